This design comes from an exercise in tuning for small area on the open sky130 flow, not from production work. Function was checked by simulation only, so behaviour that the tests miss may differ from the original. Runs are listed by start time; runs that overlapped did not see each other's results, and the first one shown may already differ from the original design. Not every run is shown, and edits may drop behaviour that the tests do not exercise. No activity file was given, so power comes from the tool's default toggle rates.

`flow/constraint.sdc`:
```
create_clock -name core_clock -period 10.0 [get_ports {clk_100mhz}]
set_input_delay 2.0000 -clock core_clock [delete_from_list [all_inputs] [get_ports {clk_100mhz}]]
set_output_delay 2.0000 -clock core_clock [all_outputs]
set_load 0.01 [all_outputs]
```
`flow/config.mk`:
```
export PLATFORM = sky130hd
export DESIGN_NAME = t2mi_pps_top
export DESIGN_NICKNAME = t2mi_pps_top
export VERILOG_FILES = /design/flow/design.v
export SDC_FILE = /design/flow/constraint.sdc
export NUM_CORES = 4
export LEC_CHECK = 0
export CAP_MARGIN = 20
export CORE_MARGIN = 2
export CORE_UTILIZATION = 40
export SLEW_MARGIN = 20
```
`flow/design.v`:
```
`timescale 1ns/1ps
package t2mi_pps_pkg;
    localparam logic [7:0] timestamp_packet_type = 8'h20;  
    localparam int header_bytes            = 6;   
    localparam int crc_bytes               = 4;   
    localparam int timestamp_payload_bytes = 11;  
    localparam int lock_packet_count       = 2;   
    localparam int ext_tolerance_ticks     = 16;  
    localparam int led_stretch_cycles      = 255;
    typedef logic [7:0]  byte_t;
    typedef logic [39:0] seconds_t;        
    typedef logic [26:0] ticks_t;          
    typedef logic [26:0] delay_t;
    typedef logic [7:0]  err_count_t;
    typedef logic [15:0] payload_index_t;
    typedef struct packed {
        logic           valid;
        byte_t          packet_type;
        payload_index_t index;
        byte_t          data;
        logic           last;
    } payload_beat_t;
    typedef struct packed {
        logic     valid;
        seconds_t seconds;
        ticks_t   subseconds;
    } timestamp_t;
    typedef enum logic [1:0] {src_none, src_t2mi, src_ext} pps_source_t;
endpackage
`timescale 1ns/1ps
module t2mi_packet_parser (
    input  logic          clk_100mhz,
    input  logic          rst_n_sync,
    input  logic          t2mi_valid,
    input  t2mi_pps_pkg::byte_t         t2mi_data,
    input  logic          t2mi_sync,    
    output t2mi_pps_pkg::payload_beat_t beat,
    output logic          sync_locked,
    output t2mi_pps_pkg::err_count_t    error_count
);
    typedef enum logic [1:0] {st_idle, st_header, st_payload, st_crc} parser_state_t;
    parser_state_t  state;
    t2mi_pps_pkg::payload_index_t byte_cnt;      
    t2mi_pps_pkg::payload_index_t payload_len;   
    t2mi_pps_pkg::byte_t          pkt_type;
    t2mi_pps_pkg::byte_t          len_hi;
    logic [1:0]     lock_cnt;      
    logic [16:0]    len_round;     
    logic           last_payload;
    assign len_round    = {1'b0, len_hi, t2mi_data} + 17'd7;
    assign last_payload = (byte_cnt == payload_len - 1'b1);
    always_ff @(posedge clk_100mhz or negedge rst_n_sync) begin
        if (!rst_n_sync) begin
            state       <= st_idle;
            byte_cnt    <= '0;
            payload_len <= '0;
            pkt_type    <= '0;
            len_hi      <= '0;
            lock_cnt    <= '0;
            sync_locked <= 1'b0;
            error_count <= '0;
            beat        <= '0;
        end else begin
            beat.valid <= 1'b0;  
            beat.last  <= 1'b0;
            if (t2mi_valid && t2mi_sync) begin
                if (state != st_idle) begin
                    if (error_count != '1) error_count <= error_count + 1'b1;  
                    sync_locked <= 1'b0;
                    lock_cnt    <= '0;
                end
                pkt_type <= t2mi_data;  
                byte_cnt <= t2mi_pps_pkg::payload_index_t'(1);
                state    <= st_header;
            end else if (t2mi_valid) begin
                case (state)
                    st_header: begin
                        byte_cnt <= byte_cnt + 1'b1;
                        if (byte_cnt == t2mi_pps_pkg::payload_index_t'(4)) len_hi <= t2mi_data;
                        if (byte_cnt == t2mi_pps_pkg::payload_index_t'(t2mi_pps_pkg::header_bytes - 1)) begin
                            payload_len <= {2'b00, len_round[16:3]};
                            byte_cnt    <= '0;
                            state       <= (len_round[16:3] == '0) ? st_crc : st_payload;
                        end
                    end
                    st_payload: begin
                        beat.valid       <= 1'b1;
                        beat.packet_type <= pkt_type;
                        beat.index       <= byte_cnt;
                        beat.data        <= t2mi_data;
                        beat.last        <= last_payload;
                        byte_cnt         <= byte_cnt + 1'b1;
                        if (last_payload) begin
                            byte_cnt <= '0;
                            state    <= st_crc;
                        end
                    end
                    st_crc: begin
                        byte_cnt <= byte_cnt + 1'b1;
                        if (byte_cnt == t2mi_pps_pkg::payload_index_t'(t2mi_pps_pkg::crc_bytes - 1)) begin
                            state <= st_idle;  
                            if (lock_cnt == 2'(t2mi_pps_pkg::lock_packet_count - 1)) sync_locked <= 1'b1;
                            else lock_cnt <= lock_cnt + 1'b1;
                        end
                    end
                    default: ;  
                endcase
            end
        end
    end
endmodule
`timescale 1ns/1ps
module timestamp_extractor (
    input  logic          clk_100mhz,
    input  logic          rst_n_sync,
    input  t2mi_pps_pkg::payload_beat_t beat,
    output t2mi_pps_pkg::timestamp_t    stamp
);
    t2mi_pps_pkg::seconds_t    sec_shift;    
    logic [39:0] frac_shift;   
    logic        stamp_valid;
    logic        is_ts;
    assign is_ts = beat.valid && (beat.packet_type == t2mi_pps_pkg::timestamp_packet_type);
    always_ff @(posedge clk_100mhz or negedge rst_n_sync) begin
        if (!rst_n_sync) begin
            stamp_valid <= 1'b0;
        end else begin
            stamp_valid <= is_ts && beat.last &&
                           (beat.index == t2mi_pps_pkg::payload_index_t'(t2mi_pps_pkg::timestamp_payload_bytes - 1));
        end
    end
    always_ff @(posedge clk_100mhz) begin
        if (is_ts) begin
            if (beat.index == '0) begin
                sec_shift  <= '0;
                frac_shift <= '0;
            end else if (beat.index <= t2mi_pps_pkg::payload_index_t'(5)) begin
                sec_shift <= {sec_shift[31:0], beat.data};
            end else if (beat.index < t2mi_pps_pkg::payload_index_t'(t2mi_pps_pkg::timestamp_payload_bytes)) begin
                frac_shift <= {frac_shift[31:0], beat.data};
            end
        end
    end
    always_comb begin
        stamp.valid      = stamp_valid;
        stamp.seconds    = sec_shift;
        stamp.subseconds = frac_shift[39:13];  
    end
endmodule
`timescale 1ns/1ps
module time_of_day_counter #(
    parameter int ticks_per_second = 100_000_000
) (
    input  logic       clk_100mhz,
    input  logic       rst_n_sync,
    input  t2mi_pps_pkg::timestamp_t stamp,
    input  t2mi_pps_pkg::delay_t     cable_delay,
    input  t2mi_pps_pkg::delay_t     antenna_delay,
    output t2mi_pps_pkg::seconds_t   time_seconds,
    output t2mi_pps_pkg::ticks_t     time_subseconds,
    output logic       time_valid,
    output logic       pps           
);
    localparam logic [28:0] tps_w = 29'(ticks_per_second);
    logic [28:0] sum_ticks;   
    t2mi_pps_pkg::ticks_t      load_ticks;
    logic [1:0]  load_carry;  
    logic        stamp_ok;
    assign sum_ticks = 29'(stamp.subseconds) + 29'(cable_delay) + 29'(antenna_delay);
    assign stamp_ok  = stamp.valid && (29'(stamp.subseconds) < tps_w);
    always_comb begin
        if (sum_ticks >= {tps_w[27:0], 1'b0}) begin
            load_ticks = t2mi_pps_pkg::ticks_t'(sum_ticks - {tps_w[27:0], 1'b0});
            load_carry = 2'd2;
        end else if (sum_ticks >= tps_w) begin
            load_ticks = t2mi_pps_pkg::ticks_t'(sum_ticks - tps_w);
            load_carry = 2'd1;
        end else begin
            load_ticks = t2mi_pps_pkg::ticks_t'(sum_ticks);
            load_carry = 2'd0;
        end
    end
    always_ff @(posedge clk_100mhz or negedge rst_n_sync) begin
        if (!rst_n_sync) begin
            time_seconds    <= '0;
            time_subseconds <= '0;
            time_valid      <= 1'b0;
            pps             <= 1'b0;
        end else if (stamp_ok) begin
            time_seconds    <= stamp.seconds + t2mi_pps_pkg::seconds_t'(load_carry);
            time_subseconds <= load_ticks;
            time_valid      <= 1'b1;  
            pps             <= 1'b0;  
        end else if (time_valid) begin
            if (time_subseconds == t2mi_pps_pkg::ticks_t'(ticks_per_second - 1)) begin
                time_subseconds <= '0;
                time_seconds    <= time_seconds + 1'b1;
                pps             <= 1'b1;
            end else begin
                time_subseconds <= time_subseconds + 1'b1;
                pps             <= 1'b0;
            end
        end
    end
endmodule
`timescale 1ns/1ps
module ext_pps_monitor #(
    parameter int ticks_per_second = 100_000_000
) (
    input  logic clk_100mhz,
    input  logic rst_n_sync,
    input  logic ext_pps_in,
    output logic ext_pulse,       
    output logic ext_pps_locked
);
    localparam t2mi_pps_pkg::ticks_t period_lo = t2mi_pps_pkg::ticks_t'(ticks_per_second - t2mi_pps_pkg::ext_tolerance_ticks);
    localparam t2mi_pps_pkg::ticks_t period_hi = t2mi_pps_pkg::ticks_t'(ticks_per_second + t2mi_pps_pkg::ext_tolerance_ticks);
    logic   sync_ff1, sync_ff2, sync_ff3;  
    t2mi_pps_pkg::ticks_t period_cnt;                    
    logic   have_ref;                      
    logic   good_once;                     
    logic   period_ok;
    assign period_ok = (period_cnt >= period_lo) && (period_cnt <= period_hi);
    always_ff @(posedge clk_100mhz or negedge rst_n_sync) begin
        if (!rst_n_sync) begin
            sync_ff1  <= 1'b0;
            sync_ff2  <= 1'b0;
            sync_ff3  <= 1'b0;
            ext_pulse <= 1'b0;
        end else begin
            sync_ff1  <= ext_pps_in;
            sync_ff2  <= sync_ff1;
            sync_ff3  <= sync_ff2;
            ext_pulse <= sync_ff2 && !sync_ff3;  
        end
    end
    always_ff @(posedge clk_100mhz or negedge rst_n_sync) begin
        if (!rst_n_sync) begin
            period_cnt     <= '0;
            have_ref       <= 1'b0;
            good_once      <= 1'b0;
            ext_pps_locked <= 1'b0;
        end else if (ext_pulse) begin
            period_cnt <= t2mi_pps_pkg::ticks_t'(1);
            have_ref   <= 1'b1;
            if (have_ref && period_ok) begin
                if (good_once) ext_pps_locked <= 1'b1;  
                good_once <= 1'b1;
            end else if (have_ref) begin
                good_once      <= 1'b0;  
                ext_pps_locked <= 1'b0;
            end
        end else if (have_ref) begin
            if (period_cnt > period_hi) begin
                have_ref       <= 1'b0;  
                good_once      <= 1'b0;
                ext_pps_locked <= 1'b0;
            end else begin
                period_cnt <= period_cnt + 1'b1;
            end
        end
    end
endmodule
`timescale 1ns/1ps
module pps_source_select (
    input  logic        clk_100mhz,
    input  logic        rst_n_sync,
    input  logic        time_valid,
    input  logic        sync_locked,
    input  logic        ext_pps_locked,
    input  logic        t2mi_pps,
    input  logic        ext_pulse,
    output logic        pps_out,
    output t2mi_pps_pkg::pps_source_t active_source
);
    always_ff @(posedge clk_100mhz or negedge rst_n_sync) begin
        if (!rst_n_sync) begin
            active_source <= t2mi_pps_pkg::src_none;
        end else if (time_valid && sync_locked) begin
            active_source <= t2mi_pps_pkg::src_t2mi;
        end else if (ext_pps_locked) begin
            active_source <= t2mi_pps_pkg::src_ext;  
        end else begin
            active_source <= t2mi_pps_pkg::src_none;
        end
    end
    always_ff @(posedge clk_100mhz or negedge rst_n_sync) begin
        if (!rst_n_sync) begin
            pps_out <= 1'b0;
        end else begin
            case (active_source)
                t2mi_pps_pkg::src_t2mi: pps_out <= t2mi_pps;
                t2mi_pps_pkg::src_ext:  pps_out <= ext_pulse;
                default:  pps_out <= 1'b0;  
            endcase
        end
    end
endmodule
`timescale 1ns/1ps
module status_leds (
    input  logic        clk_100mhz,
    input  logic        rst_n_sync,
    input  logic        sync_locked,
    input  logic        pps_out,
    input  t2mi_pps_pkg::err_count_t  error_count,
    input  t2mi_pps_pkg::pps_source_t active_source,
    input  logic        ext_pps_locked,
    output logic        led_sync,
    output logic        led_pps,
    output logic        led_error,
    output logic        led_ext_pps
);
    logic [7:0] stretch_cnt;  
    always_ff @(posedge clk_100mhz or negedge rst_n_sync) begin
        if (!rst_n_sync) begin
            stretch_cnt <= '0;
        end else if (pps_out) begin
            stretch_cnt <= 8'(t2mi_pps_pkg::led_stretch_cycles);  
        end else if (stretch_cnt != '0) begin
            stretch_cnt <= stretch_cnt - 1'b1;
        end
    end
    assign led_pps     = (stretch_cnt != '0);
    assign led_error   = (error_count != '0) || (active_source == t2mi_pps_pkg::src_ext);  
    assign led_sync    = sync_locked;
    assign led_ext_pps = ext_pps_locked;
endmodule
`timescale 1ns/1ps
module t2mi_pps_top #(
    parameter int ticks_per_second = 100_000
) (
    input  logic        clk_100mhz,
    input  logic        rst_n_sync,         
    input  logic        t2mi_valid,
    input  t2mi_pps_pkg::byte_t       t2mi_data,
    input  logic        t2mi_sync,
    input  logic        ext_pps_in,
    input  t2mi_pps_pkg::delay_t      cable_delay,        
    input  t2mi_pps_pkg::delay_t      antenna_delay,
    output logic        pps_out,
    output t2mi_pps_pkg::seconds_t    time_seconds,
    output t2mi_pps_pkg::ticks_t      time_subseconds,
    output logic        time_valid,
    output logic        sync_locked,
    output logic        ext_pps_locked,
    output t2mi_pps_pkg::pps_source_t active_source,
    output t2mi_pps_pkg::err_count_t  parser_error_count,
    output logic        led_sync,
    output logic        led_pps,
    output logic        led_error,
    output logic        led_ext_pps
);
    t2mi_pps_pkg::payload_beat_t beat;
    t2mi_pps_pkg::timestamp_t    stamp;
    logic          t2mi_pps;   
    logic          ext_pulse;  
    t2mi_packet_parser u_t2mi_packet_parser (
        .clk_100mhz  (clk_100mhz),
        .rst_n_sync  (rst_n_sync),
        .t2mi_valid  (t2mi_valid),
        .t2mi_data   (t2mi_data),
        .t2mi_sync   (t2mi_sync),
        .beat        (beat),
        .sync_locked (sync_locked),
        .error_count (parser_error_count)
    );
    timestamp_extractor u_timestamp_extractor (
        .clk_100mhz (clk_100mhz),
        .rst_n_sync (rst_n_sync),
        .beat       (beat),
        .stamp      (stamp)
    );
    time_of_day_counter #(.ticks_per_second(ticks_per_second)) u_time_of_day_counter (
        .clk_100mhz      (clk_100mhz),
        .rst_n_sync      (rst_n_sync),
        .stamp           (stamp),
        .cable_delay     (cable_delay),
        .antenna_delay   (antenna_delay),
        .time_seconds    (time_seconds),
        .time_subseconds (time_subseconds),
        .time_valid      (time_valid),
        .pps             (t2mi_pps)
    );
    ext_pps_monitor #(.ticks_per_second(ticks_per_second)) u_ext_pps_monitor (
        .clk_100mhz     (clk_100mhz),
        .rst_n_sync     (rst_n_sync),
        .ext_pps_in     (ext_pps_in),
        .ext_pulse      (ext_pulse),
        .ext_pps_locked (ext_pps_locked)
    );
    pps_source_select u_pps_source_select (
        .clk_100mhz     (clk_100mhz),
        .rst_n_sync     (rst_n_sync),
        .time_valid     (time_valid),
        .sync_locked    (sync_locked),
        .ext_pps_locked (ext_pps_locked),
        .t2mi_pps       (t2mi_pps),
        .ext_pulse      (ext_pulse),
        .pps_out        (pps_out),
        .active_source  (active_source)
    );
    status_leds u_status_leds (
        .clk_100mhz     (clk_100mhz),
        .rst_n_sync     (rst_n_sync),
        .sync_locked    (sync_locked),
        .pps_out        (pps_out),
        .error_count    (parser_error_count),
        .active_source  (active_source),
        .ext_pps_locked (ext_pps_locked),
        .led_sync       (led_sync),
        .led_pps        (led_pps),
        .led_error      (led_error),
        .led_ext_pps    (led_ext_pps)
    );
endmodule
```
`flow/run.sh`:
```
#!/bin/bash
# synth_recipe.tcl (not shown) runs the flow's synth.tcl, then flattens the netlist and writes it again
# the make line also repeats each setting of config.mk as NAME=value (left out here)
make -C /OpenROAD-flow-scripts/flow DESIGN_CONFIG=/design/flow/config.mk WORK_HOME=/design/flow/orfs CLKGATE_MAP_FILE= SYNTH_SCRIPT=/design/flow/synth_recipe.tcl finish
```
==> results.py, run 1 <==
metrics = {
    "drt": {
        "dr.pass1.iters": 5,
        "wire_per_inst_um": 17.7,
        "wl_um": 46100,
        "route.detailed.drc": 0,
        "num_vias": 14300,
        "antenna_left": 0,
        "via_per_inst": 5.49,
        "drtIter0Drc": 1001,
    },
    "timing": {
        "setup-tns-final_ns": 0,
        "min_period_over_period": 0.882,
        "period_needed_ns": 8.82,
        "tightestPinTransition_ns": 1.01,
        "finalHoldViolCount": 0,
        "fin_ws_ns": 1.18,
        "setup_viol": 0,
        "grt_setup_unrepaired": "false",
        "slew_headroom": 0.326,
        "skew_ns": 0.0120,
        "max_freq_mhz": 113,
        "drv_slew": 0,
    },
    "power": {
        "p_sw_mw": 1.24,
        "pwr-share-comb": 0.276,
        "power.density_nw_per_um2": 180,
        "p_int_mw": 2.53,
        "clock_power_share": 0.334,
        "power_leakage_nw": 8.27,
        "vdd_drop_max_mv": 0.189,
        "switching_share": 0.328,
        "seqPwrFrac": 0.390,
    },
    "hold_path": {
        "min-delay-start": "u_ext_pps_monitor.sync_ff1$_DFF_PN0_",
        "min_to": "u_ext_pps_monitor.sync_ff2$_DFF_PN0_",
        "hold_class": "reg2reg",
        "holdPathStages": 0,
    },
    "global_routing": {
        "grt.busiest_layer": "met2",
        "met3_usage": 0.0400,
        "use_met2": 0.345,
        "grt_pass1_wl_um": 75300,
        "grt_max_degree": 98,
        "use_met1": 0.275,
        "overflow": 0,
        "groute.usage.overall": 0.208,
        "grt_antenna_before_repair": 1,
        "grt_pass1_vias": 14200,
    },
    "critical_path": {
        "path_common_cell": "fa_1",
        "reg2reg_from": "u_timestamp_extractor.frac_shift[14]$_SDFFCE_PN0P_",
        "crit_fanout": 16,
        "slowest_delay_ns": 0.55,
        "critPathCaptureType": "flip-flop",
        "arrival_ns": 9.28,
        "critPathRequiredTime_ns": 10.45,
        "start_kind": "primary input",
        "critPathKind": "in2reg",
        "crit_buf_inv": 3,
        "slowest_stage": "xor2_1",
        "rrSetupSlack_ns": 2.65,
        "crit_family": "simple AND/OR/NAND/NOR gates",
        "r2r_end": "u_time_of_day_counter.time_seconds[36]$_DFFE_PN0P_",
        "r2r.worst_path.cells": 25,
    },
    "cts": {
        "cts_resized": 0,
        "cts_tree": "done",
        "clk_pin_slew_ns": 0.05,
        "cts_buffers": 35,
        "holdBufCountCts": 0,
        "clock_path_buffers": 3,
        "clk_latency_ns": 0.54,
        "post_cts_buffers": 0,
        "clock-sinks": 288,
        "cts_root_buffer": "clkbuf_16",
        "htree_levels": 2,
    },
    "floorplan": {
        "die-area_um2": 45700,
        "io-pin-count": 152,
        "fp.dieW_um": 214,
        "num_rows": 76,
        "start_util": 0.407,
        "core_um2": 43300,
        "fp.dieH_um": 214,
    },
    "finish": {
        "diodes": 0,
        "area_growth_syn_to_layout_pct": 18.6,
        "n_fill_cell": 4051,
        "final_cell_area_um2": 20900,
        "drive_gt1_frac": 0.0690,
        "fin_util": 0.483,
        "final_net_count": 2131,
    },
    "synth": {
        "synth_ff_type": "dfrtp_1",
        "synthDistinctLibCells": 89,
        "seq_area_frac_synth": 0.432,
        "synth-edff-count": 80,
        "postSynthCellCount": 1852,
        "synthArstFlopShare": 0.722,
        "syn-cell-area_um2": 17600,
        "synth_area_per_cell_um2": 9.51,
        "ys_warn_count": 6,
        "synth-seq-cells": 288,
    },
    "placement": {
        "place_area_um2": 19700,
        "gp_congestion": 0.895,
        "io_buffer_count": 151,
        "dp_hpwl_um": 34200,
        "post-place-ws_ns": 0.676,
    },
    "status": {
        "outcome": "no timing/DRC/antenna violations",
    },
    "job": {
        "drv_cap": 0,
    },
}
stage by stage:
stage,cells,hold slack [ns],total power [mW]
after floorplan,1852,0.331,2.19
after global placement,2535,0.333,2.51
final,2600,0.352,3.77
after global routing,2600,0.362,3.99
after detailed placement,2535,0.345,2.53
after CTS,2599,0.357,3.81
flip-flops by register name, summed over array words and instances (netlist names), 2 cells and up:
signal and count:
u_timestamp_extractor.frac_shift 40, u_time_of_day_counter.time_seconds 40, u_t2mi_packet_parser.payload_len 14, u_t2mi_packet_parser.state 2, u_timestamp_extractor.sec_shift 40, u_t2mi_packet_parser.len_hi 8, u_t2mi_packet_parser.beat 34, u_ext_pps_monitor.period_cnt 27
u_t2mi_packet_parser.lock_cnt 2, u_status_leds.stretch_cnt 8, u_t2mi_packet_parser.byte_cnt 16, u_t2mi_packet_parser.error_count 8, u_time_of_day_counter.time_subseconds 27, u_t2mi_packet_parser.pkt_type 8, u_pps_source_select.active_source 2
worst reg2reg max path: cells and delay by family, from the launching register on:
family	cells	cell delay (ns)
and+or+nand+nor	10	2.18
AOI/OAI and AO/OA	6	1.83
adders and majority gates	5	1.66
xor gates and xnor gates	2	0.72
DFF	1	0.45
buffers and inverters	2	0.44
layout by cell type (no fill, tap or decap), types with 47 or more instances in the layout:
master             n
nand2_1          219
dfrtp_1          208
clkdlybuf4s50_1  150
o21ai_0          142
nor2_1           129
and2_1            88
a21oi_1           84
xor2_1            84
edfxtp_1          80
xnor2_1           78
nand3_1           69
and3_1            54
ha_1              47
worst max path at each step:
stage          slack [ns]  depth (start not counted)      startpoint                                                  to
3_3_place_gp         0.88                         26  cable_delay[1]  u_time_of_day_counter.time_seconds[36]$_DFFE_PN0P_
3_5_place_dp         0.68                         26  cable_delay[1]  u_time_of_day_counter.time_seconds[36]$_DFFE_PN0P_
5_1_grt              0.53                         26  cable_delay[1]  u_time_of_day_counter.time_seconds[36]$_DFFE_PN0P_
6_report             1.18                         26  cable_delay[1]  u_time_of_day_counter.time_seconds[36]$_DFFE_PN0P_
4_1_cts              1.25                         26  cable_delay[1]  u_time_of_day_counter.time_seconds[36]$_DFFE_PN0P_
2_1_floorplan        2.17                         26  cable_delay[1]  u_time_of_day_counter.time_seconds[36]$_DFFE_PN0P_
cell usage after synthesis, types with 4 or more instances:
library cell,n,area share
nand2b_1,19,0.0067
mux2i_1,13,0.0074
and3_1,54,0.019
a211oi_1,17,0.0072
or4_1,12,0.0051
o21a_1,9,0.0038
fa_1,29,0.033
xnor2_1,78,0.039
o21bai_1,5,0.0021
a211o_1,5,0.0025
a221oi_1,4,0.0020
a21o_1,13,0.0055
a31oi_1,15,0.0053
nor4_1,33,0.012
a31o_2,5,0.0025
o2111ai_1,4,0.0020
and2_1,88,0.031
ha_1,47,0.033
and4_1,8,0.0040
nor2b_1,7,0.0025
nor3_1,42,0.012
nor2_1,131,0.028
o21ai_1,4,0.0011
a21oi_1,84,0.024
buf_2,7,0.0020
nand2_1,219,0.047
clkbuf_1,55,0.012
nor3b_1,9,0.0038
xor2_1,84,0.042
nor4b_1,7,0.0035
a22oi_1,4,0.0017
mux2_2,39,0.025
o21ai_0,142,0.040
nand4_1,43,0.015
nand3_1,69,0.020
o22ai_1,5,0.0018
o211ai_1,13,0.0055
o31ai_1,12,0.0051
or3_1,16,0.0057
edfxtp_1,80,0.14
dfrtp_1,208,0.30
inv_1,43,0.0092
cell type report:
type                            instances  area [um^2]  area share
Multi-Input combinational cell       1452         9610       0.460
Sequential cell                       288         7610       0.364
Timing Repair Buffer                  166         1640      0.0787
Clock buffer                           45          965      0.0462
Tap cell                              585          732      0.0350
Clock inverter                         19          169     0.00808
Inverter                               45          169     0.00808
metal layers:
metal  routed length (um)  share of wire
met1                20300           0.44
met2                21800           0.47
met3                 2750          0.060
met4                 1220          0.027
met5                   13        0.00028
cells by family after synthesis:
family / count (synthesis) / synth area share
flops: 288 / 0.432
mux: 53 / 0.0332
compound gates: 383 / 0.135
buf+inv: 112 / 0.0252
fa+ha+maj: 77 / 0.0669
simple gates: 776 / 0.226
xor+xnor: 163 / 0.0815
power by group through the flow:
stage	sequential (mW)	clock (mW)	combinational (mW)
5_1_grt	1.49	1.34	1.17
3_3_place_gp	1.48	0	1.03
2_1_floorplan	1.45	0	0.740
4_1_cts	1.47	1.29	1.05
3_5_place_dp	1.49	0	1.04
6_report	1.47	1.26	1.04
==> inputs of run 2 (changes only) <==
==> flow/design.v (replaced) <==
`timescale 1ns/1ps
module t2mi_pps_top #(
    parameter int ticks_per_second = 100_000
) (
    input  logic        clk_100mhz,
    input  logic        rst_n_sync,
    input  logic        t2mi_valid,
    input  logic [7:0]  t2mi_data,
    input  logic        t2mi_sync,
    input  logic        ext_pps_in,
    input  logic [26:0] cable_delay,
    input  logic [26:0] antenna_delay,
    output logic        pps_out,
    output logic [39:0] time_seconds,
    output logic [26:0] time_subseconds,
    output logic        time_valid,
    output logic        sync_locked,
    output logic        ext_pps_locked,
    output logic [1:0]  active_source,
    output logic [7:0]  parser_error_count,
    output logic        led_sync,
    output logic        led_pps,
    output logic        led_error,
    output logic        led_ext_pps
);
    localparam int TPS = ticks_per_second;
    localparam int TW  = 17;                   
    localparam int SW  = TW + 2;                
    localparam int PW  = 17;                   
    localparam logic [1:0] ST_IDLE = 2'd0, ST_HDR = 2'd1, ST_PAY = 2'd2, ST_CRC = 2'd3;
    logic [1:0]  st;
    logic [12:0] cnt;       
    logic        rem;       
    logic        ts;        
    logic        lock1;     
    logic        f1, sv;    
    wire byte_in  = t2mi_valid && !t2mi_sync;
    wire sync_in  = t2mi_valid && t2mi_sync;
    wire pay_last = (cnt[12:1] == '0) && !(cnt[0] && rem);
    wire len_zero = (cnt[12:5] == '0) && (t2mi_data == '0);
    wire ts_len   = (cnt[12:5] == '0) && (t2mi_data >= 8'd81) && (t2mi_data <= 8'd88);
    always_ff @(posedge clk_100mhz or negedge rst_n_sync) begin
        if (!rst_n_sync) begin
            st                 <= ST_IDLE;
            lock1              <= 1'b0;
            sync_locked        <= 1'b0;
            parser_error_count <= '0;
        end else if (sync_in) begin
            if (st != ST_IDLE) begin
                if (parser_error_count != '1) parser_error_count <= parser_error_count + 1'b1;
                sync_locked <= 1'b0;
                lock1       <= 1'b0;
            end
            st <= ST_HDR;
        end else if (byte_in) begin
            case (st)
                ST_HDR: if (cnt[2:0] == 3'd5) st <= len_zero ? ST_CRC : ST_PAY;
                ST_PAY: if (pay_last) st <= ST_CRC;
                ST_CRC: if (cnt[1:0] == 2'd3) begin
                    st <= ST_IDLE;
                    if (lock1) sync_locked <= 1'b1;
                    lock1 <= 1'b1;
                end
                default: ;
            endcase
        end
    end
    always_ff @(posedge clk_100mhz) begin
        if (sync_in) begin
            cnt[2:0] <= 3'd1;
            ts       <= (t2mi_data == 8'h20);
        end else if (byte_in) begin
            case (st)
                ST_HDR: begin
                    cnt[2:0] <= cnt[2:0] + 1'b1;
                    if (cnt[2:0] == 3'd4) cnt[12:5] <= t2mi_data;
                    if (cnt[2:0] == 3'd5) begin
                        cnt[4:0] <= {t2mi_data[7:4], t2mi_data[3] | (ts && ts_len)};
                        rem      <= (t2mi_data[2:0] != '0) && !(ts && ts_len);
                        ts       <= ts && ts_len;
                    end
                end
                ST_PAY: begin
                    if (pay_last) cnt[1:0] <= 2'd0;
                    else          cnt      <= cnt - 1'b1;
                end
                ST_CRC: cnt[1:0] <= cnt[1:0] + 1'b1;
                default: ;
            endcase
        end
    end
    wire ts_byte = byte_in && (st == ST_PAY) && ts;
    logic [39:0]   st_sec;
    logic [TW-1:0] st_sub;
    logic          st_hi_ok;    
    always_ff @(posedge clk_100mhz) begin
        if (ts_byte) begin
            if (cnt[3:0] >= 4'd6) st_sec <= {st_sec[31:0], t2mi_data};
            if (cnt[3:0] == 4'd5) st_hi_ok <= (t2mi_data == '0);
            if (cnt[3:0] == 4'd4) begin
                st_hi_ok      <= st_hi_ok && (t2mi_data[7:6] == '0);
                st_sub[16:11] <= t2mi_data[5:0];
            end
            if (cnt[3:0] == 4'd3) st_sub[10:3] <= t2mi_data;
            if (cnt[3:0] == 4'd2) st_sub[2:0]  <= t2mi_data[7:5];
        end
    end
    always_ff @(posedge clk_100mhz or negedge rst_n_sync) begin
        if (!rst_n_sync) begin
            f1 <= 1'b0;
            sv <= 1'b0;
        end else begin
            f1 <= ts_byte && (cnt[3:0] == 4'd1);
            sv <= f1;
        end
    end
    logic [TW-1:0] tsub;
    logic          t2mi_pps;
    wire          stamp_ok = sv && st_hi_ok && (st_sub < TW'(TPS));
    wire [SW-1:0] sum      = SW'(st_sub) + SW'(cable_delay[TW-1:0]) + SW'(antenna_delay[TW-1:0]);
    wire          ge2      = (sum >= SW'(2 * TPS));
    wire          ge1      = (sum >= SW'(TPS));
    wire [TW-1:0] load_t   = ge2 ? TW'(sum - SW'(2 * TPS)) : ge1 ? TW'(sum - SW'(TPS)) : TW'(sum);
    wire [1:0]    load_c   = {ge2, ge1 && !ge2};
    wire          wrap     = (tsub == TW'(TPS - 1));
    wire [39:0] sec_base = stamp_ok ? st_sec : time_seconds;
    wire [1:0]  sec_inc  = stamp_ok ? load_c : {1'b0, time_valid && wrap};
    always_ff @(posedge clk_100mhz or negedge rst_n_sync) begin
        if (!rst_n_sync) begin
            time_seconds <= '0;
            tsub         <= '0;
            time_valid   <= 1'b0;
            t2mi_pps     <= 1'b0;
        end else begin
            time_seconds <= sec_base + 40'(sec_inc);
            if (stamp_ok)        tsub <= load_t;
            else if (time_valid) tsub <= wrap ? '0 : tsub + 1'b1;
            time_valid <= time_valid || stamp_ok;
            t2mi_pps   <= !stamp_ok && time_valid && wrap;
        end
    end
    assign time_subseconds = 27'(tsub);
    localparam int LO = TPS - 16;
    localparam int HI = TPS + 16;
    logic          s1, s2, s3, ext_pulse;
    logic [PW-1:0] pcnt;        
    logic          have_ref, good_once;
    wire p_over = (pcnt == PW'(HI + 1));
    wire p_ok   = (pcnt >= PW'(LO)) && !p_over;
    always_ff @(posedge clk_100mhz) begin
        pcnt <= ext_pulse ? PW'(1) : pcnt + 1'b1;
    end
    always_ff @(posedge clk_100mhz or negedge rst_n_sync) begin
        if (!rst_n_sync) begin
            s1             <= 1'b0;
            s2             <= 1'b0;
            s3             <= 1'b0;
            ext_pulse      <= 1'b0;
            have_ref       <= 1'b0;
            good_once      <= 1'b0;
            ext_pps_locked <= 1'b0;
        end else begin
            s1        <= ext_pps_in;
            s2        <= s1;
            s3        <= s2;
            ext_pulse <= s2 && !s3;
            if (ext_pulse) begin
                have_ref <= 1'b1;
                if (have_ref) begin
                    if (p_ok) begin
                        if (good_once) ext_pps_locked <= 1'b1;
                        good_once <= 1'b1;
                    end else begin
                        good_once      <= 1'b0;
                        ext_pps_locked <= 1'b0;
                    end
                end
            end else if (have_ref && p_over) begin
                have_ref       <= 1'b0;
                good_once      <= 1'b0;
                ext_pps_locked <= 1'b0;
            end
        end
    end
    logic [7:0] stretch;
    always_ff @(posedge clk_100mhz or negedge rst_n_sync) begin
        if (!rst_n_sync) begin
            active_source <= 2'd0;
            pps_out       <= 1'b0;
            stretch       <= '0;
        end else begin
            active_source <= (time_valid && sync_locked) ? 2'd1 : ext_pps_locked ? 2'd2 : 2'd0;
            pps_out       <= (active_source == 2'd1) ? t2mi_pps :
                             (active_source == 2'd2) ? ext_pulse : 1'b0;
            if (pps_out)              stretch <= 8'd255;
            else if (stretch != '0)   stretch <= stretch - 1'b1;
        end
    end
    assign led_pps     = (stretch != '0);
    assign led_error   = (parser_error_count != '0) || (active_source == 2'd2);
    assign led_sync    = sync_locked;
    assign led_ext_pps = ext_pps_locked;
endmodule
==> run 2 against run 1 <==
Compared with the run above:
- highest routed layer is now met4
- critical path type unchanged
- largest power group unchanged
- via count shrank 41%
- largest cell class unchanged
- non-clock buffer count shrank 37
- maximum frequency rose by 6.4%
- die area down 37%
- clock power fell by 42%
- still clean
- flip-flop and latch count down 107
- final area fell by 37%
==> results.py, run 2 <==
metrics = {
    "synth": {
        "synth_area_per_cell_um2": 9.97,
        "synthArstFlopShare": 0.503,
        "synth_compound_area_frac": 0.136,
        "synthAdderAreaFrac": 0.0760,
        "yosys.area.top_type_share": 0.208,
        "postSynthCellCount": 1097,
        "synth_area_leaders": "dfrtp_1, edfxtp_1, nand2_1, xor2_1, ha_1",
        "synthTopCellsByCount": "nand2_1, dfrtp_1, nor2_1",
        "yosysTopAreaCell": "dfrtp_1",
        "synth.most_common_cell": "nand2_1",
        "ys_warn_count": 1,
        "synth_ff_type": "dfrtp_1",
        "synth-seq-cells": 181,
        "synth_xor_area_frac": 0.0784,
        "seq_area_frac_synth": 0.437,
        "synthDistinctLibCells": 86,
        "synth_comb_area_leader": "simple AND/OR/NAND/NOR gates",
        "synthMuxAreaShare": 0.0371,
        "synthSimpleGateAreaFrac": 0.200,
        "syn-cell-area_um2": 10900,
        "synth-edff-count": 70,
    },
    "cts": {
        "clock_path_buffers": 2,
        "post_cts_buffers": 0,
        "clock-sinks": 181,
        "clk_latency_ns": 0.43,
        "htree_levels": 4,
        "clk_pin_slew_ns": 0.08,
        "cts_tree": "done",
        "cts_root_buffer": "clkbuf_16",
        "cts_buffers": 17,
        "holdBufCountCts": 0,
        "cts_resized": 0,
    },
    "drt": {
        "met3_length_um": 1000,
        "drtIter0Drc": 514,
        "wire_per_inst_um": 17.1,
        "routed.top_layer": "met4",
        "wl_um": 26800,
        "antenna_left": 0,
        "num_vias": 8447,
        "dr.pass1.iters": 5,
        "via_per_inst": 5.40,
        "route.detailed.drc": 0,
        "met2_length_um": 12400,
        "wl_met1_um": 13000,
    },
    "finish": {
        "drive_gt1_frac": 0.0645,
        "register_area_um2": 4780,
        "final_net_count": 1333,
        "n_fill_cell": 2512,
        "fin_util": 0.487,
        "layout_commonest_cell": "nand2_1",
        "reg_top3": "st_sec: 40 flops, time_seconds: 40 flops",
        "fin_cells": 1565,
        "diodes": 0,
        "final_cell_area_um2": 13100,
        "area_growth_syn_to_layout_pct": 19.8,
        "multi_input_area_um2": 5830,
        "layout_common_cells": "nand2_1, clkdlybuf4s50_1, dfrtp_1",
    },
    "timing": {
        "slew_headroom": 0.385,
        "max_freq_mhz": 121,
        "grt_setup_unrepaired": "false",
        "fin_ws_ns": 1.71,
        "tightestPinTransition_ns": 0.921,
        "finalHoldViolCount": 0,
        "drv_slew": 0,
        "period_needed_ns": 8.29,
        "skew_ns": 0.0133,
        "setup_viol": 0,
        "finalHoldWorstSlack_ns": 0.354,
        "setup-tns-final_ns": 0,
        "min_period_over_period": 0.829,
    },
    "floorplan": {
        "start_util": 0.407,
        "num_rows": 60,
        "die-area_um2": 28700,
        "io-pin-count": 152,
        "fp.dieH_um": 169,
        "core_um2": 26900,
        "fp.dieW_um": 169,
    },
    "job": {
        "drv_cap": 0,
    },
    "power": {
        "power_leakage_nw": 5.12,
        "power.density_nw_per_um2": 173,
        "finalPower_mw": 2.26,
        "vdd_drop_max_mv": 0.120,
    },
    "critical_path": {
        "arrival_ns": 8.58,
        "r2r.worst_path.cells": 22,
        "crit_fanout": 8,
        "path_common_cell": "fa_1",
        "critPathCapture": "time_seconds[30]$_DFF_PN0_",
        "slowest_stage": "nor4b_2",
        "path_cells": "clkdlybuf4s50_1 -> fa_1 -> ha_1 -> fa_1 -> a211o_1 -> and2_4 -> o311ai_4 -> a211oi_2 -> a311oi_4 -> nor4b_1 -> and4b_1 -> o21ai_2 -> o21bai_1 -> ha_1 -> inv_1 -> fa_1 -> nor4_1 -> buf_4 -> nand4_1 -> nor4b_2 -> nand2_1 -> xor2_1 -> mux2i_1",
        "startpoint": "antenna_delay[1]",
        "critPathKind": "in2reg",
        "start_kind": "primary input",
        "r2r_end": "time_seconds[30]$_DFF_PN0_",
        "reg2reg_from": "st_sub[1]$_DFFE_PP_",
        "critPathCaptureType": "flip-flop",
        "critPathRequiredTime_ns": 10.28,
        "rrSetupSlack_ns": 3.39,
        "slowest_delay_ns": 0.62,
    },
    "hold_path": {
        "hold_class": "reg2reg",
        "min-delay-start": "s1$_DFF_PN0_",
    },
    "global_routing": {
        "overflow": 0,
        "groute.usage.overall": 0.193,
        "grt_pass1_wl_um": 44100,
        "grt_max_degree": 58,
        "grt_antenna_before_repair": 1,
        "grt_pass1_vias": 8370,
    },
    "placement": {
        "dp.cells": 1533,
        "post-place-ws_ns": 1.18,
        "gp_congestion": 0.896,
        "dp_hpwl_um": 20100,
        "place_area_um2": 12400,
        "io_buffer_count": 121,
    },
    "status": {
        "outcome": "no timing/DRC/antenna violations",
    },
}
[run 2: how the worst min path moves through the flow]
stage	cells past startpoint	slack (ns)	to
3_5_place_dp	0	0.34	sv$_DFF_PN0_
5_1_grt	0	0.38	s2$_DFF_PN0_
2_1_floorplan	0	0.33	s2$_DFF_PN0_
6_report	0	0.35	s2$_DFF_PN0_
3_3_place_gp	0	0.33	s2$_DFF_PN0_
4_1_cts	0	0.36	s2$_DFF_PN0_
[run 2: logic make-up after synthesis]
group	count (synthesis)
mux	40
xor+xnor	97
compound gates	214
other cells	1
simple gates	430
flops	181
buf+inv	79
fa+ha+maj	55
[run 2: final cells by class]
cell class,instances,share of cell area
flip-flops and latches,181,0.365
inverters,36,0.0103
clock buffers,17,0.0325
repair buffers,129,0.0969
clock inverters,15,0.0179
multi-input cells,846,0.445
well taps,341,0.0326
[run 2: report_power, final]
group	internal [mW]	leakage, nW	switching [mW]
clock network	0.410	0.317	0.326
registers	0.829	1.79	0.0829
logic	0.278	3.02	0.335
total	1.52	5.12	0.744
[run 2: layer usage]
metal  track usage  vias up
met5             0        -
met4        0.0528        0
met3        0.0278       20
met2         0.309      191
met1         0.274     4059
li1              -     4177
[run 2: critical path: cells and delay by family]
kind / cells / cell delay (ns)
AOI/OAI and AO/OA: 6 / 1.55
xor gates and xnor gates: 1 / 0.16
adders and majority gates: 5 / 1.77
buffers and inverters: 3 / 0.80
muxes: 1 / 0.08
and+or+nand+nor: 7 / 2.21
==> inputs of run 3 (changes only) <==
--- a/flow/config.mk
+++ b/flow/config.mk
@@ -8,4 +8,6 @@
 export CAP_MARGIN = 20
 export CORE_MARGIN = 2
 export CORE_UTILIZATION = 40
+export CTS_BUF_LIST = sky130_fd_sc_hd__clkbuf_8
+export CTS_CLUSTER_SIZE = 50
 export SLEW_MARGIN = 20
==> run 3 against run 2 <==
Compared with the run above:
- clock power decreased by 23%
- total power fell by 7.4%
- synthesized cell count did not move
- maximum frequency rose by 0.41%
- flip-flop and latch count unchanged
- via count rose by 0.51%
- wire length is 0.31% lower
- sequential share of layout area rose by 0.54 points
- die area unchanged
- count of clock-buffer cells in the layout did not move
- worst setup slack improved by 0.034 ns
- critical path type unchanged
- largest power group unchanged
==> results.py, run 3 <==
metrics = {
    "timing": {
        "drv_slew": 0,
        "slew_headroom": 0.388,
        "skew_ns": 0.0152,
        "fin_ws_ns": 1.74,
        "setup_viol": 0,
        "min_period_over_period": 0.826,
        "grt_setup_unrepaired": "false",
        "finalHoldWorstSlack_ns": 0.362,
        "tightestPinTransition_ns": 0.916,
        "max_freq_mhz": 121,
        "finalHoldViolCount": 0,
        "period_needed_ns": 8.26,
        "setup-tns-final_ns": 0,
    },
    "critical_path": {
        "critPathRequiredTime_ns": 10.33,
        "slowest_delay_ns": 0.62,
        "path_cells": "clkdlybuf4s50_1 -> fa_1 -> ha_1 -> fa_1 -> a211o_1 -> and2_4 -> o311ai_4 -> a211oi_2 -> a311oi_4 -> nor4b_1 -> and4b_1 -> o21ai_2 -> o21bai_1 -> ha_1 -> inv_1 -> fa_1 -> nor4_1 -> buf_4 -> nand4_1 -> nor4b_2 -> nand2_1 -> xor2_1 -> mux2i_1",
        "critPathCaptureType": "flip-flop",
        "start_kind": "primary input",
        "crit_fanout": 8,
        "crit_buf_inv": 3,
        "path_common_cell": "fa_1",
        "slowest_stage": "nor4b_2",
        "arrival_ns": 8.59,
        "critPathKind": "in2reg",
        "crit_family": "simple AND/OR/NAND/NOR gates",
    },
    "global_routing": {
        "grt_pass1_wl_um": 44000,
        "use_met1": 0.274,
        "groute.usage.overall": 0.192,
        "grt_max_degree": 58,
        "overflow": 0,
        "met3_usage": 0.0299,
        "grt.busiest_layer": "met2",
        "grt_antenna_before_repair": 1,
        "use_met2": 0.306,
        "grt_pass1_vias": 8354,
    },
    "cts": {
        "clock_path_buffers": 2,
        "cts_root_buffer": "clkbuf_8",
        "clk_latency_ns": 0.47,
        "cts_resized": 0,
        "post_cts_buffers": 0,
        "clock-sinks": 181,
        "cts_tree": "done",
        "cts_buffers": 17,
        "holdBufCountCts": 0,
        "htree_levels": 4,
        "clk_pin_slew_ns": 0.11,
    },
    "drt": {
        "dr.pass1.iters": 4,
        "via_per_inst": 5.42,
        "route.detailed.drc": 0,
        "wl_um": 26700,
        "drtIter0Drc": 552,
        "num_vias": 8490,
        "wire_per_inst_um": 17.1,
        "antenna_left": 0,
    },
    "placement": {
        "dp_hpwl_um": 20100,
        "gp_congestion": 0.896,
        "dp.cells": 1533,
        "io_buffer_count": 121,
        "post-place-ws_ns": 1.18,
    },
    "status": {
        "outcome": "no timing/DRC/antenna violations",
    },
    "synth": {
        "synth_area_leaders": "dfrtp_1, edfxtp_1, nand2_1, xor2_1, ha_1",
        "synth-edff-count": 70,
        "synthDistinctLibCells": 86,
        "synth.most_common_cell": "nand2_1",
        "synth_ff_type": "dfrtp_1",
        "syn-cell-area_um2": 10900,
        "synth_area_per_cell_um2": 9.97,
        "synth-seq-cells": 181,
        "seq_area_frac_synth": 0.437,
        "ys_warn_count": 1,
        "synthTopCellsByCount": "nand2_1, dfrtp_1, nor2_1",
        "yosysTopAreaCell": "dfrtp_1",
        "synthArstFlopShare": 0.503,
        "yosys.area.top_type_share": 0.208,
        "postSynthCellCount": 1097,
    },
    "power": {
        "seqPwrFrac": 0.435,
        "pwr-share-comb": 0.292,
        "p_sw_uw": 725,
        "switching_share": 0.346,
        "finalPower_mw": 2.10,
        "power.density_nw_per_um2": 162,
        "vdd_drop_max_mv": 0.120,
        "power_leakage_nw": 5.04,
        "clock_power_share": 0.272,
        "p_int_mw": 1.37,
    },
    "finish": {
        "reg_top3": "st_sec: 40 flops, time_seconds: 40 flops",
        "final_net_count": 1333,
        "multi_input_area_um2": 5830,
        "n_fill_cell": 2533,
        "area_growth_syn_to_layout_pct": 18.1,
        "drive_gt1_frac": 0.0645,
        "fin_cells": 1565,
        "diodes": 0,
        "layout_commonest_cell": "nand2_1",
        "layout_common_cells": "nand2_1, clkdlybuf4s50_1, dfrtp_1",
        "register_area_um2": 4780,
    },
    "floorplan": {
        "num_rows": 60,
        "core_um2": 26900,
        "fp.dieW_um": 169,
        "die-area_um2": 28700,
        "fp.dieH_um": 169,
        "io-pin-count": 152,
        "start_util": 0.407,
    },
    "job": {
        "drv_cap": 0,
    },
    "hold_path": {
        "hold_class": "reg2reg",
    },
}
## run 3: cell counts after synthesis
Identical to the previous run, type by type.
## run 3: cells by family (layout without fill, tap and decap cells)
group / count (synthesis) / after routing / synth area share
buf+inv: 79 / 197 / 0.0347
fa+ha+maj: 55 / 55 / 0.0760
mux: 40 / 40 / 0.0371
compound gates: 214 / 214 / 0.136
simple gates: 430 / 430 / 0.200
flops: 181 / 181 / 0.437
other cells: 1 / 10 / 0.000343
xor+xnor: 97 / 97 / 0.0784
## run 3: area by class of cell
cell class | count | area share
Clock buffer | 17 | 0.0181
Clock inverter | 15 | 0.0181
Inverter | 36 | 0.0105
Multi-Input combinational cell | 846 | 0.452
Sequential cell | 181 | 0.370
Tap cell | 341 | 0.0331
Timing Repair Buffer | 129 | 0.0983
## run 3: worst register-to-register path, cell delays in order, from the launching register on
cell and delay, ns:
edfxtp_1 0.46, fa_1 0.46, ha_1 0.24, fa_1 0.43, a211o_1 0.34, and2_4 0.18, o311ai_4 0.31, a211oi_2 0.15
a311oi_4 0.42, nor4b_1 0.31, and4b_1 0.49, o21ai_2 0.17, o21bai_1 0.16, ha_1 0.20, inv_1 0.06, fa_1 0.45
nor4_1 0.32, buf_4 0.19, nand4_1 0.16, nor4b_2 0.62, nand2_1 0.14, xor2_1 0.16, mux2i_1 0.08
## run 3: worst paths after layout
path	from	to	slack [ns]	depth (start not counted)
worst max-delay path	antenna_delay[1]	time_seconds[30]$_DFF_PN0_	1.74	23
worst min-delay path	s1$_DFF_PN0_	s2$_DFF_PN0_	0.36	0
worst max register to register	st_sub[1]$_DFFE_PP_	time_seconds[30]$_DFF_PN0_	3.35	22
worst min register to register	s1$_DFF_PN0_	s2$_DFF_PN0_	0.36	0
max in group asynchronous	rst_n_sync	sync_locked$_DFFE_PN0P_	7.38	2
min in group asynchronous	rst_n_sync	time_seconds[36]$_DFF_PN0_	1.51	1
## run 3: through the flow
stage | utilization | area, um^2
4_1_cts | 0.480 | 12900
6_report | 0.480 | 12900
3_3_place_gp | 0.463 | 12400
2_1_floorplan | - | 11000
3_5_place_dp | 0.463 | 12400
5_1_grt | 0.480 | 12900
## run 3: power groups by stage
stage                     registers [mW]  clock network [mW]  logic, mW
after floorplan                    0.912                   0      0.425
after global placement             0.926                   0      0.602
after detailed placement           0.926                   0      0.611
after CTS                          0.911               0.586      0.615
after global routing               0.924               0.617      0.690
final                              0.912               0.571      0.612
## run 3: routing by layer
layer  vias to the layer above  wire length [um]  part of all wire
met5                         -                 0                 0
met4                         0               450             0.017
met3                        25              1130             0.042
met2                       210             12300              0.46
met1                      4088             12800              0.48
li1                       4167                 -                 -
==> inputs of run 4 (changes only) <==
--- a/flow/design.v
+++ b/flow/design.v
@@ -39,6 +39,22 @@
     wire pay_last = (cnt[12:1] == '0) && !(cnt[0] && rem);
     wire len_zero = (cnt[12:5] == '0) && (t2mi_data == '0);
     wire ts_len   = (cnt[12:5] == '0) && (t2mi_data >= 8'd81) && (t2mi_data <= 8'd88);
+    logic [7:0]  err_inc;
+    logic [8:0]  err_cy;
+    logic [12:0] cnt_dec;
+    logic [13:0] cnt_bw;
+    always_comb begin
+        err_cy[0] = 1'b1;
+        for (int i = 0; i < 8; i++) begin
+            err_inc[i]  = parser_error_count[i] ^ err_cy[i];
+            err_cy[i+1] = parser_error_count[i] & err_cy[i];
+        end
+        cnt_bw[0] = 1'b1;
+        for (int i = 0; i < 13; i++) begin
+            cnt_dec[i]  = cnt[i] ^ cnt_bw[i];
+            cnt_bw[i+1] = !cnt[i] & cnt_bw[i];
+        end
+    end
     always_ff @(posedge clk_100mhz or negedge rst_n_sync) begin
         if (!rst_n_sync) begin
             st                 <= ST_IDLE;
@@ -47,7 +63,7 @@
             parser_error_count <= '0;
         end else if (sync_in) begin
             if (st != ST_IDLE) begin
-                if (parser_error_count != '1) parser_error_count <= parser_error_count + 1'b1;
+                if (!err_cy[8]) parser_error_count <= err_inc;
                 sync_locked <= 1'b0;
                 lock1       <= 1'b0;
             end
@@ -82,7 +98,7 @@
                 end
                 ST_PAY: begin
                     if (pay_last) cnt[1:0] <= 2'd0;
-                    else          cnt      <= cnt - 1'b1;
+                    else          cnt      <= cnt_dec;
                 end
                 ST_CRC: cnt[1:0] <= cnt[1:0] + 1'b1;
                 default: ;
@@ -114,17 +130,84 @@
             sv <= f1;
         end
     end
+    localparam logic [SW-1:0] T1 = SW'(TPS);
+    localparam logic [SW-1:0] T2 = SW'(2 * TPS);
     logic [TW-1:0] tsub;
     logic          t2mi_pps;
-    wire          stamp_ok = sv && st_hi_ok && (st_sub < TW'(TPS));
-    wire [SW-1:0] sum      = SW'(st_sub) + SW'(cable_delay[TW-1:0]) + SW'(antenna_delay[TW-1:0]);
-    wire          ge2      = (sum >= SW'(2 * TPS));
-    wire          ge1      = (sum >= SW'(TPS));
-    wire [TW-1:0] load_t   = ge2 ? TW'(sum - SW'(2 * TPS)) : ge1 ? TW'(sum - SW'(TPS)) : TW'(sum);
-    wire [1:0]    load_c   = {ge2, ge1 && !ge2};
-    wire          wrap     = (tsub == TW'(TPS - 1));
+    logic          sub_lt;
+    always_comb begin
+        sub_lt = 1'b0;    
+        for (int i = 0; i < TW; i++)
+            sub_lt = T1[i] ? (!st_sub[i] || sub_lt) : (!st_sub[i] && sub_lt);
+    end
+    wire stamp_ok = sv && st_hi_ok && sub_lt;
+    logic [SW-1:0] sum;
+    logic [TW:0]   cs_c;    
+    logic [TW-1:0] cs_s;
+    logic [SW:0]   rc;
+    always_comb begin
+        cs_c[0] = 1'b0;
+        for (int i = 0; i < TW; i++) begin
+            cs_s[i]   = st_sub[i] ^ cable_delay[i] ^ antenna_delay[i];
+            cs_c[i+1] = (st_sub[i] & cable_delay[i]) | (st_sub[i] & antenna_delay[i]) |
+                        (cable_delay[i] & antenna_delay[i]);
+        end
+        rc[0] = 1'b0;
+        for (int i = 0; i < SW; i++) begin
+            logic a, b;
+            a = (i < TW) ? cs_s[i] : 1'b0;
+            b = (i <= TW) ? cs_c[i] : 1'b0;
+            sum[i]  = a ^ b ^ rc[i];
+            rc[i+1] = (a & b) | (a & rc[i]) | (b & rc[i]);
+        end
+    end
+    logic [SW-1:0] d1, d2;
+    logic          b1, b2;
+    always_comb begin
+        b1 = 1'b0;
+        b2 = 1'b0;
+        for (int i = 0; i < SW; i++) begin
+            d1[i] = sum[i] ^ T1[i] ^ b1;
+            d2[i] = sum[i] ^ T2[i] ^ b2;
+            b1 = T1[i] ? (!sum[i] || b1) : (!sum[i] && b1);
+            b2 = T2[i] ? (!sum[i] || b2) : (!sum[i] && b2);
+        end
+    end
+    wire          ge1    = !b1;
+    wire          ge2    = !b2;
+    wire [TW-1:0] load_t = ge2 ? d2[TW-1:0] : ge1 ? d1[TW-1:0] : sum[TW-1:0];
+    wire [1:0]    load_c = {ge2, ge1 && !ge2};
+    wire          wrap   = (tsub == TW'(TPS - 1));    
     wire [39:0] sec_base = stamp_ok ? st_sec : time_seconds;
-    wire [1:0]  sec_inc  = stamp_ok ? load_c : {1'b0, time_valid && wrap};
+    wire [1:0]  sec_inc  = stamp_ok ? load_c : {1'b0, wrap};
+    logic [39:0] sec_next;
+    logic [40:0] sec_cy;
+    logic        c2;
+    logic [4:0]  blk_cin;
+    always_comb begin
+        sec_next[0] = sec_base[0] ^ sec_inc[0];
+        sec_cy[1]   = sec_base[0] & sec_inc[0];
+        sec_next[1] = sec_base[1] ^ sec_inc[1] ^ sec_cy[1];
+        c2          = (sec_base[1] & sec_inc[1]) | (sec_base[1] & sec_cy[1]) | (sec_inc[1] & sec_cy[1]);
+        blk_cin[0]  = c2;
+        for (int k = 1; k < 5; k++)
+            blk_cin[k] = blk_cin[k-1] & (&sec_base[8*k-6 +: 8]);
+        sec_cy = '0;
+        for (int i = 2; i < 40; i++) begin
+            if ((i - 2) % 8 == 0) sec_cy[i] = blk_cin[(i - 2) / 8];
+            sec_next[i]  = sec_base[i] ^ sec_cy[i];
+            sec_cy[i+1]  = sec_base[i] & sec_cy[i];
+        end
+    end
+    logic [TW-1:0] tsub_inc;
+    logic [TW:0]   tsub_cy;
+    always_comb begin
+        tsub_cy[0] = time_valid;
+        for (int i = 0; i < TW; i++) begin
+            tsub_inc[i]  = tsub[i] ^ tsub_cy[i];
+            tsub_cy[i+1] = tsub[i] & tsub_cy[i];
+        end
+    end
     always_ff @(posedge clk_100mhz or negedge rst_n_sync) begin
         if (!rst_n_sync) begin
             time_seconds <= '0;
@@ -132,11 +215,10 @@
             time_valid   <= 1'b0;
             t2mi_pps     <= 1'b0;
         end else begin
-            time_seconds <= sec_base + 40'(sec_inc);
-            if (stamp_ok)        tsub <= load_t;
-            else if (time_valid) tsub <= wrap ? '0 : tsub + 1'b1;
-            time_valid <= time_valid || stamp_ok;
-            t2mi_pps   <= !stamp_ok && time_valid && wrap;
+            time_seconds <= sec_next;
+            tsub         <= stamp_ok ? load_t : wrap ? '0 : tsub_inc;
+            time_valid   <= time_valid || stamp_ok;
+            t2mi_pps     <= !stamp_ok && wrap;
         end
     end
     assign time_subseconds = 27'(tsub);
@@ -145,10 +227,23 @@
     logic          s1, s2, s3, ext_pulse;
     logic [PW-1:0] pcnt;        
     logic          have_ref, good_once;
+    localparam logic [PW-1:0] PLO = PW'(LO);
+    logic [PW-1:0] pcnt_inc;
+    logic [PW:0]   pcnt_cy;
+    logic          p_lt;
+    always_comb begin
+        pcnt_cy[0] = 1'b1;
+        p_lt       = 1'b0;    
+        for (int i = 0; i < PW; i++) begin
+            pcnt_inc[i]  = pcnt[i] ^ pcnt_cy[i];
+            pcnt_cy[i+1] = pcnt[i] & pcnt_cy[i];
+            p_lt         = PLO[i] ? (!pcnt[i] || p_lt) : (!pcnt[i] && p_lt);
+        end
+    end
     wire p_over = (pcnt == PW'(HI + 1));
-    wire p_ok   = (pcnt >= PW'(LO)) && !p_over;
+    wire p_ok   = !p_lt && !p_over;
     always_ff @(posedge clk_100mhz) begin
-        pcnt <= ext_pulse ? PW'(1) : pcnt + 1'b1;
+        pcnt <= ext_pulse ? PW'(1) : pcnt_inc;
     end
     always_ff @(posedge clk_100mhz or negedge rst_n_sync) begin
         if (!rst_n_sync) begin
@@ -183,6 +278,15 @@
         end
     end
     logic [7:0] stretch;
+    logic [7:0] str_dec;
+    logic [8:0] str_bw;      
+    always_comb begin
+        str_bw[0] = 1'b1;
+        for (int i = 0; i < 8; i++) begin
+            str_dec[i]  = stretch[i] ^ str_bw[i];
+            str_bw[i+1] = !stretch[i] & str_bw[i];
+        end
+    end
     always_ff @(posedge clk_100mhz or negedge rst_n_sync) begin
         if (!rst_n_sync) begin
             active_source <= 2'd0;
@@ -192,11 +296,11 @@
             active_source <= (time_valid && sync_locked) ? 2'd1 : ext_pps_locked ? 2'd2 : 2'd0;
             pps_out       <= (active_source == 2'd1) ? t2mi_pps :
                              (active_source == 2'd2) ? ext_pulse : 1'b0;
-            if (pps_out)              stretch <= 8'd255;
-            else if (stretch != '0)   stretch <= stretch - 1'b1;
-        end
-    end
-    assign led_pps     = (stretch != '0);
+            if (pps_out)         stretch <= 8'd255;
+            else if (!str_bw[8]) stretch <= str_dec;
+        end
+    end
+    assign led_pps     = !str_bw[8];
     assign led_error   = (parser_error_count != '0) || (active_source == 2'd2);
     assign led_sync    = sync_locked;
     assign led_ext_pps = ext_pps_locked;
==> flow/flow/run.sh (new file) <==
#!/bin/bash
# Own layout flow:
#   1. the standard synthesis (standard.sh), unchanged;
#   2. its combinational logic re-mapped by ABC for area (the flip-flops, their
#      names and cell types are kept exactly as the standard synthesis made them);
#   3. the standard layout of that netlist, with the smallest buffer on ports.
# Each tool's full output goes to a log file in the work folder.
set -euo pipefail
W=$(pwd)
R=$W/orfs/results/$FLOW_PLATFORM/t2mi_pps_top/base
YOSYS=$FLOW_HOME/../tools/install/yosys/bin/yosys
command -v yosys >/dev/null 2>&1 && YOSYS=$(command -v yosys)
LIB=$FLOW_HOME/platforms/$FLOW_PLATFORM/lib/sky130_fd_sc_hd__tt_025C_1v80.lib

bash standard.sh synth > flow_synth.log 2>&1
cp $R/1_2_yosys.v $W/std_synth.v

DU=$(sed -n '/DONT_USE_CELLS/,/^$/p' $FLOW_HOME/platforms/$FLOW_PLATFORM/config.mk \
     | grep -o 'sky130_fd_sc_hd__[a-z0-9_]*' | sed 's/^/-dont_use /' | tr '\n' ' ')
sed -e "s|@LIB@|$LIB|g" -e "s|@DU@|$DU|g" -e "s|@IN@|$W/std_synth.v|g" \
    -e "s|@OUT@|$W/remap_synth.v|g" -e "s|@ABC@|$W/flow/area.abc|g" \
    -e "s|@TOP@|$FLOW_TOP|g" flow/remap.ys > remap.ys
$YOSYS -l flow_remap.log -q remap.ys > /dev/null 2>&1

cp $W/remap_synth.v $R/1_2_yosys.v
touch $R/1_2_yosys.v
rm -f $R/1_synth.odb $R/1_synth.sdc

export BUFFER_PORTS_ARGS="-buffer_cell sky130_fd_sc_hd__buf_1"
bash standard.sh finish > flow_layout.log 2>&1
==> flow/flow/area.abc (new file) <==
strash
balance
rewrite
refactor
balance
rewrite
rewrite -z
balance
refactor -z
rewrite -z
balance
dch -f
amap
topo
==> flow/flow/remap.ys (new file) <==
# Re-map the standard synthesis's combinational logic for area.
read_liberty -ignore_miss_func -ignore_miss_dir @LIB@
read_verilog @IN@
hierarchy -top @TOP@
# flip-flops and tie cells stay as they are
setattr -mod -set keep_hierarchy 1 sky130_fd_sc_hd__df* sky130_fd_sc_hd__edf* sky130_fd_sc_hd__conb_1
flatten
opt_clean
abc -liberty @LIB@ @DU@ -script @ABC@
opt_clean -purge
hilomap -singleton -hicell sky130_fd_sc_hd__conb_1 HI -locell sky130_fd_sc_hd__conb_1 LO
splitnets
opt_clean -purge
blackbox sky130_fd_sc_hd__*
tee -o @OUT@.stat stat -liberty @LIB@
write_verilog -noattr -nohex -nodec @OUT@
==> flow/standard.sh (new file) <==
#!/bin/bash
# synth_recipe.tcl (not shown) runs the flow's synth.tcl, then flattens the netlist and writes it again
# the make line also repeats each setting of config.mk as NAME=value (left out here)
make -C /OpenROAD-flow-scripts/flow DESIGN_CONFIG=/design/flow/config.mk WORK_HOME=/design/flow/orfs CLKGATE_MAP_FILE= SYNTH_SCRIPT=/design/flow/synth_recipe.tcl "${@:-finish}"
removed: flow/run.sh
==> run 4 against run 3 <==
Compared with the run above:
- still clean on timing, DRC and antenna
- hold slack worse by 0.0067 ns
- worst setup slack got worse by 0.73 ns
- critical path depth rose by 26
- maximum frequency down 8.1%
- first-iteration DRC count fell by 15%
==> results.py, run 4 <==
metrics = {
    "finish": {
        "final_cell_area_um2": 10200,
        "drive_gt1_frac": 0.0537,
        "diodes": 0,
        "layout_commonest_cell": "nor2_1",
        "fin_util": 0.470,
        "area_growth_syn_to_layout_pct": 16.2,
        "layout_common_cells": "nor2_1, buf_1, nand2_1",
        "reg_top3": "st_sec: 40 flops, time_seconds: 40 flops",
        "fin_cells": 1434,
        "final_net_count": 1208,
    },
    "cts": {
        "post_cts_buffers": 0,
        "cts_tree": "done",
        "cts_root_buffer": "clkbuf_8",
        "clock_path_buffers": 2,
        "clk_latency_ns": 0.48,
        "htree_levels": 4,
        "cts_buffers": 17,
        "clk_pin_slew_ns": 0.12,
        "clock-sinks": 181,
    },
    "synth": {
        "synth_area_per_cell_um2": 8.96,
        "ys_warn_count": 1,
        "postSynthCellCount": 980,
        "syn-cell-area_um2": 8780,
    },
    "placement": {
        "place_area_um2": 9730,
        "post-place-ws_ns": 0.102,
        "dp.cells": 1402,
        "gp_congestion": 0.889,
        "dp_hpwl_um": 15500,
        "io_buffer_count": 121,
    },
    "global_routing": {
        "grt_antenna_before_repair": 0,
        "grt_pass1_wl_um": 34100,
        "grt_pass1_vias": 7010,
        "groute.usage.overall": 0.181,
        "overflow": 0,
        "grt_max_degree": 57,
    },
    "timing": {
        "period_needed_ns": 8.99,
        "setup-tns-final_ns": 0,
        "skew_ns": 0.0267,
        "drv_slew": 0,
        "finalHoldWorstSlack_ns": 0.355,
        "tightestPinTransition_ns": 0.671,
        "slew_headroom": 0.551,
        "setup_viol": 0,
        "min_period_over_period": 0.899,
        "finalHoldViolCount": 0,
        "max_freq_mhz": 111,
        "fin_ws_ns": 1.01,
    },
    "drt": {
        "wire_per_inst_um": 14.6,
        "via_per_inst": 5.27,
        "drtIter0Drc": 471,
        "wl_um": 21000,
        "num_vias": 7559,
        "dr.pass1.iters": 5,
        "route.detailed.drc": 0,
        "antenna_left": 0,
    },
    "critical_path": {
        "crit_fanout": 4,
        "critPathKind": "in2reg",
        "start_kind": "primary input",
        "crit_family": "simple AND/OR/NAND/NOR gates",
        "slowest_stage": "or3_1",
        "critPathCaptureType": "flip-flop",
        "crit_buf_inv": 4,
        "arrival_ns": 9.36,
        "slowest_delay_ns": 0.37,
        "critPathRequiredTime_ns": 10.37,
    },
    "floorplan": {
        "fp.dieH_um": 152,
        "core_um2": 21700,
        "io-pin-count": 152,
        "num_rows": 54,
        "die-area_um2": 23100,
        "start_util": 0.405,
        "fp.dieW_um": 152,
    },
    "power": {
        "finalPower_mw": 1.69,
        "power_leakage_nw": 3.65,
        "power.density_nw_per_um2": 166,
        "vdd_drop_max_mv": 0.173,
    },
    "hold_path": {
        "hold_class": "reg2reg",
    },
    "status": {
        "outcome": "no timing/DRC/antenna violations",
    },
    "job": {
        "drv_cap": 0,
    },
}
run 4: per-layer routing:
layer  vias up  share of wire  GRT usage
met5         -              0          0
met4         0          0.012     0.0512
met3        22          0.040     0.0321
met2       167           0.46      0.296
met1      3483           0.48      0.248
li1       3887              -          -
run 4: final cells by class:
cell class                 count  area (um^2)
clock buffer                  17          234
clock inverter                15          168
fill                        2130        11500
inverter                      94          353
multi-input combinational    714         3770
sequential                   181         4780
tap                          280          350
timing repair buffer         133          548
run 4: worst paths after layout:
kind	start	end	slack [ns]	cells past startpoint
worst max-delay path	cable_delay[1]	time_seconds[39]$_DFF_PN0_	1.01	49
worst min-delay path	f1$_DFF_PN0_	sv$_DFF_PN0_	0.36	0
worst max register to register	st_sub[0]$_DFFE_PP_	time_seconds[39]$_DFF_PN0_	2.36	48
worst min register to register	f1$_DFF_PN0_	sv$_DFF_PN0_	0.36	0
max in group asynchronous	rst_n_sync	st[0]$_DFFE_PN0P_	7.34	2
min in group asynchronous	rst_n_sync	time_seconds[38]$_DFF_PN0_	1.53	1
run 4: where the power goes:
part,internal (mW),switching [mW],total (mW)
logic,0.118,0.206,0.323
registers,0.816,0.0506,0.867
clock network,0.209,0.292,0.500
total,1.14,0.548,1.69
run 4: timing repair:
| action | CTS | global route |
|---|---|---|
| endpoints found under the setup margin | 0 | 19 |
| resized for setup | 0 | 21 |
| hold buffers | 0 | 0 |
==> inputs of run 5 (changes only) <==
--- a/flow/design.v
+++ b/flow/design.v
@@ -36,7 +36,7 @@
     logic        f1, sv;    
     wire byte_in  = t2mi_valid && !t2mi_sync;
     wire sync_in  = t2mi_valid && t2mi_sync;
-    wire pay_last = (cnt[12:1] == '0) && !(cnt[0] && rem);
+    wire pay_last = (ts || (cnt[12:4] == '0)) && (cnt[3:1] == '0) && !(cnt[0] && rem);
     wire len_zero = (cnt[12:5] == '0) && (t2mi_data == '0);
     wire ts_len   = (cnt[12:5] == '0) && (t2mi_data >= 8'd81) && (t2mi_data <= 8'd88);
     logic [7:0]  err_inc;
@@ -97,8 +97,14 @@
                     end
                 end
                 ST_PAY: begin
-                    if (pay_last) cnt[1:0] <= 2'd0;
-                    else          cnt      <= cnt_dec;
+                    if (pay_last)  cnt[1:0] <= 2'd0;
+                    else if (ts)   cnt[3:0] <= cnt_dec[3:0];
+                    else           cnt      <= cnt_dec;
+                    if (ts) begin
+                        if (cnt[3:0] == 4'd5) cnt[4]    <= (t2mi_data == '0);
+                        if (cnt[3:0] == 4'd4) cnt[4]    <= cnt[4] && (t2mi_data[7:6] == '0);
+                        if (cnt[3:0] == 4'd3) cnt[12:5] <= t2mi_data;
+                    end
                 end
                 ST_CRC: cnt[1:0] <= cnt[1:0] + 1'b1;
                 default: ;
@@ -107,18 +113,15 @@
     end
     wire ts_byte = byte_in && (st == ST_PAY) && ts;
     logic [39:0]   st_sec;
-    logic [TW-1:0] st_sub;
-    logic          st_hi_ok;    
+    logic [16:11]  st_sub_hi;
+    logic [2:0]    st_sub_lo;
+    wire  [TW-1:0] st_sub   = {st_sub_hi, cnt[12:5], st_sub_lo};
+    wire           st_hi_ok = cnt[4];    
     always_ff @(posedge clk_100mhz) begin
         if (ts_byte) begin
             if (cnt[3:0] >= 4'd6) st_sec <= {st_sec[31:0], t2mi_data};
-            if (cnt[3:0] == 4'd5) st_hi_ok <= (t2mi_data == '0);
-            if (cnt[3:0] == 4'd4) begin
-                st_hi_ok      <= st_hi_ok && (t2mi_data[7:6] == '0);
-                st_sub[16:11] <= t2mi_data[5:0];
-            end
-            if (cnt[3:0] == 4'd3) st_sub[10:3] <= t2mi_data;
-            if (cnt[3:0] == 4'd2) st_sub[2:0]  <= t2mi_data[7:5];
+            if (cnt[3:0] == 4'd4) st_sub_hi <= t2mi_data[5:0];
+            if (cnt[3:0] == 4'd2) st_sub_lo <= t2mi_data[7:5];
         end
     end
     always_ff @(posedge clk_100mhz or negedge rst_n_sync) begin
@@ -225,26 +228,25 @@
     localparam int LO = TPS - 16;
     localparam int HI = TPS + 16;
     logic          s1, s2, s3, ext_pulse;
-    logic [PW-1:0] pcnt;        
     logic          have_ref, good_once;
-    localparam logic [PW-1:0] PLO = PW'(LO);
-    logic [PW-1:0] pcnt_inc;
-    logic [PW:0]   pcnt_cy;
-    logic          p_lt;
-    always_comb begin
-        pcnt_cy[0] = 1'b1;
-        p_lt       = 1'b0;    
-        for (int i = 0; i < PW; i++) begin
-            pcnt_inc[i]  = pcnt[i] ^ pcnt_cy[i];
-            pcnt_cy[i+1] = pcnt[i] & pcnt_cy[i];
-            p_lt         = PLO[i] ? (!pcnt[i] || p_lt) : (!pcnt[i] && p_lt);
-        end
-    end
-    wire p_over = (pcnt == PW'(HI + 1));
-    wire p_ok   = !p_lt && !p_over;
+    localparam logic [16:0] L_SEED = 17'h00001;   
+    localparam logic [16:0] L_LOM1 = 17'h13887;   
+    localparam logic [16:0] L_HI   = 17'h08cac;   
+    localparam logic [16:0] L_OVER = 17'h11958;   
+    logic [16:0] lfsr;
+    logic        win;
     always_ff @(posedge clk_100mhz) begin
-        pcnt <= ext_pulse ? PW'(1) : pcnt_inc;
+        if (ext_pulse) begin
+            lfsr <= L_SEED;
+            win  <= 1'b0;
+        end else begin
+            lfsr <= {lfsr[15:0], lfsr[16] ^ lfsr[13]};
+            if (lfsr == L_LOM1)    win <= 1'b1;
+            else if (lfsr == L_HI) win <= 1'b0;
+        end
     end
+    wire p_over = (lfsr == L_OVER);
+    wire p_ok   = win;
     always_ff @(posedge clk_100mhz or negedge rst_n_sync) begin
         if (!rst_n_sync) begin
             s1             <= 1'b0;
==> run 5 against run 4 <==
Compared with the run above:
- still clean
- clock skew is 0.014 ns lower
- synthesized cell count is 2.3% lower
- wire length is 1.2% higher
- via count is 2.3% lower
- area after synthesis is 3.7% lower
- hold slack better by 0.010 ns
- largest cell class unchanged
- highest routed layer unchanged
==> results.py, run 5 <==
metrics = {
    "status": {
        "outcome": "no timing/DRC/antenna violations",
    },
    "finish": {
        "layout_common_cells": "nor2_1, buf_1, clkinv_1",
        "reg_top3": "st_sec: 40 flops, time_seconds: 40 flops",
        "diodes": 0,
        "drive_gt1_frac": 0.0620,
        "area_growth_syn_to_layout_pct": 17.9,
        "final_net_count": 1199,
        "layout_commonest_cell": "nor2_1",
    },
    "drt": {
        "dr.pass1.iters": 4,
        "drtIter0Drc": 314,
        "route.detailed.drc": 0,
        "antenna_left": 0,
        "wl_um": 21200,
        "wire_per_inst_um": 15.0,
        "via_per_inst": 5.20,
        "num_vias": 7388,
    },
    "timing": {
        "period_needed_ns": 9.08,
        "fin_ws_ns": 0.919,
        "setup_viol": 0,
        "setup-tns-final_ns": 0,
        "skew_ns": 0.0131,
        "slew_headroom": 0.517,
        "max_freq_mhz": 110,
        "drv_slew": 0,
        "finalHoldViolCount": 0,
        "tightestPinTransition_ns": 0.725,
        "min_period_over_period": 0.908,
    },
    "cts": {
        "clock_path_buffers": 2,
        "clock-sinks": 173,
        "cts_tree": "done",
        "cts_buffers": 17,
        "cts_root_buffer": "clkbuf_8",
        "clk_latency_ns": 0.45,
        "clk_pin_slew_ns": 0.09,
        "htree_levels": 4,
    },
    "critical_path": {
        "crit_buf_inv": 17,
        "arrival_ns": 9.42,
        "crit_fanout": 3,
        "slowest_delay_ns": 0.28,
        "start_kind": "primary input",
        "path_common_cell": "nor2_1",
        "crit_family": "simple AND/OR/NAND/NOR gates",
        "critPathCaptureType": "flip-flop",
        "slowest_stage": "o21ai_1",
        "critPathRequiredTime_ns": 10.34,
        "critPathKind": "in2reg",
    },
    "hold_path": {
        "hold_class": "reg2reg",
    },
    "global_routing": {
        "groute.usage.overall": 0.196,
        "use_met2": 0.316,
        "grt_max_degree": 77,
        "grt_pass1_vias": 6736,
        "grt_pass1_wl_um": 34200,
        "use_met1": 0.272,
        "met3_usage": 0.0312,
        "grt_antenna_before_repair": 0,
        "overflow": 0,
        "grt.busiest_layer": "met2",
    },
    "synth": {
        "ys_warn_count": 1,
        "syn-cell-area_um2": 8450,
        "postSynthCellCount": 957,
        "synth_area_per_cell_um2": 8.83,
    },
    "placement": {
        "io_buffer_count": 121,
        "post-place-ws_ns": -0.0979,
        "gp_congestion": 0.902,
        "dp_hpwl_um": 16100,
    },
    "floorplan": {
        "start_util": 0.405,
        "io-pin-count": 152,
        "num_rows": 53,
        "fp.dieW_um": 149,
        "core_um2": 20900,
        "fp.dieH_um": 149,
        "die-area_um2": 22300,
    },
    "power": {
        "vdd_drop_max_mv": 0.0960,
        "power.density_nw_per_um2": 173,
        "power_leakage_nw": 3.59,
    },
    "job": {
        "drv_cap": 0,
    },
}
-- run 5: final cells by class --
class	count	area [um^2]
clock buffer	17	234
inverter	107	402
clock inverter	15	161
tap	275	344
fill	2041	10900
timing repair buffer	147	657
multi-input combinational	686	3640
sequential	173	4530
-- run 5: path summary, 6_finish.rpt --
check,slack [ns],end,cells after the start,from
worst max-delay path,0.92,time_seconds[9]$_DFF_PN0_,57,cable_delay[1]
worst min-delay path,0.37,sv$_DFF_PN0_,0,f1$_DFF_PN0_
worst max register to register,2.39,time_seconds[9]$_DFF_PN0_,55,st_sub_lo[0]$_DFFE_PP_
worst min register to register,0.37,sv$_DFF_PN0_,0,f1$_DFF_PN0_
max in group asynchronous,7.62,time_seconds[1]$_DFF_PN0_,2,rst_n_sync
min in group asynchronous,1.41,stretch[4]$_DFFE_PN0P_,1,rst_n_sync
-- run 5: repair_timing --
item | in CTS | in global routing
hold buffers | 0 | 0
endpoints found under the setup margin | 0 | 27
gates resized for setup | 0 | 17
setup buffers | 0 | 1
-- run 5: stage by stage --
| step | cells | util | area [um^2] | power (mW) | hold slack (ns) |
|---|---|---|---|---|---|
| 2_1_floorplan | 966 | - | 8480 | 1.11 | 0.331 |
| 3_3_place_gp | 1387 | 0.455 | 9500 | 1.23 | 0.334 |
| 3_5_place_dp | 1387 | 0.455 | 9500 | 1.24 | 0.344 |
| 4_1_cts | 1419 | 0.474 | 9890 | 1.73 | 0.366 |
| 5_1_grt | 1420 | 0.477 | 9960 | 1.84 | 0.377 |
| 6_report | 1420 | 0.477 | 9960 | 1.72 | 0.366 |
-- run 5: power by group --
group	switching, mW	internal (mW)	total (mW)
Combinational	0.240	0.138	0.378
Clock	0.267	0.227	0.494
Sequential	0.0568	0.792	0.849
-- run 5: per-layer routing --
layer / share of wire / routed length [um]
met1: 0.47 / 10100
met2: 0.48 / 10200
met3: 0.033 / 698
met4: 0.015 / 318
met5: 0 / 0
==> inputs of run 6 (changes only) <==
--- a/flow/flow/run.sh
+++ b/flow/flow/run.sh
@@ -27,4 +27,6 @@
 rm -f $R/1_synth.odb $R/1_synth.sdc
 
 export BUFFER_PORTS_ARGS="-buffer_cell sky130_fd_sc_hd__buf_1"
+export SKIP_REPAIR_TIE_FANOUT=1
+export CTS_ARGS="-sink_clustering_enable -repair_clock_nets -sink_clustering_size 50 -buf_list sky130_fd_sc_hd__clkbuf_8 -dont_use_dummy_load"
 bash standard.sh finish > flow_layout.log 2>&1
==> run 6 against run 5 <==
Compared with the run above:
- final cell count decreased by 1.8%
- combinational power about the same
- total power decreased by 7.4%
- clock skew increased by 0.023 ns
- sequential power about the same
- clock power decreased by 26%
- wire length decreased by 0.35%
- worst setup slack improved by 0.12 ns
- synthesized cell count unchanged
- die area unchanged
- non-clock buffer count decreased by 2
- critical path type unchanged
- largest power group unchanged
==> results.py, run 6 <==
metrics = {
    "global_routing": {
        "grt_max_degree": 77,
        "grt_pass1_wl_um": 33800,
        "groute.usage.overall": 0.194,
        "overflow": 0,
        "grt_pass1_vias": 6659,
        "grt_antenna_before_repair": 1,
    },
    "placement": {
        "gp_congestion": 0.888,
        "dp_hpwl_um": 16100,
        "io_buffer_count": 121,
    },
    "cts": {
        "clk_pin_slew_ns": 0.09,
        "clock-sinks": 173,
        "holdBufCountCts": 0,
        "cts_resized": 0,
        "cts_tree": "done",
        "htree_levels": 4,
        "cts_buffers": 17,
        "cts_root_buffer": "clkbuf_8",
        "clock_path_buffers": 2,
        "post_cts_buffers": 0,
        "clk_latency_ns": 0.45,
    },
    "drt": {
        "dr.pass1.iters": 5,
        "wl_um": 21200,
        "num_vias": 7408,
        "via_per_inst": 5.31,
        "antenna_left": 0,
        "route.detailed.drc": 0,
        "wire_per_inst_um": 15.2,
        "drtIter0Drc": 325,
    },
    "critical_path": {
        "start_kind": "primary input",
        "slowest_delay_ns": 0.27,
        "arrival_ns": 9.27,
        "critPathRequiredTime_ns": 10.30,
        "crit_fanout": 3,
        "critPathCaptureType": "flip-flop",
        "critPathCapture": "time_seconds[9]$_DFF_PN0_",
        "r2r.worst_path.cells": 53,
        "r2r_end": "time_seconds[9]$_DFF_PN0_",
        "startpoint": "cable_delay[1]",
        "rrSetupSlack_ns": 2.52,
        "slowest_stage": "o21ai_1",
        "path_common_cell": "nor2_1",
        "critPathKind": "in2reg",
        "reg2reg_from": "st_sub_lo[0]$_DFFE_PP_",
    },
    "floorplan": {
        "die-area_um2": 22300,
        "io-pin-count": 152,
        "num_rows": 53,
        "fp.dieW_um": 149,
        "start_util": 0.405,
        "fp.dieH_um": 149,
        "core_um2": 20900,
    },
    "synth": {
        "ys_warn_count": 1,
        "synth_area_per_cell_um2": 8.83,
        "postSynthCellCount": 957,
        "syn-cell-area_um2": 8450,
    },
    "timing": {
        "grt_setup_unrepaired": "false",
        "finalHoldViolCount": 0,
        "drv_slew": 0,
        "setup-tns-final_ns": 0,
        "tightestPinTransition_ns": 0.739,
        "period_needed_ns": 8.97,
        "slew_headroom": 0.508,
        "skew_ns": 0.0364,
        "max_freq_mhz": 112,
        "min_period_over_period": 0.897,
        "setup_viol": 0,
    },
    "status": {
        "outcome": "no timing/DRC/antenna violations",
    },
    "finish": {
        "n_fill_cell": 2093,
        "multi_input_area_um2": 3620,
        "fin_util": 0.468,
        "diodes": 0,
        "drive_gt1_frac": 0.0572,
        "area_growth_syn_to_layout_pct": 15.8,
        "final_net_count": 1188,
        "layout_common_cells": "nor2_1, buf_1, clkinv_1",
        "register_area_um2": 4530,
        "reg_top3": "st_sec: 40 flops, time_seconds: 40 flops",
        "layout_commonest_cell": "nor2_1",
    },
    "power": {
        "vdd_drop_max_mv": 0.0941,
        "power.density_nw_per_um2": 163,
        "power_leakage_nw": 3.47,
    },
    "job": {
        "drv_cap": 0,
    },
    "hold_path": {
        "hold_class": "reg2reg",
    },
}
run 6: worst max-delay path: cells and delay by family:
family	cells	cell delay (ns)
and+or+nand+nor	25	3.18
AOI/OAI and AO/OA	20	2.88
buffers and inverters	12	1.22
run 6: area by class of cell:
class	instances	area share
clock buffers	17	0.0239
repair buffers	145	0.0669
inverters	107	0.0411
multi-input cells	677	0.370
well taps	275	0.0352
flip-flops and latches	173	0.463
run 6: how the worst min path moves through the flow:
stage	from	to	slack, ns	depth (start not counted)
4_1_cts	s1$_DFF_PN0_	s2$_DFF_PN0_	0.36	0
3_3_place_gp	s1$_DFF_PN0_	s2$_DFF_PN0_	0.33	0
2_1_floorplan	s1$_DFF_PN0_	s2$_DFF_PN0_	0.33	0
6_report	s1$_DFF_PN0_	s2$_DFF_PN0_	0.36	0
5_1_grt	s1$_DFF_PN0_	s2$_DFF_PN0_	0.36	0
3_5_place_dp	f1$_DFF_PN0_	sv$_DFF_PN0_	0.33	0
run 6: through the flow:
step | total power, mW | instance area (um^2) | hold slack [ns] | setup slack (ns) | cells
6_report | 1.59 | 9780 | 0.358 | 1.03 | 1394
5_1_grt | 1.70 | 9780 | 0.361 | 0.0358 | 1394
4_1_cts | 1.60 | 9680 | 0.360 | 0.259 | 1393
3_5_place_dp | 1.24 | 9450 | 0.335 | -0.139 | 1376
3_3_place_gp | 1.23 | 9450 | 0.334 | -0.0237 | 1376
2_1_floorplan | 1.11 | 8450 | 0.331 | 0.465 | 957
run 6: per-layer routing:
metal | share of wire | GRT usage
met5 | 0 | 0
met4 | 0.013 | 0.0557
met3 | 0.042 | 0.0330
met2 | 0.48 | 0.312
met1 | 0.47 | 0.271
run 6: where the power goes:
group	total, mW	internal [mW]	switching (mW)
Sequential	0.849	0.793	0.0565
Combinational	0.380	0.138	0.242
Clock	0.364	0.150	0.214
Total	1.59	1.08	0.513
==> inputs of run 7 (changes only) <==
--- a/flow/design.v
+++ b/flow/design.v
@@ -144,6 +144,10 @@
             sub_lt = T1[i] ? (!st_sub[i] || sub_lt) : (!st_sub[i] && sub_lt);
     end
     wire stamp_ok = sv && st_hi_ok && sub_lt;
+    wire [TW-1:0] add_x = stamp_ok ? st_sub : tsub;
+    wire [TW-1:0] add_y = stamp_ok ? cable_delay[TW-1:0] : '0;
+    wire [TW-1:0] add_z = stamp_ok ? antenna_delay[TW-1:0] : '0;
+    wire          add_c = !stamp_ok && time_valid;
     logic [SW-1:0] sum;
     logic [TW:0]   cs_c;    
     logic [TW-1:0] cs_s;
@@ -151,11 +155,10 @@
     always_comb begin
         cs_c[0] = 1'b0;
         for (int i = 0; i < TW; i++) begin
-            cs_s[i]   = st_sub[i] ^ cable_delay[i] ^ antenna_delay[i];
-            cs_c[i+1] = (st_sub[i] & cable_delay[i]) | (st_sub[i] & antenna_delay[i]) |
-                        (cable_delay[i] & antenna_delay[i]);
+            cs_s[i]   = add_x[i] ^ add_y[i] ^ add_z[i];
+            cs_c[i+1] = (add_x[i] & add_y[i]) | (add_x[i] & add_z[i]) | (add_y[i] & add_z[i]);
         end
-        rc[0] = 1'b0;
+        rc[0] = add_c;
         for (int i = 0; i < SW; i++) begin
             logic a, b;
             a = (i < TW) ? cs_s[i] : 1'b0;
@@ -178,11 +181,9 @@
     end
     wire          ge1    = !b1;
     wire          ge2    = !b2;
-    wire [TW-1:0] load_t = ge2 ? d2[TW-1:0] : ge1 ? d1[TW-1:0] : sum[TW-1:0];
-    wire [1:0]    load_c = {ge2, ge1 && !ge2};
-    wire          wrap   = (tsub == TW'(TPS - 1));    
+    wire [TW-1:0] tsub_next = ge2 ? d2[TW-1:0] : ge1 ? d1[TW-1:0] : sum[TW-1:0];
     wire [39:0] sec_base = stamp_ok ? st_sec : time_seconds;
-    wire [1:0]  sec_inc  = stamp_ok ? load_c : {1'b0, wrap};
+    wire [1:0]  sec_inc  = {ge2, ge1 && !ge2};
     logic [39:0] sec_next;
     logic [40:0] sec_cy;
     logic        c2;
@@ -202,15 +203,6 @@
             sec_cy[i+1]  = sec_base[i] & sec_cy[i];
         end
     end
-    logic [TW-1:0] tsub_inc;
-    logic [TW:0]   tsub_cy;
-    always_comb begin
-        tsub_cy[0] = time_valid;
-        for (int i = 0; i < TW; i++) begin
-            tsub_inc[i]  = tsub[i] ^ tsub_cy[i];
-            tsub_cy[i+1] = tsub[i] & tsub_cy[i];
-        end
-    end
     always_ff @(posedge clk_100mhz or negedge rst_n_sync) begin
         if (!rst_n_sync) begin
             time_seconds <= '0;
@@ -219,9 +211,9 @@
             t2mi_pps     <= 1'b0;
         end else begin
             time_seconds <= sec_next;
-            tsub         <= stamp_ok ? load_t : wrap ? '0 : tsub_inc;
+            tsub         <= tsub_next;
             time_valid   <= time_valid || stamp_ok;
-            t2mi_pps     <= !stamp_ok && wrap;
+            t2mi_pps     <= !stamp_ok && ge1;    
         end
     end
     assign time_subseconds = 27'(tsub);
==> run 7 against run 6 <==
Compared with the run above:
- critical endpoint is now time_seconds[33]$_DFF_PN0_
- total power is 7.4% higher
- utilization is 0.60 points higher
- final cell count is 5.9% lower
- maximum frequency is 1.2% lower
- area after synthesis is 3.9% lower
- hold slack worse by 0.0064 ns
- flip-flop and latch count stayed put
- worst setup slack worse by 0.11 ns
- combinational power is 19% higher
- critical path depth is 5 higher
- via count is 6.9% lower
- synthesized cell count is 7.0% lower
==> results.py, run 7 <==
metrics = {
    "floorplan": {
        "fp.dieH_um": 146,
        "io-pin-count": 152,
        "core_um2": 20100,
        "start_util": 0.404,
        "num_rows": 52,
        "die-area_um2": 21500,
        "fp.dieW_um": 146,
    },
    "timing": {
        "setup-tns-final_ns": 0,
        "period_needed_ns": 9.07,
        "tightestPinTransition_ns": 0.946,
        "skew_ns": 0.0332,
        "finalHoldViolCount": 0,
        "slew_headroom": 0.366,
        "min_period_over_period": 0.907,
        "drv_slew": 0,
        "setup_viol": 0,
        "max_freq_mhz": 110,
        "fin_ws_ns": 0.930,
    },
    "cts": {
        "cts_buffers": 17,
        "clock-sinks": 173,
        "cts_root_buffer": "clkbuf_8",
        "clk_pin_slew_ns": 0.10,
        "cts_tree": "done",
        "htree_levels": 4,
        "clock_path_buffers": 2,
        "clk_latency_ns": 0.45,
        "holdBufCountCts": 0,
    },
    "drt": {
        "num_vias": 6897,
        "antenna_left": 0,
        "route.detailed.drc": 0,
        "drtIter0Drc": 419,
        "via_per_inst": 5.26,
        "wl_um": 19600,
        "wire_per_inst_um": 14.9,
        "dr.pass1.iters": 5,
    },
    "critical_path": {
        "slowest_stage": "nor4_4",
        "critPathKind": "in2reg",
        "start_kind": "primary input",
        "slowest_delay_ns": 0.29,
        "crit_fanout": 8,
        "critPathRequiredTime_ns": 10.38,
        "path_common_cell": "nor2_1",
        "critPathCaptureType": "flip-flop",
        "arrival_ns": 9.45,
    },
    "placement": {
        "io_buffer_count": 121,
        "post-place-ws_ns": 0.162,
        "dp_hpwl_um": 14700,
        "gp_congestion": 0.874,
        "dp.cells": 1293,
    },
    "finish": {
        "fin_cells": 1312,
        "fin_util": 0.474,
        "diodes": 0,
        "reg_top3": "st_sec: 40 flops, time_seconds: 40 flops",
        "final_net_count": 1111,
        "layout_commonest_cell": "nor2_1",
        "drive_gt1_frac": 0.0893,
        "layout_common_cells": "nor2_1, buf_1, nand2_1, dfrtp_1, a21oi_1",
        "area_growth_syn_to_layout_pct": 17.4,
    },
    "synth": {
        "syn-cell-area_um2": 8120,
        "synth_area_per_cell_um2": 9.12,
        "postSynthCellCount": 890,
        "ys_warn_count": 1,
    },
    "global_routing": {
        "grt_max_degree": 58,
        "grt_antenna_before_repair": 0,
        "overflow": 0,
        "groute.usage.overall": 0.185,
        "grt_pass1_wl_um": 31600,
        "grt_pass1_vias": 6320,
    },
    "power": {
        "vdd_drop_max_mv": 0.0815,
        "power.density_nw_per_um2": 180,
        "power_leakage_nw": 3.36,
    },
    "hold_path": {
        "hold_class": "reg2reg",
    },
    "status": {
        "outcome": "no timing/DRC/antenna violations",
    },
    "job": {
        "drv_cap": 0,
    },
}
run 7: critical path, delay by kind of cell:
kind | cells | cell delay, ns
AOI/OAI and AO/OA | 18 | 2.32
buffers and inverters | 4 | 0.35
and+or+nand+nor | 40 | 4.77
run 7: repair_timing:
item	4_1_cts	5_1_grt
endpoints found under the hold margin	0	0
setup buffers	0	2
gates resized for setup	0	18
setup endpoints to repair	0	14
run 7: area by class of cell:
class	instances	area, um^2
clock buffers	17	234
fillers	1947	10600
well taps	270	338
multi-input cells	640	3560
inverters	77	307
flip-flops and latches	173	4530
repair buffers	135	563
run 7: per-layer routing:
layer | vias up | GRT usage | wire, um
met5 | - | 0 | 0
met4 | 0 | 0.0383 | 148
met3 | 11 | 0.0384 | 810
met2 | 152 | 0.305 | 9460
met1 | 3160 | 0.253 | 9160
li1 | 3574 | - | -
run 7: power breakdown:
| part | switching (mW) | internal (mW) |
|---|---|---|
| registers | 0.0743 | 0.818 |
| clock network | 0.217 | 0.151 |
| logic | 0.291 | 0.161 |
run 7: final timing paths:
check	from	to	slack (ns)	cells after the start
max	antenna_delay[1]	time_seconds[33]$_DFF_PN0_	0.93	62
min	f1$_DFF_PN0_	sv$_DFF_PN0_	0.35	0
max reg2reg	cnt[8]$_DFFE_PP_	time_seconds[33]$_DFF_PN0_	1.14	65
min reg2reg	f1$_DFF_PN0_	sv$_DFF_PN0_	0.35	0
max in group asynchronous	rst_n_sync	time_seconds[1]$_DFF_PN0_	7.28	2
min in group asynchronous	rst_n_sync	stretch[6]$_DFFE_PN0P_	1.54	1
run 7: per-stage QoR:
stage	hold WS (ns)	instance area (um^2)	total power, mW
finish	0.352	9540	1.71
global route	0.358	9540	1.83
CTS	0.354	9450	1.72
detailed placement	0.339	9220	1.35
global placement	0.335	9220	1.34
floorplan	0.331	8330	1.21
==> inputs of run 8 (changes only) <==
--- a/flow/config.mk
+++ b/flow/config.mk
@@ -10,4 +10,5 @@
 export CORE_UTILIZATION = 40
 export CTS_BUF_LIST = sky130_fd_sc_hd__clkbuf_8
 export CTS_CLUSTER_SIZE = 50
+export PLACE_DENSITY = 0.5
 export SLEW_MARGIN = 20
==> run 8 against run 7 <==
Compared with the run above:
- clock power is 1% higher
- maximum frequency up 0.71%
- still clean on timing, DRC and antenna
- flip-flop and latch count stayed put
- register-to-register slack improved by 0.06 ns
- global-route usage up 1.5 points
- first-iteration DRC count fell by 23%
- critical endpoint is now time_seconds[25]$_DFF_PN0_
==> results.py, run 8 <==
metrics = {
    "power": {
        "power.density_nw_per_um2": 180,
        "power_leakage_nw": 3.36,
        "vdd_drop_max_mv": 0.0817,
        "finalPower_mw": 1.72,
    },
    "timing": {
        "slew_headroom": 0.304,
        "setup_viol": 0,
        "skew_ns": 0.0350,
        "drv_slew": 0,
        "grt_setup_unrepaired": "false",
        "tightestPinTransition_ns": 1.04,
        "min_period_over_period": 0.901,
        "max_freq_mhz": 111,
        "period_needed_ns": 9.01,
        "fin_ws_ns": 0.993,
        "finalHoldWorstSlack_ns": 0.363,
        "finalHoldViolCount": 0,
    },
    "cts": {
        "clk_latency_ns": 0.46,
        "clock_path_buffers": 2,
        "clk_pin_slew_ns": 0.10,
        "cts_tree": "done",
        "htree_levels": 4,
        "clock-sinks": 173,
        "cts_buffers": 17,
        "cts_root_buffer": "clkbuf_8",
        "holdBufCountCts": 0,
    },
    "drt": {
        "drtIter0Drc": 323,
        "via_per_inst": 5.29,
        "wire_per_inst_um": 15.8,
        "dr.pass1.iters": 5,
        "num_vias": 6968,
        "wl_um": 20800,
        "antenna_left": 0,
        "route.detailed.drc": 0,
    },
    "finish": {
        "final_cell_area_um2": 9510,
        "reg_top3": "st_sec: 40 flops, time_seconds: 40 flops",
        "drive_gt1_frac": 0.0840,
        "fin_util": 0.473,
        "layout_common_cells": "nor2_1, buf_1, nand2_1, dfrtp_1, a21oi_1",
        "diodes": 0,
        "final_net_count": 1116,
        "area_growth_syn_to_layout_pct": 17.2,
        "layout_commonest_cell": "nor2_1",
    },
    "critical_path": {
        "critPathRequiredTime_ns": 10.35,
        "critPathKind": "in2reg",
        "slowest_stage": "nor4_2",
        "critPathCaptureType": "flip-flop",
        "path_common_cell": "nor2_1",
        "arrival_ns": 9.36,
        "start_kind": "primary input",
        "crit_fanout": 3,
        "slowest_delay_ns": 0.35,
    },
    "status": {
        "outcome": "no timing/DRC/antenna violations",
    },
    "floorplan": {
        "die-area_um2": 21500,
        "start_util": 0.404,
        "fp.dieW_um": 146,
        "fp.dieH_um": 146,
        "io-pin-count": 152,
        "num_rows": 52,
        "core_um2": 20100,
    },
    "global_routing": {
        "groute.usage.overall": 0.200,
        "grt_pass1_vias": 6618,
        "overflow": 0,
        "grt_pass1_wl_um": 34200,
        "grt_antenna_before_repair": 0,
        "grt_max_degree": 60,
    },
    "synth": {
        "ys_warn_count": 1,
        "postSynthCellCount": 890,
        "syn-cell-area_um2": 8120,
        "synth_area_per_cell_um2": 9.12,
    },
    "placement": {
        "dp_hpwl_um": 15400,
        "place_area_um2": 9240,
        "io_buffer_count": 121,
        "post-place-ws_ns": 0.426,
        "gp_congestion": 0.833,
    },
    "job": {
        "drv_cap": 0,
    },
    "hold_path": {
        "hold_class": "reg2reg",
    },
}
==> run 8: path summary, 6_finish.rpt <==
check	from	end	slack, ns	cells past startpoint
worst min register to register	s1$_DFF_PN0_	s2$_DFF_PN0_	0.36	0
worst min-delay path	s1$_DFF_PN0_	s2$_DFF_PN0_	0.36	0
max in group asynchronous	rst_n_sync	tsub[10]$_DFF_PN0_	7.24	2
worst max-delay path	antenna_delay[1]	time_seconds[25]$_DFF_PN0_	0.99	60
min in group asynchronous	rst_n_sync	stretch[2]$_DFFE_PN0P_	1.52	1
worst max register to register	st_sub_hi[14]$_DFFE_PP_	time_seconds[25]$_DFF_PN0_	1.20	61
==> run 8: cell type report <==
type | count | area [um^2]
flip-flops and latches | 173 | 4530
repair buffers | 140 | 601
clock buffers | 17 | 234
well taps | 270 | 338
inverters | 77 | 305
fillers | 2024 | 10600
multi-input cells | 640 | 3510
==> run 8: layer usage <==
layer | vias up | part of all wire | GRT usage | wire [um]
met2 | 157 | 0.47 | 0.326 | 9690
met5 | - | 0 | 0 | 0
met4 | 0 | 0.017 | 0.0549 | 349
li1 | 3574 | - | - | -
met3 | 21 | 0.045 | 0.0397 | 927
met1 | 3216 | 0.47 | 0.273 | 9850
==> run 8: power breakdown <==
part           internal [mW]  switching [mW]  total, mW
clock network          0.150           0.221      0.372
registers              0.818          0.0790      0.897
logic                  0.162           0.285      0.447
total                   1.13           0.585       1.72
==> run 8: critical path, delay by kind of cell <==
kind	cells	cell delay (ns)
simple gates	36	4.30
compound gates	19	2.57
buf+inv	5	0.48
==> run 8: what timing repair did <==
action	in CTS	in global routing
setup buffers	0	4
resized for setup	0	1
endpoints found under the setup margin	0	3
==> run 8: per-stage QoR <==
stage / setup TNS (ns) / cells
floorplan: -9.18 / 890
global placement: 0 / 1296
detailed placement: 0 / 1296
CTS: 0 / 1313
global route: 0 / 1317
finish: 0 / 1317
==> inputs of run 9 (changes only) <==
--- a/flow/flow/run.sh
+++ b/flow/flow/run.sh
@@ -1,10 +1,14 @@
 #!/bin/bash
 # Own layout flow:
-#   1. the standard synthesis (standard.sh), unchanged;
-#   2. its combinational logic re-mapped by ABC for area (the flip-flops, their
-#      names and cell types are kept exactly as the standard synthesis made them);
-#   3. the standard layout of that netlist, with the smallest buffer on ports.
-# Each tool's full output goes to a log file in the work folder.
+#   1. the standard synthesis (standard.sh synth), unchanged;
+#   2. its combinational logic re-mapped by ABC for area (flow/remap.ys,
+#      flow/area.abc); the flip-flops, their names and cell types stay exactly
+#      as the standard synthesis made them;
+#   3. the standard layout of that netlist (standard.sh finish), with the
+#      smallest buffer (buf_1) on every port, one tie cell for the constant
+#      outputs instead of one per output, and clock tree synthesis without
+#      dummy load cells.
+# Each tool's full output goes to a log file of its own in the work folder.
 set -euo pipefail
 W=$(pwd)
 R=$W/orfs/results/$FLOW_PLATFORM/t2mi_pps_top/base
==> flow/flow/area.abc (replaced) <==
strash
balance
rewrite
refactor
balance
rewrite
rewrite -z
balance
refactor -z
rewrite -z
balance
resub -K 6
rewrite
resub -K 6 -N 2
refactor
resub -K 8
balance
resub -K 8 -N 2
rewrite
resub -K 10
rewrite -z
resub -K 10 -N 2
balance
resub -K 12
refactor -z
resub -K 12 -N 2
rewrite -z
balance
dch -f
amap
topo
--- a/flow/config.mk
+++ b/flow/config.mk
@@ -10,5 +10,4 @@
 export CORE_UTILIZATION = 40
 export CTS_BUF_LIST = sky130_fd_sc_hd__clkbuf_8
 export CTS_CLUSTER_SIZE = 50
-export PLACE_DENSITY = 0.5
 export SLEW_MARGIN = 20
==> run 9 against run 8 <==
Compared with the run above:
- critical endpoint is now time_seconds[33]$_DFF_PN0_
- sequential share of layout area up 0.84 points
- clock power decreased by 2%
- worst setup slack got worse by 0.12 ns
==> results.py, run 9 <==
metrics = {
    "timing": {
        "drv_slew": 0,
        "setup_viol": 0,
        "max_freq_mhz": 110,
        "skew_ns": 0.0284,
        "slew_headroom": 0.332,
        "tightestPinTransition_ns": 0.992,
        "period_needed_ns": 9.13,
        "min_period_over_period": 0.913,
        "finalHoldWorstSlack_ns": 0.345,
        "finalHoldViolCount": 0,
        "fin_ws_ns": 0.872,
    },
    "critical_path": {
        "critPathKind": "in2reg",
        "start_kind": "primary input",
        "crit_fanout": 4,
        "rrSetupSlack_ns": 1.02,
        "path_common_cell": "nor2_1",
        "slowest_delay_ns": 0.25,
        "critPathCaptureType": "flip-flop",
        "slowest_stage": "nor3b_2",
        "arrival_ns": 9.46,
        "critPathRequiredTime_ns": 10.33,
    },
    "global_routing": {
        "grt_pass1_wl_um": 31500,
        "overflow": 0,
        "grt_max_degree": 67,
        "grt_antenna_before_repair": 0,
        "grt_pass1_vias": 6397,
        "groute.usage.overall": 0.184,
    },
    "job": {
        "drv_cap": 0,
    },
    "finish": {
        "final_net_count": 1101,
        "multi_input_area_um2": 3330,
        "fin_cells": 1297,
        "drive_gt1_frac": 0.0727,
        "n_fill_cell": 1912,
        "layout_common_cells": "nor2_1, buf_1, a21oi_1",
        "reg_top3": "st_sec: 40 flops, time_seconds: 40 flops",
        "layout_commonest_cell": "nor2_1",
        "area_growth_syn_to_layout_pct": 16.8,
        "register_area_um2": 4530,
        "final_cell_area_um2": 9350,
        "diodes": 0,
        "fin_util": 0.479,
    },
    "power": {
        "power_leakage_nw": 3.33,
        "clock_power_share": 0.207,
        "power.density_nw_per_um2": 188,
        "pwr-share-comb": 0.273,
        "switching_share": 0.344,
        "p_sw_uw": 606,
        "seqPwrFrac": 0.520,
        "p_int_mw": 1.16,
        "vdd_drop_max_mv": 0.0926,
    },
    "floorplan": {
        "fp.dieH_um": 145,
        "fp.dieW_um": 145,
        "num_rows": 51,
        "die-area_um2": 21200,
        "start_util": 0.410,
        "io-pin-count": 152,
        "core_um2": 19500,
    },
    "drt": {
        "wl_um": 19200,
        "drtIter0Drc": 316,
        "antenna_left": 0,
        "dr.pass1.iters": 4,
        "via_per_inst": 5.25,
        "route.detailed.drc": 0,
        "num_vias": 6807,
        "wire_per_inst_um": 14.8,
    },
    "placement": {
        "io_buffer_count": 121,
        "post-place-ws_ns": 0.0418,
        "gp_congestion": 0.892,
        "dp_hpwl_um": 14100,
        "place_area_um2": 9070,
        "dp.cells": 1278,
    },
    "cts": {
        "htree_levels": 4,
        "cts_tree": "done",
        "cts_buffers": 17,
        "clk_pin_slew_ns": 0.08,
        "clk_latency_ns": 0.45,
        "holdBufCountCts": 0,
        "clock_path_buffers": 2,
        "cts_root_buffer": "clkbuf_8",
        "clock-sinks": 173,
    },
    "synth": {
        "ys_warn_count": 1,
        "syn-cell-area_um2": 8010,
        "synth_area_per_cell_um2": 9.20,
        "postSynthCellCount": 870,
    },
    "hold_path": {
        "hold_class": "reg2reg",
    },
    "status": {
        "outcome": "no timing/DRC/antenna violations",
    },
}
[run 9: path summary, 6_finish.rpt]
kind	cells past startpoint	startpoint	to
setup / recovery	59	cable_delay[0]	time_seconds[33]$_DFF_PN0_
hold / removal	0	f1$_DFF_PN0_	sv$_DFF_PN0_
setup reg to reg	61	cnt[7]$_DFFE_PP_	time_seconds[33]$_DFF_PN0_
hold reg to reg	0	f1$_DFF_PN0_	sv$_DFF_PN0_
max in group asynchronous	2	rst_n_sync	tsub[12]$_DFF_PN0_
min in group asynchronous	1	rst_n_sync	time_seconds[39]$_DFF_PN0_
[run 9: final cells by class]
type | count | share of cell area
Sequential cell | 173 | 0.485
Multi-Input combinational cell | 622 | 0.356
Timing Repair Buffer | 145 | 0.0683
Tap cell | 265 | 0.0355
Inverter | 75 | 0.0303
Clock buffer | 17 | 0.0250
[run 9: timing repair]
| action | CTS | global route |
|---|---|---|
| setup buffers | 0 | 2 |
| setup endpoints to repair | 0 | 20 |
| gates resized for setup | 0 | 8 |
[run 9: worst max-delay path, delay by kind of cell]
kind                   cells  cell delay [ns]
and+or+nand+nor           35             4.15
buffers and inverters      3             0.28
AOI/OAI and AO/OA         21             3.00
[run 9: metal layers]
metal  vias to the layer above  part of all wire  GRT usage
met5                         -                 0          0
met1                      3171              0.47      0.244
met3                        12             0.038     0.0414
met4                         0            0.0082     0.0436
met2                       132              0.49      0.309
li1                       3492                 -          -
[run 9: stage by stage]
stage | power, mW | setup TNS, ns
4_1_cts | 1.77 | 0
2_1_floorplan | 1.25 | -8.56
5_1_grt | 1.89 | -0.00350
3_3_place_gp | 1.40 | 0
3_5_place_dp | 1.41 | 0
6_report | 1.76 | 0
[run 9: power by group through the flow]
stage | registers [mW] | clock network [mW] | logic [mW]
floorplan | 0.944 | 0 | 0.307
global placement | 0.934 | 0 | 0.470
detailed placement | 0.932 | 0 | 0.480
CTS | 0.919 | 0.376 | 0.481
global route | 0.934 | 0.408 | 0.544
finish | 0.916 | 0.364 | 0.482

-- re-timing with driven ports --
How much do the figures lean on ideal ports? The routed layouts below were timed once more, with nothing changed but the port constraints.
Step 1 assumes that a clkbuf_16 drives the clock port and a buf_2 every other input.
Step 2 moves the port delays by t, midway between the first and last clock arrival at a register: inputs arrive t later, outputs are due t later. That takes back most of the time a late clock gives input paths.
Three values: ideal, step 1, step 2; two values: the first two.
run | t (ns) | setup slack, ns | clock arrival spread, ns | worst register clock-pin slew, ns | cell pins on the clock port's net
run 1 | 0.593 | 1.178 / 1.210 / 0.618 | 0.015 / 0.015 | 0.06 / 0.06 | 1
run 2 | 0.474 | 1.707 / 1.728 / 1.255 | 0.014 / 0.013 | 0.08 / 0.08 | 1
run 3 | 0.510 | 1.741 / 1.755 / 1.246 | 0.016 / 0.017 | 0.11 / 0.11 | 1
run 4 | 0.506 | 1.011 / 1.032 / 0.527 | 0.026 / 0.027 | 0.12 / 0.12 | 1
run 5 | 0.486 | 0.919 / 0.939 / 0.453 | 0.014 / 0.014 | 0.10 / 0.10 | 1
run 6 | 0.470 | 1.035 / 1.050 / 0.580 | 0.037 / 0.036 | 0.09 / 0.09 | 1
run 7 | 0.475 | 0.930 / 0.941 / 0.466 | 0.038 / 0.038 | 0.10 / 0.10 | 1
run 8 | 0.488 | 0.993 / 1.004 / 0.516 | 0.035 / 0.036 | 0.10 / 0.10 | 1
run 9 | 0.475 | 0.872 / 0.890 / 0.415 | 0.031 / 0.031 | 0.10 / 0.10 | 1
After both steps setup and hold are still met in every run listed. The setup slack of run 1, which loses most, moves by +0.032 ns with the drivers and by -0.560 ns with both steps.
